This design comes from an exercise in tuning for small area, a short achievable clock period and few clock cycles per item on the open sky130 flow, not from production work. At most, simulation tests tie the RTL to the original design; equivalence was not proved. The runs stand in the order in which they began. Some may have run side by side, so a run need not build on the results above it, and the first need not be the original design. The series may have gaps, and a smaller design here may also do less where the tests do not look. For run 3, only the layout was checked, not whether the RTL still works. No activity file was given, so power comes from the tool's default toggle rates.

==> flow/design.v <==
`default_nettype none
package ufph_pkg;
	localparam int INDEX_W     = 8;
	localparam int KIND_W      = 2;
	localparam int DEF_ENTRIES = 256;
	localparam int LUT_DEPTH   = 1 << INDEX_W;
	localparam logic [KIND_W-1:0] KIND_FIND   = 2'd0;
	localparam logic [KIND_W-1:0] KIND_UNITE  = 2'd1;
	localparam logic [KIND_W-1:0] KIND_CLEAR  = 2'd2;
	typedef struct packed {
		logic [KIND_W-1:0]  kind;
		logic [INDEX_W-1:0] first_index;
		logic [INDEX_W-1:0] second_index;
	} req_t;
	typedef struct packed {
		logic [INDEX_W-1:0] root;
		logic               joined;
	} rsp_t;
endpackage
`default_nettype wire
`default_nettype none
module union_find_path_halving #(
	parameter int ENTRIES = ufph_pkg::DEF_ENTRIES
) (
	input  wire logic            clk,
	input  wire logic            arst_n,
	input  wire logic            req_valid,
	output logic                 req_ready,
	input  wire ufph_pkg::req_t  req_data,
	output logic                 rsp_valid,
	input  wire logic            rsp_ready,
	output ufph_pkg::rsp_t       rsp_data
);
	localparam int DEPTH = (ENTRIES < ufph_pkg::LUT_DEPTH) ? ENTRIES : ufph_pkg::LUT_DEPTH;
	localparam int AW    = $clog2(DEPTH);
	localparam logic [1:0] ST_IDLE = 2'd0;  
	localparam logic [1:0] ST_NODE = 2'd1;  
	localparam logic [1:0] ST_GRAND = 2'd2;  
	localparam logic [1:0] ST_DONE = 2'd3;  
	logic [1:0]                  state_q;
	logic [ufph_pkg::KIND_W-1:0] kind_q;
	logic                        second_q;   
	logic [AW-1:0]               x_q;        
	logic [AW-1:0]               b_q;        
	logic [AW-1:0]               ra_q;       
	ufph_pkg::rsp_t              res_q;
	ufph_pkg::rsp_t              rsp_q;
	logic                        rsp_valid_q;
	logic [AW-1:0]    mem [DEPTH];
	logic [DEPTH-1:0] vld_q;
	logic [AW-1:0]    rd_data_s1;
	logic [AW-1:0]    rd_addr_s1;
	logic             rd_vld_s1;
	logic          rd_en;
	logic [AW-1:0] rd_addr;
	logic          wr_en;
	logic [AW-1:0] wr_addr;
	logic [AW-1:0] wr_data;
	logic [AW-1:0] node;
	logic          accept;
	logic          is_walk;
	logic          clear_all;
	logic [AW-1:0] wrap_lut [ufph_pkg::LUT_DEPTH];
	for (genvar g = 0; g < ufph_pkg::LUT_DEPTH; g++) begin : g_wrap
		localparam int WRAPPED = g % ENTRIES;
		assign wrap_lut[g] = AW'(WRAPPED);
	end
	assign req_ready = (state_q == ST_IDLE);
	assign accept    = req_valid && req_ready;
	assign is_walk   = (req_data.kind == ufph_pkg::KIND_FIND) ||
		(req_data.kind == ufph_pkg::KIND_UNITE);
	assign clear_all = accept && (req_data.kind == ufph_pkg::KIND_CLEAR);
	assign node      = rd_vld_s1 ? rd_data_s1 : rd_addr_s1;
	always_comb begin
		rd_en   = 1'b0;
		rd_addr = x_q;
		wr_en   = 1'b0;
		wr_addr = x_q;
		wr_data = node;
		case (state_q)
			ST_IDLE: begin
				rd_en   = accept && is_walk;
				rd_addr = wrap_lut[req_data.first_index];
			end
			ST_NODE: begin
				if (node != x_q) begin
					rd_en   = 1'b1;
					rd_addr = node;
				end else if (kind_q == ufph_pkg::KIND_UNITE && !second_q) begin
					rd_en   = 1'b1;
					rd_addr = b_q;
				end else if (kind_q == ufph_pkg::KIND_UNITE && ra_q != x_q) begin
					wr_en   = 1'b1;
					wr_addr = ra_q;
					wr_data = x_q;
				end
			end
			ST_GRAND: begin
				wr_en   = 1'b1;
				rd_en   = 1'b1;
				rd_addr = node;
			end
			default: begin
			end
		endcase
	end
	always_ff @(posedge clk) begin
		if (wr_en) begin
			mem[wr_addr] <= wr_data;
		end
		if (rd_en) begin
			rd_data_s1 <= mem[rd_addr];
			rd_addr_s1 <= rd_addr;
			rd_vld_s1  <= vld_q[rd_addr];
		end
	end
	always_ff @(posedge clk or negedge arst_n) begin
		if (!arst_n) begin
			vld_q <= '0;
		end else if (clear_all) begin
			vld_q <= '0;
		end else if (wr_en) begin
			vld_q[wr_addr] <= 1'b1;
		end
	end
	always_ff @(posedge clk or negedge arst_n) begin
		if (!arst_n) begin
			state_q  <= ST_IDLE;
			second_q <= 1'b0;
		end else begin
			case (state_q)
				ST_IDLE: begin
					if (accept) begin
						second_q <= 1'b0;
						state_q  <= is_walk ? ST_NODE : ST_DONE;
					end
				end
				ST_NODE: begin
					if (node != x_q) begin
						state_q <= ST_GRAND;
					end else if (kind_q == ufph_pkg::KIND_UNITE && !second_q) begin
						second_q <= 1'b1;
					end else begin
						state_q <= ST_DONE;
					end
				end
				ST_GRAND: begin
					state_q <= ST_NODE;
				end
				ST_DONE: begin
					if (!rsp_valid_q || rsp_ready) begin
						state_q <= ST_IDLE;
					end
				end
				default: begin
					state_q <= ST_IDLE;
				end
			endcase
		end
	end
	always_ff @(posedge clk) begin
		case (state_q)
			ST_IDLE: begin
				if (accept) begin
					kind_q <= req_data.kind;
					x_q    <= wrap_lut[req_data.first_index];
					b_q    <= wrap_lut[req_data.second_index];
					res_q  <= '0;
				end
			end
			ST_NODE: begin
				if (node == x_q) begin
					if (kind_q == ufph_pkg::KIND_UNITE && !second_q) begin
						ra_q <= x_q;
						x_q  <= b_q;
					end else if (kind_q == ufph_pkg::KIND_UNITE) begin
						res_q.root   <= ufph_pkg::INDEX_W'(ra_q);
						res_q.joined <= (ra_q != x_q);
					end else begin
						res_q.root   <= ufph_pkg::INDEX_W'(x_q);
						res_q.joined <= 1'b0;
					end
				end
			end
			ST_GRAND: begin
				x_q <= node;
			end
			default: begin
			end
		endcase
	end
	always_ff @(posedge clk or negedge arst_n) begin
		if (!arst_n) begin
			rsp_valid_q <= 1'b0;
		end else if (state_q == ST_DONE && (!rsp_valid_q || rsp_ready)) begin
			rsp_valid_q <= 1'b1;
		end else if (rsp_ready) begin
			rsp_valid_q <= 1'b0;
		end
	end
	always_ff @(posedge clk) begin
		if (state_q == ST_DONE && (!rsp_valid_q || rsp_ready)) begin
			rsp_q <= res_q;
		end
	end
	assign rsp_valid = rsp_valid_q;
	assign rsp_data  = rsp_q;
endmodule
`default_nettype wire
==> flow/run.sh <==
#!/bin/bash
# synth_recipe.tcl (not shown) runs the flow's synth.tcl, then flattens the netlist and writes it again
# the make line also repeats each setting of config.mk as NAME=value (left out here)
make -C /OpenROAD-flow-scripts/flow DESIGN_CONFIG=/design/flow/config.mk WORK_HOME=/design/flow/orfs CLKGATE_MAP_FILE= SYNTH_SCRIPT=/design/flow/synth_recipe.tcl finish
==> flow/config.mk <==
export PLATFORM = sky130hd
export DESIGN_NAME = union_find_path_halving
export DESIGN_NICKNAME = union_find_path_halving
export VERILOG_FILES = /design/flow/design.v
export SDC_FILE = /design/flow/constraint.sdc
export NUM_CORES = 4
export LEC_CHECK = 0
export CAP_MARGIN = 20
export CORE_MARGIN = 2
export CORE_UTILIZATION = 40
export SLEW_MARGIN = 20
==> flow/constraint.sdc <==
create_clock -name core_clock -period 8.0 [get_ports {clk}]
set_input_delay 1.6000 -clock core_clock [delete_from_list [all_inputs] [get_ports {clk}]]
set_output_delay 1.6000 -clock core_clock [all_outputs]
set_load 0.01 [all_outputs]
==> impl_results.md, run 1 <==
- Internal reg-to-reg setup slack: 0.60 ns
- GPL Wtd Cong: 0.898
- Metal2 WL: 137000 um
- Max stage delay cell, worst path: edfxtp_1
- Worst Setup SP: rd_vld_s1
- Capture point of the worst path: rd_data_s1[4]
- Ys flop type: edfxtp_1
- Total of warnings raised by yosys: 2
- Multi-input logic area: 25300 um^2
- Port-buffer cells: 32
- Largest net degree at the start of global routing: 200
- Rel. slew slack: 21.9%
- Worst path required time: 8.68 ns
- # DRC: 0
- # clock sinks: 2369
- Max stage delay on crit path: 0.87 ns
- Starting DRT DRC Count: 9387
- CTS Root Cell: clkbuf_16
- Final cell area excluding filler cells: 109000 um^2
- Die ar.: 247000 um^2
- Antenna violations before repair: 15
- Clock Skew: 0.0826 ns
- # fillers: 21354
- Post_cts resized: 0
- Reg2Reg Launch Point: rd_vld_s1
- Vias: 64737
- Yosys reg bits: 2369
- Cell family with most CP delay: compound AO/OA/AOI/OAI gates
- WL/cell: 28.5 um
- Post-DP HPWL: 183000 um
- Status: finished clean
- Crit path time final: 7.40 ns
- Sequential area share after synthesis: 71.8%
- Slew Viols, Final: 0
- CP bufs+invs: 2
- First-pass GRT wire length: 442000 um
- Vias in the first global route: 61806
- CTS H-tree lvls: 4
- Avg Synthesized Cell Area: 13.2 um^2
- Fin crit share: 92.5%
- WP depth: 13
- Post-synth ARST share: 11.0%
- Total congestion overflow: 0
- CTS tree: built
- Clk Latency, worst-skew pair: 0.91 ns
- Post-Syn Area: 97300 um^2
- Crit-path cells: mux2_8 > xor2_1 > nor4_4 > and3_4 > o21ai_4 > inv_8 > buf_12 > nand2_1 > a32oi_1 > nand4_1 > a22oi_1 > o2111ai_1 > a2111oi_0
- Dpl cell area: 102000 um^2
- Layout area overhead: 12.2%
- Postcts setup bufs: 0
- Setup TNS: 0 ns
- Hold crit path type: flop to flop
- First drt pass iteration count: 6
- Worst-Margin Slew: 1.17 ns
- Initial core utilization: 40.1%
- Post-layout net count: 7386
- CP Launch Type: flop
- Sequential cell area: 69800 um^2
- Post-synth EDFFs: 2109
- ANT nets after route: 0
- Metal-1 WL: 124000 um
- CP Max Fanout: 123
- Worst r2r path cells: 13
- Routed wire length: 306000 um
- Commonest non-fill, non-tap cells in the layout: edfxtp_1 (2109), nand2_1 (1326), nor2_1 (605), a21oi_1 (564), nand3_1 (396)
- Fin. Hold Viols: 0
- TritonCTS buffer count: 236
- Crit Path Class: flop to flop
- Core Footprint: 243000 um^2
- Width of the die: 497 um
- Layout cell share with drive strength beyond 1: 9.49%
- Fmax: 0.135 GHz
- Placed insts: 10318
- Max Cap Violations: 0
- Max layer used: met5
- Reg-to-Reg End: rd_data_s1[4]
- Crit. End Element: flop
- Io pins: 33
- Clock transition at path regs: 0.06 ns
- Mapped Cells: 7388
- Maximum root-to-sink buffer count: 3
- Commonest non-fill, non-tap cell in the layout: edfxtp_1
- Hold Buf Count CTS: 0
- Die height: 497 um
- Netlist cell types: 95
- Vias per cell: 6.02
- Final Util: 45.0%
- Crit path DAT: 8.08 ns
- Gr usage total: 24.2%
- Row count: 181
- Setup violators final: 0
- RSZ-0062 raised after global routing: no
- Fin cells: 10757
- Wire length on met3: 31800 um
state kept, by name, indices dropped and copies added, names as in the netlist, 2 cells and up:
name	cells
b_q	8
kind_q	2
mem	2048
ra_q	8
rd_addr_s1	8
rd_data_s1	8
res_q	9
rsp_q	9
state_q	2
vld_q	256
x_q	8
layout make-up:
cell class                      count  area share (%)
Clock inverter                    144            1.15
Sequential cell                  2369            64.0
Tap cell                         3202            3.67
Multi-Input combinational cell   4439            23.2
Timing Repair Buffer              268            2.19
Antenna cell                        2         0.00458
Clock buffer                      291            5.66
Inverter                           42           0.192
metrics by stage:
step / setup slack, ns / hold slack (ns)
2_1_floorplan: 1.22 / 0.400
3_3_place_gp: 0.861 / 0.405
3_5_place_dp: 0.768 / 0.405
4_1_cts: 0.704 / 0.422
5_1_grt: 0.260 / 0.426
6_report: 0.602 / 0.422
kinds of logic after synthesis:
kind of cell	share of synthesized area, %
adder cells (fa/ha/maj)	0.103
buffers and inverters	2.60
XOR/XNOR	0.231
AND/OR/NAND/NOR	11.5
multiplexers	3.90
flip-flops	71.8
AO/OA/AOI/OAI	9.85
worst min-delay path by stage:
stage | cells past startpoint | from | to
4_1_cts | 0 | res_q[1] | rsp_q[1]
3_5_place_dp | 0 | res_q[1] | rsp_q[1]
6_report | 0 | res_q[3] | rsp_q[3]
5_1_grt | 0 | res_q[3] | rsp_q[3]
2_1_floorplan | 0 | res_q[0] | rsp_q[0]
3_3_place_gp | 0 | res_q[7] | rsp_q[7]
cell usage after synthesis, types with 13 or more instances:
library cell	count	area share, %
a31oi_1	47	0.30
xnor2_1	20	0.18
nand3_1	413	2.1
inv_1	33	0.13
dfrtp_1	260	6.7
a32o_1	14	0.14
o221ai_1	13	0.12
nor2_1	614	2.4
a22oi_1	75	0.58
a211oi_1	111	0.86
o22ai_1	78	0.50
mux2i_1	349	3.6
o211ai_1	97	0.75
a211o_1	17	0.15
nor4_1	18	0.12
a21oi_1	564	2.9
a31o_2	19	0.17
clkbuf_1	258	1.0
o211a_1	49	0.50
nor3_1	36	0.19
edfxtp_1	2109	65
o2111ai_1	17	0.15
buf_1	48	0.19
nand2_1	1326	5.1
a32oi_1	90	0.81
and3_1	39	0.25
buf_2	209	1.1
o21ai_0	39	0.20
buf_4	21	0.16
nand4_1	52	0.33
a221oi_1	34	0.31
and2_1	13	0.084
o21a_1	18	0.14
a311oi_1	37	0.33
mux2_2	15	0.17
nand2b_1	20	0.13
metal layers:
layer,track usage [%],vias to the layer above
li1,-,27663
met2,36.4,3666
met3,4.51,652
met4,10.0,4
met5,0,-
met1,34.4,32752
Testbench counts, summed over its fixed seeds: cycles 80,505, items 14,400.
Power of run 1 is not shown: the default activity estimate is doubtful for this run.
==> run 2: changes to the inputs <==
==> flow/design.v (replaced) <==
`default_nettype none
package ufph_pkg;
	localparam int INDEX_W     = 8;
	localparam int KIND_W      = 2;
	localparam int DEF_ENTRIES = 256;
	localparam int LUT_DEPTH   = 1 << INDEX_W;
	localparam logic [KIND_W-1:0] KIND_FIND   = 2'd0;
	localparam logic [KIND_W-1:0] KIND_UNITE  = 2'd1;
	localparam logic [KIND_W-1:0] KIND_CLEAR  = 2'd2;
	typedef struct packed {
		logic [KIND_W-1:0]  kind;
		logic [INDEX_W-1:0] first_index;
		logic [INDEX_W-1:0] second_index;
	} req_t;
	typedef struct packed {
		logic [INDEX_W-1:0] root;
		logic               joined;
	} rsp_t;
endpackage
`default_nettype wire
`default_nettype none
module union_find_path_halving #(
	parameter int ENTRIES = ufph_pkg::DEF_ENTRIES
) (
	input  wire logic            clk,
	input  wire logic            arst_n,
	input  wire logic            req_valid,
	output logic                 req_ready,
	input  wire ufph_pkg::req_t  req_data,
	output logic                 rsp_valid,
	input  wire logic            rsp_ready,
	output ufph_pkg::rsp_t       rsp_data
);
	localparam int DEPTH = (ENTRIES < ufph_pkg::LUT_DEPTH) ? ENTRIES : ufph_pkg::LUT_DEPTH;
	localparam int AW    = (DEPTH > 1) ? $clog2(DEPTH) : 1;
	logic [AW-1:0] wrap_lut [ufph_pkg::LUT_DEPTH];
	for (genvar g = 0; g < ufph_pkg::LUT_DEPTH; g++) begin : g_wrap
		localparam int WRAPPED = g % ENTRIES;
		assign wrap_lut[g] = AW'(WRAPPED);
	end
	logic                        init_q;
	logic                        ready_q;
	logic                        r_vld_q;
	logic [ufph_pkg::KIND_W-1:0] r_kind_q;
	logic [AW-1:0]               r_a_q;
	logic [AW-1:0]               r_b_q;
	logic                        u_uni_q;    
	logic                        u_clr_q;    
	logic [AW-1:0]               u_from_q;
	logic [AW-1:0]               u_to_q;
	logic                        h_vld_q;
	ufph_pkg::rsp_t              h_q;
	logic                        t_vld_q;
	ufph_pkg::rsp_t              t_q;
	logic [DEPTH-1:0][AW-1:0]    tab_q;
	logic                        accept;
	logic                        adv;
	logic                        pop;
	logic                        tab_clr;
	logic [AW-1:0]               ra_raw;
	logic [AW-1:0]               rb_raw;
	logic [AW-1:0]               ra;
	logic [AW-1:0]               rb;
	logic                        differ;
	ufph_pkg::rsp_t              res;
	logic                        r_vld_d;
	logic                        h_vld_d;
	logic                        t_vld_d;
	assign req_ready = ready_q;
	assign accept    = req_valid && ready_q;
	assign adv       = r_vld_q && !(h_vld_q && t_vld_q);
	assign pop       = h_vld_q && rsp_ready;
	assign tab_clr   = u_clr_q || init_q;
	assign ra_raw = tab_q[r_a_q] ^ r_a_q;
	assign rb_raw = tab_q[r_b_q] ^ r_b_q;
	always_comb begin
		ra = ra_raw;
		rb = rb_raw;
		if (u_clr_q) begin
			ra = r_a_q;
			rb = r_b_q;
		end else if (u_uni_q) begin
			if (ra_raw == u_from_q) ra = u_to_q;
			if (rb_raw == u_from_q) rb = u_to_q;
		end
	end
	assign differ = (ra != rb);
	always_comb begin
		res = '0;
		case (r_kind_q)
			ufph_pkg::KIND_FIND: begin
				res.root = ufph_pkg::INDEX_W'(ra);
			end
			ufph_pkg::KIND_UNITE: begin
				res.root   = ufph_pkg::INDEX_W'(ra);
				res.joined = differ;
			end
			default: begin
			end
		endcase
	end
	for (genvar i = 0; i < DEPTH; i++) begin : g_ent
		localparam logic [AW-1:0] IDX = AW'(i);
		always_ff @(posedge clk) begin
			if (tab_clr) begin
				tab_q[i] <= '0;
			end else if (u_uni_q && ((tab_q[i] ^ IDX) == u_from_q)) begin
				tab_q[i] <= u_to_q ^ IDX;
			end
		end
	end
	assign r_vld_d = accept || (r_vld_q && !adv);
	always_comb begin
		h_vld_d = h_vld_q;
		t_vld_d = t_vld_q;
		if (pop) begin
			if (t_vld_q) begin
				t_vld_d = adv;
			end else begin
				h_vld_d = adv;
			end
		end else if (adv) begin
			if (h_vld_q) begin
				t_vld_d = 1'b1;
			end else begin
				h_vld_d = 1'b1;
			end
		end
	end
	always_ff @(posedge clk or negedge arst_n) begin
		if (!arst_n) begin
			init_q  <= 1'b1;
			ready_q <= 1'b0;
			r_vld_q <= 1'b0;
			u_uni_q <= 1'b0;
			u_clr_q <= 1'b0;
			h_vld_q <= 1'b0;
			t_vld_q <= 1'b0;
		end else begin
			init_q  <= 1'b0;
			ready_q <= !(r_vld_d && h_vld_d && t_vld_d);
			r_vld_q <= r_vld_d;
			u_uni_q <= adv && (r_kind_q == ufph_pkg::KIND_UNITE) && differ;
			u_clr_q <= adv && (r_kind_q == ufph_pkg::KIND_CLEAR);
			h_vld_q <= h_vld_d;
			t_vld_q <= t_vld_d;
		end
	end
	always_ff @(posedge clk) begin
		if (accept) begin
			r_kind_q <= req_data.kind;
			r_a_q    <= wrap_lut[req_data.first_index];
			r_b_q    <= wrap_lut[req_data.second_index];
		end
		u_from_q <= ra;
		u_to_q   <= rb;
		if (pop) begin
			if (t_vld_q) begin
				h_q <= t_q;
			end else begin
				h_q <= res;
			end
		end else if (!h_vld_q) begin
			h_q <= res;
		end
		if (adv) begin
			t_q <= res;
		end
	end
	assign rsp_valid = h_vld_q;
	assign rsp_data  = h_q;
endmodule
`default_nettype wire
==> impl_results.md, run 2 <==
- Final Total Pwr: 40.6 mW
- Post-Syn Area: 131000 um^2
- Status: finished clean
- Clock power share: 29.4%
- Multi-input logic area: 85900 um^2
- Reg2Reg Launch Point: r_b_q[2]
- CP Launch Type: flop
- Setup TNS: 0 ns
- Layout cell share with drive strength beyond 1: 16.5%
- Sequential power share: 28.4%
- Die height: 577 um
- Leading area contributor after synthesis: dfxtp_1
- Slew Viols, Final: 0
- Worst-Margin Slew: 1.36 ns
- Max Cap Violations: 0
- Crit path DAT: 8.13 ns
- Fmax: 0.134 GHz
- Clk Latency, worst-skew pair: 0.97 ns
- Total congestion overflow: 0
- Power per Cell Area: 276 nW/um^2
- Sequential cell area: 42600 um^2
- Hold EP: h_q[0]
- Width of the die: 577 um
- Count leader, synth: mux2i_1
- Leakage: 48.6 nW
- Largest net degree at the start of global routing: 230
- RSZ-0062 raised after global routing: no
- Hold Path Origin: t_q[0]
- Sequential area share after synthesis: 32.4%
- Vias per cell: 6.46
- Port-buffer cells: 32
- Layout area overhead: 12.1%
- Total of warnings raised by yosys: 2
- Avg Synthesized Cell Area: 10.1 um^2
- Initial core utilization: 40.2%
- Max FFs per register: 2048
- WL/cell: 33.5 um
- Setup violators final: 0
- Commonest non-fill, non-tap cell in the layout: mux2i_1
- CP Max Fanout: 17
- Post-DP HPWL: 379000 um
- Vias in the first global route: 103001
- Antenna violations before repair: 34
- Reg with most FFs: tab_q
- Die ar.: 333000 um^2
- Largest registers: tab_q: 2048 flops, h_q: 9 flops, t_q: 9 flops
- ANT nets after route: 0
- Switching pwr: 18.1 mW
- Clock Skew: 0.0575 ns
- First drt pass iteration count: 6
- GPL Wtd Cong: 1.02
- # clock sinks: 2107
- Routed wire length: 574000 um
- Crit Path Class: flop to flop
- Crit path time final: 7.45 ns
- Internal reg-to-reg setup slack: 0.55 ns
- Sw Ratio: 44.6%
- Maximum root-to-sink buffer count: 4
- Core Footprint: 327000 um^2
- # DRC: 0
- # fillers: 31086
- Commonest non-fill, non-tap cells in the layout: mux2i_1 (2497), nor2_1 (2107), dfxtp_1 (2048), xnor2_1 (1059), xor2_1 (1011)
- TritonCTS buffer count: 241
- Worst hold path depth: 2
- Worst path required time: 8.68 ns
- Vias: 110793
- Post-synth ARST share: 0.332%
- Comb pwr share: 42.2%
- CTS tree: built
- Fin crit share: 93.1%
- Netlist cell types: 93
- Ys flop type: dfxtp_1
- Fin. Hold Viols: 0
- Clock transition at path regs: 0.06 ns
- CTS Root Cell: clkbuf_16
- Starting DRT DRC Count: 15813
- First-pass GRT wire length: 807000 um
- Hold Buf Count CTS: 0
- Worst Setup SP: r_b_q[2]
- Hold crit path type: flop to flop
- Post-layout net count: 12594
- Reg-to-Reg End: h_q[0]
- Post-synth top cells: mux2i_1 (2497), nor2_1 (2125), dfxtp_1 (2064)
- Post_cts resized: 0
- Gr usage total: 33.3%
- Yosys reg bits: 2107
- Fin Hold WS: 0.540 ns
- Rel. slew slack: 9.42%
- Worst r2r path cells: 16
- Postcts setup bufs: 0
- Area share of the largest cell type after synthesis: 31.5%
- Row count: 210
- Main area contributors after synthesis: dfxtp_1 (31%), mux2i_1 (19%), mux4_2 (14%)
- Int Pwr: 22.5 mW
- Worst VDD drop: 0.301 mV
- Io pins: 33
- Crit. End Element: flop
- CTS H-tree lvls: 4
- Post-synth EDFFs: 36
- Mapped Cells: 12983
-- run 2: cell types whose count changed in the layout (fill, tap and decap cells not counted), moves of 174 or more --
cell / previous run / this run
edfxtp_1: 2109 / 36
dfrtp_1: 260 / 5
dfxtp_1: 0 / 2048
xor2_1: 2 / 1011
a21oi_1: 564 / 124
buf_4: 213 / 402
nor2_1: 605 / 2107
xnor2_1: 20 / 1059
a22oi_1: 75 / 249
mux2i_1: 346 / 2497
nor4_1: 18 / 277
mux4_2: 3 / 816
nand2_1: 1326 / 245
-- run 2: area by class of cell --
class	count	area share [%]
clock buffer	350	4.87
inverter	28	0.107
clock inverter	97	0.858
tap	4346	3.69
multi-input combinational	9695	58.4
timing repair buffer	499	3.12
antenna	16	0.0272
sequential	2107	29.0
-- run 2: through the flow --
step           worst slack [ns]  cells  utilization, %  area, um^2
2_1_floorplan              3.43  12983               -      131000
3_3_place_gp              0.661  16662            42.2      138000
3_5_place_dp               1.10  16673            42.3      138000
4_1_cts                    1.11  17120            44.8      147000
5_1_grt                   0.784  17123            45.0      147000
6_report                  0.551  17138            45.0      147000
-- run 2: worst max-delay path, cell delays in order (launching register included) --
cell and delay [ns]:
edfxtp_1 1.14, buf_4 0.45, buf_4 0.40, nand3b_1 0.90, o21ai_0 0.28, a311oi_1 0.78
a2111oi_0 0.25, buf_4 0.22, or4_1 0.46, xnor2_1 0.21, a2111oi_4 0.59, a31oi_1 0.18
o31a_1 0.37, xnor2_1 0.17, o2111ai_1 0.23, o21ai_2 0.45, o21ai_2 0.08
-- run 2: cells by family (layout without fill, tap and decap cells) --
group	after synthesis	in the layout	share of synthesized area (%)
mux	3373	3373	33.6
simple gates	3440	3440	11.6
flops	2107	2107	32.4
buf+inv	1181	974	4.12
other cells	1	17	0.00286
xor+xnor	2071	2071	13.8
compound gates	810	810	4.46
-- run 2: power groups by stage --
stage	combinational, mW	clock (mW)	sequential (mW)
2_1_floorplan	10.5	0	11.0
3_3_place_gp	16.3	0	11.7
3_5_place_dp	16.3	0	11.7
4_1_cts	16.4	12.0	11.5
5_1_grt	17.4	12.4	11.5
6_report	17.1	11.9	11.5
-- run 2: routing by layer --
metal | wire (um) | track usage, % | part of all wire (%)
met5 | 267 | 0 | 0.047
met4 | 44300 | 21.3 | 7.7
met3 | 70400 | 10.2 | 12
met2 | 235000 | 47.4 | 41
met1 | 225000 | 43.7 | 39
-- run 2: worst max-delay path by stage --
stage | to | slack [ns] | cells after the start
after detailed placement | h_q[0] | 1.10 | 15
after global routing | h_q[0] | 0.78 | 16
after CTS | h_q[0] | 1.11 | 15
after global placement | h_q[0] | 0.66 | 16
after floorplan | h_q[0] | 3.43 | 20
final | h_q[0] | 0.55 | 16
Testbench counts for the RTL of run 2, summed over its fixed seeds: cycles 14,416, items 14,400.
==> run 3: changes to the inputs <==
==> flow/design.v (replaced) <==
`default_nettype none
package ufph_pkg;
	localparam int INDEX_W     = 8;
	localparam int KIND_W      = 2;
	localparam int DEF_ENTRIES = 256;
	localparam int LUT_DEPTH   = 1 << INDEX_W;
	localparam logic [KIND_W-1:0] KIND_FIND   = 2'd0;
	localparam logic [KIND_W-1:0] KIND_UNITE  = 2'd1;
	localparam logic [KIND_W-1:0] KIND_CLEAR  = 2'd2;
	typedef struct packed {
		logic [KIND_W-1:0]  kind;
		logic [INDEX_W-1:0] first_index;
		logic [INDEX_W-1:0] second_index;
	} req_t;
	typedef struct packed {
		logic [INDEX_W-1:0] root;
		logic               joined;
	} rsp_t;
endpackage
`default_nettype wire
`default_nettype none
module union_find_path_halving #(
	parameter int ENTRIES = ufph_pkg::DEF_ENTRIES
) (
	input  wire logic            clk,
	input  wire logic            arst_n,
	input  wire logic            req_valid,
	output logic                 req_ready,
	input  wire ufph_pkg::req_t  req_data,
	output logic                 rsp_valid,
	input  wire logic            rsp_ready,
	output ufph_pkg::rsp_t       rsp_data
);
	localparam int DEPTH = (ENTRIES < ufph_pkg::LUT_DEPTH) ? ENTRIES : ufph_pkg::LUT_DEPTH;
	localparam int AW    = (DEPTH > 1) ? $clog2(DEPTH) : 1;
	localparam int QN    = 4;  
	logic [AW-1:0] wrap_lut [ufph_pkg::LUT_DEPTH];
	for (genvar g = 0; g < ufph_pkg::LUT_DEPTH; g++) begin : g_wrap
		localparam int WRAPPED = g % ENTRIES;
		assign wrap_lut[g] = AW'(WRAPPED);
	end
	logic                        init_q;
	logic                        ready_q;
	logic                        a_vld_q;
	logic [ufph_pkg::KIND_W-1:0] a_kind_q;
	logic [AW-1:0]               a_a_q;
	logic [AW-1:0]               a_b_q;
	logic                        b_vld_q;
	logic [ufph_pkg::KIND_W-1:0] b_kind_q;
	logic [AW-1:0]               b_a_q;
	logic [AW-1:0]               b_b_q;
	logic [AW-1:0]               b_sa_q;
	logic [AW-1:0]               b_sb_q;
	logic                        u_uni_q;    
	logic                        u_clr_q;    
	logic [AW-1:0]               u_from_q;
	logic [AW-1:0]               u_to_q;
	logic                        d_uni_q;
	logic                        d_clr_q;
	logic [AW-1:0]               d_from_q;
	logic [AW-1:0]               d_to_q;
	logic [QN-1:0]               q_vld_q;
	ufph_pkg::rsp_t              q_q [QN];
	logic [DEPTH-1:0][AW-1:0]    tab_q;
	logic                        accept;
	logic                        pop;
	logic                        tab_clr;
	logic [AW-1:0]               ra;
	logic [AW-1:0]               rb;
	logic                        differ;
	ufph_pkg::rsp_t              res;
	logic [QN-1:0]               q_vld_d;
	logic [2:0]                  occ_d;
	assign req_ready = ready_q;
	assign accept    = req_valid && ready_q;
	assign pop       = q_vld_q[0] && rsp_ready;
	assign tab_clr   = u_clr_q || init_q;
	function automatic logic [AW-1:0] fix_root(
		input logic [AW-1:0] s,
		input logic [AW-1:0] x,
		input logic          d_uni,
		input logic          d_clr,
		input logic [AW-1:0] d_from,
		input logic [AW-1:0] d_to,
		input logic          u_uni,
		input logic          u_clr,
		input logic [AW-1:0] u_from,
		input logic [AW-1:0] u_to
	);
		logic [AW-1:0] v;
		logic          hit_d;
		logic          hit_u;
		hit_d = (s == (d_from ^ x));
		hit_u = (s == (u_from ^ x));
		if (d_clr) begin
			v = x;
			hit_u = (x == u_from);
		end else if (d_uni && hit_d) begin
			v = d_to;
			hit_u = (d_to == u_from);
		end else begin
			v = s ^ x;
		end
		if (u_clr) begin
			v = x;
		end else if (u_uni && hit_u) begin
			v = u_to;
		end
		fix_root = v;
	endfunction
	assign ra = fix_root(b_sa_q, b_a_q, d_uni_q, d_clr_q, d_from_q, d_to_q,
		u_uni_q, u_clr_q, u_from_q, u_to_q);
	assign rb = fix_root(b_sb_q, b_b_q, d_uni_q, d_clr_q, d_from_q, d_to_q,
		u_uni_q, u_clr_q, u_from_q, u_to_q);
	assign differ = (ra != rb);
	always_comb begin
		res = '0;
		case (b_kind_q)
			ufph_pkg::KIND_FIND: begin
				res.root = ufph_pkg::INDEX_W'(ra);
			end
			ufph_pkg::KIND_UNITE: begin
				res.root   = ufph_pkg::INDEX_W'(ra);
				res.joined = differ;
			end
			default: begin
			end
		endcase
	end
	logic [AW-1:0] wr_t;
	logic [AW-1:0] wr_c;
	assign wr_t = tab_clr ? '0 : u_to_q;
	assign wr_c = tab_clr ? '0 : ~u_to_q;
	for (genvar i = 0; i < DEPTH; i++) begin : g_ent
		localparam logic [AW-1:0] IDX = AW'(i);
		logic          hit;
		logic [AW-1:0] wd;
		assign wd  = (wr_t & ~IDX) | (wr_c & IDX);
		assign hit = tab_clr || (u_uni_q && ((tab_q[i] ^ IDX) == u_from_q));
		always_ff @(posedge clk) begin
			if (hit) begin
				tab_q[i] <= wd;
			end
		end
	end
	always_comb begin
		q_vld_d = q_vld_q;
		if (pop) begin
			q_vld_d = {1'b0, q_vld_q[QN-1:1]};
		end
		if (b_vld_q) begin
			q_vld_d = {q_vld_d[QN-2:0], 1'b1};
		end
	end
	for (genvar j = 0; j < QN; j++) begin : g_q
		logic below;   
		logic here;    
		if (j == 0) begin : g_first
			assign below = 1'b1;
		end else begin : g_rest
			assign below = pop ? q_vld_q[j] : q_vld_q[j-1];
		end
		if (j == QN - 1) begin : g_last
			assign here = pop ? 1'b0 : q_vld_q[j];
		end else begin : g_inner
			assign here = pop ? q_vld_q[j+1] : q_vld_q[j];
		end
		always_ff @(posedge clk) begin
			if (b_vld_q && below && !here) begin
				q_q[j] <= res;
			end else if (pop) begin
				if (j < QN - 1) begin
					q_q[j] <= q_q[(j < QN - 1) ? j + 1 : j];
				end
			end
		end
	end
	assign occ_d = 3'(q_vld_d[0]) + 3'(q_vld_d[1]) + 3'(q_vld_d[2]) + 3'(q_vld_d[3]) +
		3'(accept) + 3'(a_vld_q);
	always_ff @(posedge clk or negedge arst_n) begin
		if (!arst_n) begin
			init_q  <= 1'b1;
			ready_q <= 1'b0;
			a_vld_q <= 1'b0;
			b_vld_q <= 1'b0;
			u_uni_q <= 1'b0;
			u_clr_q <= 1'b0;
			d_uni_q <= 1'b0;
			d_clr_q <= 1'b0;
			q_vld_q <= '0;
		end else begin
			init_q  <= 1'b0;
			ready_q <= (occ_d < 3'(QN));
			a_vld_q <= accept;
			b_vld_q <= a_vld_q;
			u_uni_q <= b_vld_q && (b_kind_q == ufph_pkg::KIND_UNITE) && differ;
			u_clr_q <= b_vld_q && (b_kind_q == ufph_pkg::KIND_CLEAR);
			d_uni_q <= u_uni_q;
			d_clr_q <= u_clr_q;
			q_vld_q <= q_vld_d;
		end
	end
	always_ff @(posedge clk) begin
		if (accept) begin
			a_kind_q <= req_data.kind;
			a_a_q    <= wrap_lut[req_data.first_index];
			a_b_q    <= wrap_lut[req_data.second_index];
		end
		b_kind_q <= a_kind_q;
		b_a_q    <= a_a_q;
		b_b_q    <= a_b_q;
		b_sa_q   <= tab_q[a_a_q];
		b_sb_q   <= tab_q[a_b_q];
		u_from_q <= ra;
		u_to_q   <= rb;
		d_from_q <= u_from_q;
		d_to_q   <= u_to_q;
	end
	assign rsp_valid = q_vld_q[0];
	assign rsp_data  = q_q[0];
endmodule
`default_nettype wire
==> impl_results.md, run 3 <==
- Initial core utilization: 40.2%
- # fillers: 26389
- Commonest non-fill, non-tap cells in the layout: edfxtp_1 (2070), mux4_2 (1360), xor2_1 (1064), xnor2_1 (1020), nand3_1 (518)
- CTS H-tree lvls: 4
- CP Max Fanout: 104
- Leading area contributor after synthesis: edfxtp_1
- Max Cap Violations: 0
- Layout cell share with drive strength beyond 1: 26.6%
- Worst VDD drop: 0.365 mV
- Netlist cell types: 61
- Post-layout net count: 7448
- Port-buffer cells: 24
- First drt pass iteration count: 6
- # clock sinks: 2148
- CP Launch Type: flop
- First-pass GRT wire length: 582000 um
- Crit path time final: 4.63 ns
- Vias in the first global route: 75273
- Post-DP HPWL: 256000 um
- Clk Latency, worst-skew pair: 0.93 ns
- Width of the die: 559 um
- Vias: 75616
- Post-synth ARST share: 0.559%
- Ys flop type: edfxtp_1
- Metal2 WL: 193000 um
- WL/cell: 34.8 um
- Worst slack, placed: 3.44 ns
- TritonCTS buffer count: 239
- Slew Viols, Final: 0
- Final Util: 44.4%
- Clock power share: 21.4%
- Commonest non-fill, non-tap cell in the layout: edfxtp_1
- CTS tree: built
- Maximum root-to-sink buffer count: 4
- Total of warnings raised by yosys: 2
- GPL Wtd Cong: 0.889
- Fin crit share: 57.8%
- Setup TNS: 0 ns
- Sequential power share: 38.0%
- Rel. slew slack: 20.4%
- Avg Synthesized Cell Area: 16.3 um^2
- Post-Syn Area: 123000 um^2
- Max layer used: met5
- Metal-1 WL: 161000 um
- Antenna violations before repair: 23
- Post-synth top cells: edfxtp_1 (2070), mux4_2 (1360), xor2_1 (1064)
- Postcts setup bufs: 0
- Post_cts resized: 0
- Count leader, synth: edfxtp_1
- # DRC: 0
- Gr usage total: 25.9%
- Worst-Margin Slew: 1.19 ns
- Io pins: 33
- Layout area overhead: 10.5%
- Crit path DAT: 5.39 ns
- Crit Path Class: flop to flop
- Clock transition at path regs: 0.06 ns
- RSZ-0062 raised after global routing: no
- Starting DRT DRC Count: 9696
- Hold crit path type: flop to flop
- Area share of the largest cell type after synthesis: 50.5%
- Clock Skew: 0.0628 ns
- CTS Root Cell: clkbuf_16
- Hold Buf Count CTS: 0
- Largest net degree at the start of global routing: 157
- Reg with most FFs: tab_q
- Switching pwr: 19.9 mW
- Vias per cell: 6.45
- Int Pwr: 31.6 mW
- Die ar.: 312000 um^2
- Mapped Cells: 7541
- Yosys reg bits: 2148
- Post-synth EDFFs: 2070
- Setup violators final: 0
- Crit. End Element: flop
- Core Footprint: 306000 um^2
- Status: finished clean
- Total congestion overflow: 0
- Main area contributors after synthesis: edfxtp_1 (50%), mux4_2 (25%), xor2_1 (7.6%)
- Row count: 203
- Worst path required time: 8.76 ns
- Routed wire length: 408000 um
- Die height: 559 um
- Sequential area share after synthesis: 51.8%
- Fmax: 0.216 GHz
- Comb pwr share: 40.6%
- Fin. Hold Viols: 0
- Sw Ratio: 38.7%
- Leakage: 44.9 nW
- ANT nets after route: 0
- Wire length on met3: 38000 um
- Post-route setup slack: 3.37 ns
- Power per Cell Area: 378 nW/um^2
- Max FFs per register: 2048
[run 3: cell families after synthesis]
| kind of cell | count (synthesis) | share of synthesized area (%) |
|---|---|---|
| adder cells (fa/ha/maj) | 3 | 0.0427 |
| AND/OR/NAND/NOR | 906 | 4.01 |
| buffers and inverters | 655 | 2.19 |
| XOR/XNOR | 2113 | 15.4 |
| other | 1 | 0.00305 |
| flip-flops | 2148 | 51.8 |
| multiplexers | 1372 | 25.0 |
| AO/OA/AOI/OAI | 343 | 1.57 |
[run 3: metal layers]
| metal | up-vias | GRT usage [%] |
|---|---|---|
| li1 | 29836 | - |
| met1 | 40692 | 35.6 |
| met2 | 4303 | 41.4 |
| met3 | 763 | 4.65 |
| met4 | 22 | 9.15 |
| met5 | - | 0 |
[run 3: power by group through the flow]
stage	sequential (mW)	clock (mW)	combinational (mW)
after detailed placement	19.6	0	20.7
after CTS	19.4	11.2	20.8
final	19.5	11.0	20.9
after global placement	19.5	0	20.6
after global routing	19.7	11.6	22.0
after floorplan	18.0	0	14.5
[run 3: cell type report]
cell class | count | area [um^2] | area share, %
flip-flops and latches | 2148 | 63800 | 46.9
diodes | 7 | 17.5 | 0.0129
well taps | 4100 | 5130 | 3.77
clock buffers | 303 | 6400 | 4.71
clock inverters | 133 | 1240 | 0.910
multi-input cells | 4746 | 56700 | 41.7
inverters | 11 | 41.3 | 0.0304
repair buffers | 277 | 2630 | 1.93
[run 3: critical path: stages (launching register included)]
cell	delay [ns]
edfxtp_1	0.79
buf_12	0.40
buf_12	0.56
mux4_2	0.66
mux4_2	0.57
mux4_2	0.58
mux4_2	0.50
[run 3: final timing paths]
| check | slack [ns] | cells after the start | start | to |
|---|---|---|---|---|
| setup / recovery | 3.37 | 6 | a_b_q[0] | b_sb_q[7] |
| hold / removal | 0.39 | 0 | a_kind_q[1] | b_kind_q[1] |
| setup reg to reg | 3.37 | 6 | a_b_q[0] | b_sb_q[7] |
| hold reg to reg | 0.39 | 0 | a_kind_q[1] | b_kind_q[1] |
| max in group asynchronous | 6.19 | 1 | arst_n | u_uni_q |
| min in group asynchronous | 1.17 | 1 | arst_n | q_vld_q[2] |
[run 3: through the flow]
stage / total power, mW / hold slack (ns) / instances / area (um^2)
after floorplan: 32.5 / 0.323 / 7549 / 123000
after global placement: 40.1 / 0.381 / 11270 / 128000
after detailed placement: 40.3 / 0.378 / 11273 / 128000
after CTS: 51.4 / 0.401 / 11709 / 136000
after global routing: 53.3 / 0.399 / 11719 / 136000
final: 51.4 / 0.386 / 11725 / 136000
==> run 4: changes to the inputs <==
==> flow/design.v (replaced) <==
`default_nettype none
package ufph_pkg;
	localparam int INDEX_W     = 8;
	localparam int KIND_W      = 2;
	localparam int DEF_ENTRIES = 256;
	localparam int LUT_DEPTH   = 1 << INDEX_W;
	localparam logic [KIND_W-1:0] KIND_FIND   = 2'd0;
	localparam logic [KIND_W-1:0] KIND_UNITE  = 2'd1;
	localparam logic [KIND_W-1:0] KIND_CLEAR  = 2'd2;
	typedef struct packed {
		logic [KIND_W-1:0]  kind;
		logic [INDEX_W-1:0] first_index;
		logic [INDEX_W-1:0] second_index;
	} req_t;
	typedef struct packed {
		logic [INDEX_W-1:0] root;
		logic               joined;
	} rsp_t;
endpackage
`default_nettype wire
`default_nettype none
module union_find_path_halving #(
	parameter int ENTRIES = ufph_pkg::DEF_ENTRIES
) (
	input  wire logic            clk,
	input  wire logic            arst_n,
	input  wire logic            req_valid,
	output logic                 req_ready,
	input  wire ufph_pkg::req_t  req_data,
	output logic                 rsp_valid,
	input  wire logic            rsp_ready,
	output ufph_pkg::rsp_t       rsp_data
);
	localparam int DEPTH = (ENTRIES < ufph_pkg::LUT_DEPTH) ? ENTRIES : ufph_pkg::LUT_DEPTH;
	localparam int AW    = (DEPTH > 1) ? $clog2(DEPTH) : 1;
	localparam int HW    = (AW > 2) ? AW - 2 : 0;    
	localparam int NC    = 1 << (AW - HW);           
	localparam int QN    = 5;                        
	localparam int OW    = $clog2(QN + 1);
	logic [AW-1:0] wrap_lut [ufph_pkg::LUT_DEPTH];
	for (genvar g = 0; g < ufph_pkg::LUT_DEPTH; g++) begin : g_wrap
		localparam int WRAPPED = g % ENTRIES;
		assign wrap_lut[g] = AW'(WRAPPED);
	end
	logic                        ready_q;
	logic                        a_vld_q;
	logic [ufph_pkg::KIND_W-1:0] a_kind_q;
	logic [AW-1:0]               a_a_q;
	logic [AW-1:0]               a_b_q;
	logic                        b_vld_q;
	logic [ufph_pkg::KIND_W-1:0] b_kind_q;
	logic [AW-1:0]               b_a_q;
	logic [AW-1:0]               b_b_q;
	logic [NC-1:0][AW-1:0]       b_ca_q;
	logic [NC-1:0][AW-1:0]       b_cb_q;
	logic                        c_vld_q;
	logic [ufph_pkg::KIND_W-1:0] c_kind_q;
	logic [AW-1:0]               c_a_q;
	logic [AW-1:0]               c_b_q;
	logic [AW-1:0]               c_ra_q;
	logic [AW-1:0]               c_rb_q;
	logic                        u_uni_q;    
	logic                        u_clr_q;    
	logic [AW-1:0]               u_from_q;
	logic [AW-1:0]               u_to_q;
	logic                        d_uni_q;
	logic                        d_clr_q;
	logic [AW-1:0]               d_from_q;
	logic [AW-1:0]               d_to_q;
	logic                        t_clr_q;
	logic                        t_nuni_q;
	logic [AW-1:0]               t_nfrom_q;  
	logic [AW-1:0]               t_from_q;   
	logic                        t_uni_q;    
	logic [AW-1:0]               t_wt_q;
	logic [AW-1:0]               t_wc_q;
	logic [QN-1:0]               q_vld_q;
	logic [QN-1:0][ufph_pkg::INDEX_W:0] q_q;
	logic [DEPTH-1:0][AW-1:0]    tab_q;
	logic                        accept;
	logic                        pop;
	logic [AW-1:0]               b_ra;
	logic [AW-1:0]               b_rb;
	logic [AW-1:0]               ra;
	logic [AW-1:0]               rb;
	logic                        differ;
	logic                        c_uni;
	logic                        c_clr;
	ufph_pkg::rsp_t              res;
	logic [QN-1:0]               q_vld_d;
	logic [OW-1:0]               occ_q;      
	assign req_ready = ready_q;
	assign accept    = req_valid && ready_q;
	assign pop       = q_vld_q[0] && rsp_ready;
	for (genvar k = 0; k < NC; k++) begin : g_cand
		always_ff @(posedge clk) begin
			b_ca_q[k] <= tab_q[{k[AW-HW-1:0], a_a_q[HW-1:0]}];
			b_cb_q[k] <= tab_q[{k[AW-HW-1:0], a_b_q[HW-1:0]}];
		end
	end
	function automatic logic [AW-1:0] fix1(
		input logic [AW-1:0] r,
		input logic [AW-1:0] x,
		input logic          uni,
		input logic          clr,
		input logic [AW-1:0] from,
		input logic [AW-1:0] to
	);
		if (clr) begin
			fix1 = x;
		end else if (uni && (r == from)) begin
			fix1 = to;
		end else begin
			fix1 = r;
		end
	endfunction
	assign b_ra = fix1(b_ca_q[b_a_q[AW-1:HW]] ^ b_a_q, b_a_q, d_uni_q, d_clr_q, d_from_q, d_to_q);
	assign b_rb = fix1(b_cb_q[b_b_q[AW-1:HW]] ^ b_b_q, b_b_q, d_uni_q, d_clr_q, d_from_q, d_to_q);
	function automatic logic [AW-1:0] fix2(
		input logic [AW-1:0] r,
		input logic [AW-1:0] x,
		input logic          d_uni,
		input logic          d_clr,
		input logic [AW-1:0] d_from,
		input logic [AW-1:0] d_to,
		input logic          u_uni,
		input logic          u_clr,
		input logic [AW-1:0] u_from,
		input logic [AW-1:0] u_to
	);
		logic [AW-1:0] v;
		logic          hit_u;
		if (d_clr) begin
			v = x;
			hit_u = (x == u_from);
		end else if (d_uni && (r == d_from)) begin
			v = d_to;
			hit_u = (d_to == u_from);
		end else begin
			v = r;
			hit_u = (r == u_from);
		end
		if (u_clr) begin
			v = x;
		end else if (u_uni && hit_u) begin
			v = u_to;
		end
		fix2 = v;
	endfunction
	assign ra = fix2(c_ra_q, c_a_q, d_uni_q, d_clr_q, d_from_q, d_to_q,
		u_uni_q, u_clr_q, u_from_q, u_to_q);
	assign rb = fix2(c_rb_q, c_b_q, d_uni_q, d_clr_q, d_from_q, d_to_q,
		u_uni_q, u_clr_q, u_from_q, u_to_q);
	assign differ = (ra != rb);
	assign c_uni  = c_vld_q && (c_kind_q == ufph_pkg::KIND_UNITE) && differ;
	assign c_clr  = c_vld_q && (c_kind_q == ufph_pkg::KIND_CLEAR);
	always_comb begin
		res = '0;
		case (c_kind_q)
			ufph_pkg::KIND_FIND: begin
				res.root = ufph_pkg::INDEX_W'(ra);
			end
			ufph_pkg::KIND_UNITE: begin
				res.root   = ufph_pkg::INDEX_W'(ra);
				res.joined = differ;
			end
			default: begin
			end
		endcase
	end
	for (genvar i = 0; i < DEPTH; i++) begin : g_ent
		localparam logic [AW-1:0] IDX = AW'(i);
		logic          hit;
		logic [AW-1:0] wd;
		assign wd  = (t_wt_q & ~IDX) | (t_wc_q & IDX);
		if (i < DEPTH / 2) begin : g_lo
			assign hit = t_clr_q || (!t_nuni_q && ((tab_q[i] ^ IDX) == ~t_nfrom_q));
		end else begin : g_hi
			assign hit = t_clr_q || (t_uni_q && ((tab_q[i] ^ IDX) == t_from_q));
		end
		always_ff @(posedge clk) begin
			if (hit) begin
				tab_q[i] <= wd;
			end
		end
	end
	always_comb begin
		q_vld_d = q_vld_q;
		if (pop) begin
			q_vld_d = {1'b0, q_vld_q[QN-1:1]};
		end
		if (c_vld_q) begin
			q_vld_d = {q_vld_d[QN-2:0], 1'b1};
		end
	end
	for (genvar j = 0; j < QN; j++) begin : g_q
		logic below;   
		logic here;    
		if (j == 0) begin : g_first
			assign below = 1'b1;
		end else begin : g_rest
			assign below = pop ? q_vld_q[j] : q_vld_q[j-1];
		end
		if (j == QN - 1) begin : g_last
			assign here = pop ? 1'b0 : q_vld_q[j];
		end else begin : g_inner
			assign here = pop ? q_vld_q[j+1] : q_vld_q[j];
		end
		always_ff @(posedge clk) begin
			if (c_vld_q && below && !here) begin
				q_q[j] <= res;
			end else if (pop) begin
				if (j < QN - 1) begin
					q_q[j] <= q_q[(j < QN - 1) ? j + 1 : j];
				end
			end
		end
	end
	always_ff @(posedge clk or negedge arst_n) begin
		if (!arst_n) begin
			ready_q  <= 1'b0;
			occ_q    <= '0;
			a_vld_q  <= 1'b0;
			b_vld_q  <= 1'b0;
			c_vld_q  <= 1'b0;
			u_uni_q  <= 1'b0;
			u_clr_q  <= 1'b0;
			d_uni_q  <= 1'b0;
			d_clr_q  <= 1'b0;
			t_clr_q  <= 1'b1;
			t_nuni_q <= 1'b1;
			t_from_q <= '0;
			t_wt_q   <= '0;
			t_wc_q   <= '0;
			q_vld_q  <= '0;
		end else begin
			if (accept && !pop) begin
				occ_q   <= occ_q + 1'b1;
				ready_q <= (occ_q < OW'(QN - 1));
			end else if (pop && !accept) begin
				occ_q   <= occ_q - 1'b1;
				ready_q <= 1'b1;
			end else begin
				ready_q <= (occ_q < OW'(QN));
			end
			a_vld_q  <= accept;
			b_vld_q  <= a_vld_q;
			c_vld_q  <= b_vld_q;
			u_uni_q  <= c_uni;
			u_clr_q  <= c_clr;
			d_uni_q  <= u_uni_q;
			d_clr_q  <= u_clr_q;
			t_clr_q  <= c_clr;
			t_nuni_q <= !c_uni;
			t_from_q <= ra;
			t_wt_q   <= c_clr ? '0 : rb;
			t_wc_q   <= c_clr ? '0 : ~rb;
			q_vld_q  <= q_vld_d;
		end
	end
	always_ff @(posedge clk) begin
		a_kind_q  <= req_data.kind;
		a_a_q     <= wrap_lut[req_data.first_index];
		a_b_q     <= wrap_lut[req_data.second_index];
		b_kind_q  <= a_kind_q;
		b_a_q     <= a_a_q;
		b_b_q     <= a_b_q;
		c_kind_q  <= b_kind_q;
		c_a_q     <= b_a_q;
		c_b_q     <= b_b_q;
		c_ra_q    <= b_ra;
		c_rb_q    <= b_rb;
		u_from_q  <= ra;
		u_to_q    <= rb;
		t_nfrom_q <= ~ra;
		t_uni_q   <= c_uni;
		d_from_q  <= u_from_q;
		d_to_q    <= u_to_q;
	end
	assign rsp_valid = q_vld_q[0];
	assign rsp_data  = q_q[0];
endmodule
`default_nettype wire
--- a/flow/config.mk
+++ b/flow/config.mk
@@ -9,3 +9,6 @@
 export CORE_MARGIN = 2
 export CORE_UTILIZATION = 40
+export CTS_CLUSTER_DIAMETER = 80
+export CTS_CLUSTER_SIZE = 30
+export SETUP_SLACK_MARGIN = 4.8
 export SLEW_MARGIN = 20
==> impl_results.md, run 4 <==
- Starting DRT DRC Count: 9922
- # clock sinks: 2310
- First-pass GRT wire length: 579000 um
- Post-synth top cells: edfxtp_1 (2093), mux4_2 (1341), xnor2_1 (1094)
- Area share of the largest cell type after synthesis: 49.4%
- Commonest non-fill, non-tap cell in the layout: edfxtp_1
- Maximum root-to-sink buffer count: 4
- Setup TNS: 0 ns
- Post-DP HPWL: 252000 um
- Clock transition at path regs: 0.10 ns
- Metal-1 WL: 169000 um
- GPL Wtd Cong: 0.892
- Initial core utilization: 40.1%
- Reg with most FFs: tab_q
- Max layer used: met5
- CTS Root Cell: clkbuf_16
- Final Util: 43.6%
- Power per Cell Area: 283 nW/um^2
- WL/cell: 34.9 um
- Fin cells: 11666
- Max Cap Violations: 0
- Avg Synthesized Cell Area: 16.6 um^2
- Main area contributors after synthesis: edfxtp_1 (49%), mux4_2 (24%), xnor2_1 (7.5%)
- Crit path time final: 3.27 ns
- Io pins: 33
- Status: finished clean
- Clk Latency, worst-skew pair: 0.88 ns
- Port-buffer cells: 32
- Leakage: 44.6 nW
- Final cell area excluding filler cells: 138000 um^2
- Largest net degree at the start of global routing: 111
- Clock Skew: 0.0683 ns
- Hold crit path type: flop to flop
- Total congestion overflow: 0
- Vias in the first global route: 74640
- Total of warnings raised by yosys: 2
- CTS tree: built
- Max FFs per register: 2048
- Yosys reg bits: 2310
- Worst VDD drop: 0.255 mV
- CTS H-tree lvls: 4
- Layout cell share with drive strength beyond 1: 26.2%
- Worst path required time: 8.62 ns
- Placed insts: 11324
- Crit Path Class: flop to flop
- Ys flop type: edfxtp_1
- Slew Viols, Final: 0
- First drt pass iteration count: 6
- Fin. Hold Viols: 0
- Worst slack, placed: 3.33 ns
- Post-layout net count: 7399
- Sequential area share after synthesis: 53.0%
- Fmax: 0.306 GHz
- Width of the die: 568 um
- Netlist cell types: 53
- Die ar.: 323000 um^2
- Crit. End Element: flop
- ANT nets after route: 0
- Commonest non-fill, non-tap cells in the layout: edfxtp_1 (2093), mux4_2 (1341), xnor2_1 (1085), xor2_1 (1048), nor3_1 (259)
- Dpl cell area: 132000 um^2
- CP Launch Type: flop
- TritonCTS buffer count: 148
- Crit path DAT: 3.88 ns
- Post-synth EDFFs: 2093
- Routed wire length: 407000 um
- Worst-Margin Slew: 1.22 ns
- Setup violators final: 0
- Post-Syn Area: 127000 um^2
- Fin crit share: 40.8%
- CP Max Fanout: 8
- Wire length on met3: 35000 um
- Core Footprint: 317000 um^2
- Vias per cell: 6.44
- Metal2 WL: 192000 um
- # DRC: 0
- Vias: 75183
- Largest registers: tab_q: 2048 flops, q_q: 45 flops
- Die height: 568 um
- Post-synth ARST share: 1.82%
- Leading area contributor after synthesis: edfxtp_1
- RSZ-0062 raised after global routing: yes
- Row count: 207
- Rel. slew slack: 18.7%
- Layout area overhead: 8.78%
- Count leader, synth: edfxtp_1
- Antenna violations before repair: 30
- Gr usage total: 24.8%
- Post-route setup slack: 4.73 ns
- Mapped Cells: 7641
## run 4: changes by cell type after synthesis, sizes merged, moves of 126 or more
cell / change
a41o: +256
nand4: +129
clkbuf: +126
nand3: -508
o21ai: -226
nor3: +253
## run 4: worst max-delay path, stage by stage, from the launching register on
cell and delay (ns):
dfxtp_4 0.39, buf_4 0.14, xnor2_1 0.22, nand4_1 0.14, o21ai_0 0.17, nand2_1 0.10, a211o_1 0.33, a21oi_4 0.29
o211ai_2 0.30, xnor2_2 0.23, nor4_2 0.21, a21oi_2 0.17, mux2_1 0.31
## run 4: what timing repair did
action,in CTS,in global routing
setup endpoints to repair,1428,337
hold buffers,0,0
gates resized for setup,125,73
pin swaps,12,27
setup buffers,45,27
gates cloned,6,2
## run 4: metal layers
layer / vias up / track usage (%)
met4: 28 / 6.14
met3: 545 / 4.13
met5: - / 0
li1: 30018 / -
met2: 3866 / 39.3
met1: 40726 / 35.5
## run 4: final cells by class
cell class,instances,area [um^2]
Tap cell,4180,5230
Multi-Input combinational cell,4665,57400
Sequential cell,2310,67600
Fill cell,27428,179000
Clock buffer,158,3850
Timing Repair Buffer,231,2900
Inverter,18,67.6
Antenna cell,5,12.5
Clock inverter,99,1240
## run 4: through the flow
step | power, mW | hold WS (ns)
finish | 39.2 | 0.325
global route | 40.5 | 0.333
CTS | 39.1 | 0.328
detailed placement | 30.3 | 0.312
global placement | 30.1 | 0.316
floorplan | 25.5 | 0.310
## run 4: cell families (layout without fill, tap and decap cells)
kind of cell             after synthesis  count (layout)  share of synthesized area (%)
buffers and inverters                666             506                           2.07
multiplexers                        1408            1408                           24.3
XOR/XNOR                            2143            2143                           14.8
adder cells (fa/ha/maj)                3               3                         0.0354
AND/OR/NAND/NOR                      738             738                           3.13
flip-flops                          2310            2310                           53.0
AO/OA/AOI/OAI                        373             373                           2.71
other                                  0               5                              0
## run 4: final timing paths
check | start | endpoint | slack (ns) | cells after the start
max | u_from_q[3] | q_q[0] | 4.73 | 12
min | a_kind_q[0] | b_kind_q[0] | 0.32 | 0
max reg2reg | u_from_q[3] | q_q[0] | 4.73 | 12
min reg2reg | a_kind_q[0] | b_kind_q[0] | 0.32 | 0
max in group asynchronous | arst_n | t_wc_q[7] | 6.58 | 2
min in group asynchronous | arst_n | t_wc_q[6] | 0.87 | 2
## run 4: where the power goes
group / internal [mW] / leakage [nW] / switching, mW / total [mW]
logic: 4.80 / 21.0 / 7.28 / 12.1
clock network: 3.95 / 2.47 / 4.72 / 8.67
registers: 15.9 / 21.1 / 2.51 / 18.4
Testbench counts for the RTL of run 4, summed over its fixed seeds: cycles 14,432, items 14,400.
==> run 5: changes to the inputs <==
--- a/flow/config.mk
+++ b/flow/config.mk
@@ -11,4 +11,4 @@
 export CTS_CLUSTER_DIAMETER = 80
 export CTS_CLUSTER_SIZE = 30
-export SETUP_SLACK_MARGIN = 4.8
+export SETUP_SLACK_MARGIN = 5.0
 export SLEW_MARGIN = 20
==> impl_results.md, run 5 <==
- Internal reg-to-reg setup slack: 4.81 ns
- GPL Wtd Cong: 0.890
- Largest net degree at the start of global routing: 111
- Reg2Reg Launch Point: u_from_q[4]
- First drt pass iteration count: 7
- Area share of the largest cell type after synthesis: 49.4%
- Sequential area share after synthesis: 53.0%
- Sequential power share: 46.8%
- Clk Latency, worst-skew pair: 0.89 ns
- Ys flop type: edfxtp_1
- Worst VDD drop: 0.328 mV
- Switching pwr: 15.0 mW
- Vias in the first global route: 75271
- CTS Root Cell: clkbuf_16
- Max FFs per register: 2048
- Core Footprint: 317000 um^2
- Antenna violations before repair: 45
- Power per Cell Area: 285 nW/um^2
- Crit path DAT: 3.82 ns
- Reg with most FFs: tab_q
- Maximum root-to-sink buffer count: 4
- Starting DRT DRC Count: 10875
- CTS H-tree lvls: 4
- Fin crit share: 39.9%
- Avg Synthesized Cell Area: 16.6 um^2
- Layout area overhead: 9.33%
- Io pins: 33
- Gr usage total: 26.3%
- Port-buffer cells: 32
- Fin. Hold Viols: 0
- WL/cell: 37.2 um
- Initial core utilization: 40.1%
- Clock power share: 21.3%
- Max Cap Violations: 0
- Routed wire length: 435000 um
- Mapped Cells: 7641
- CTS tree: built
- Commonest non-fill, non-tap cell in the layout: edfxtp_1
- Yosys reg bits: 2310
- Post-synth top cells: edfxtp_1 (2093), mux4_2 (1341), xnor2_1 (1094)
- Post-synth EDFFs: 2093
- Leading area contributor after synthesis: edfxtp_1
- Status: finished clean
- Netlist cell types: 53
- Die height: 568 um
- Fmax: 0.313 GHz
- Post-Syn Area: 127000 um^2
- Total congestion overflow: 0
- Total of warnings raised by yosys: 2
- Largest registers: tab_q: 2048 flops, q_q: 45 flops
- Clock transition at path regs: 0.10 ns
- CP Launch Type: flop
- Die ar.: 323000 um^2
- Fin Hold WS: 0.336 ns
- # DRC: 0
- Crit Path Class: flop to flop
- CP Max Fanout: 8
- Hold Path Origin: a_b_q[7]
- Worst r2r path cells: 13
- Vias per cell: 6.55
- Worst path required time: 8.63 ns
- Leakage: 44.9 nW
- Count leader, synth: edfxtp_1
- Post-layout net count: 7435
- Slew Viols, Final: 0
- Width of the die: 568 um
- Setup violators final: 0
- Rel. slew slack: 22.5%
- Clock Skew: 0.0464 ns
- Commonest non-fill, non-tap cells in the layout: edfxtp_1 (2093), mux4_2 (1341), xnor2_1 (1082), xor2_1 (1048), nor3_1 (259)
- Layout cell share with drive strength beyond 1: 26.6%
- Crit path time final: 3.19 ns
- Worst-Margin Slew: 1.16 ns
- Row count: 207
- # clock sinks: 2310
- Crit. End Element: flop
- ANT nets after route: 0
- Setup TNS: 0 ns
- Worst hold path depth: 0
- Hold EP: b_b_q[7]
- Post-synth ARST share: 1.82%
- Reg-to-Reg End: q_q[9]
- Sw Ratio: 37.8%
- TritonCTS buffer count: 141
- Vias: 76584
- Hold crit path type: flop to flop
- Main area contributors after synthesis: edfxtp_1 (49%), mux4_2 (24%), xnor2_1 (7.5%)
- Hold Buf Count CTS: 0
- Final Total Pwr: 39.6 mW
- Post-DP HPWL: 264000 um
- Comb pwr share: 31.9%
- RSZ-0062 raised after global routing: yes
- Int Pwr: 24.6 mW
- First-pass GRT wire length: 606000 um
run 5: cell counts after synthesis:
Identical to the previous run, type by type.
run 5: worst max-delay path by stage:
| stage | from | endpoint | slack, ns | cells after the start |
|---|---|---|---|---|
| global placement | rsp_ready | q_q[33] | 3.88 | 6 |
| global route | u_from_q[4] | q_q[9] | 4.66 | 14 |
| floorplan | d_from_q[0] | q_q[0] | 5.01 | 13 |
| CTS | d_from_q[0] | q_q[9] | 4.80 | 13 |
| finish | u_from_q[4] | q_q[9] | 4.81 | 13 |
| detailed placement | rsp_ready | q_q[28] | 3.85 | 6 |
run 5: area by class of cell:
cell class	count	area [um^2]
fillers	27337	178000
flip-flops and latches	2310	67600
multi-input cells	4665	57400
well taps	4180	5230
repair buffers	274	3790
clock buffers	148	3610
clock inverters	96	1260
inverters	18	67.6
diodes	8	20.0
run 5: cells by family after synthesis:
group | Yosys count | share of synthesized area (%)
DFF | 2310 | 53.0
xor gates and xnor gates | 2143 | 14.8
muxes | 1408 | 24.3
and+or+nand+nor | 738 | 3.13
buffers and inverters | 666 | 2.07
AOI/OAI and AO/OA | 373 | 2.71
adders and majority gates | 3 | 0.0354
run 5: power by group through the flow:
stage	registers [mW]	clock network, mW	logic [mW]
after floorplan	17.4	0	8.06
after global placement	18.9	0	11.4
after detailed placement	19.0	0	11.4
after CTS	18.6	8.57	12.1
after global routing	18.6	8.96	13.3
final	18.5	8.45	12.6
run 5: repair_timing:
action / CTS / global route
setup endpoints to repair: 2200 / 455
cloned: 13 / 8
pin swaps: 24 / 16
hold endpoints to repair: 0 / 0
setup buffers: 63 / 32
resized for setup: 194 / 72
run 5: routing by layer:
layer / vias up / part of all wire (%) / global-route usage [%]
li1: 30092 / - / -
met1: 41457 / 40 / 37.5
met2: 4333 / 47 / 41.3
met3: 654 / 9.8 / 4.82
met4: 48 / 3.2 / 7.06
met5: - / 0.076 / 0
run 5: stage by stage:
step                utilization (%)  std cells  setup slack [ns]  area [um^2]
floorplan                         -       7641              5.01       127000
global placement               41.5      11329              3.88       132000
global route                   43.8      11693              4.66       139000
detailed placement             41.5      11329              3.85       132000
finish                         43.8      11699              4.81       139000
CTS                            43.6      11649              4.80       138000
run 5: critical path: stages (launching register included):
cell and delay [ns]:
dfxtp_4 0.40, xor2_1 0.15, nor4_1 0.39, a21oi_2 0.13
nand2b_4 0.18, a21oi_4 0.17, buf_12 0.14, buf_4 0.11
a21oi_2 0.04, a211oi_4 0.32, xnor2_1 0.14, nor4_2 0.31
a21oi_2 0.16, mux2_4 0.29
==> run 6: changes to the inputs <==
--- a/flow/design.v
+++ b/flow/design.v
@@ -207,10 +207,24 @@
 			assign here = pop ? q_vld_q[j+1] : q_vld_q[j];
 		end
-		always_ff @(posedge clk) begin
-			if (c_vld_q && below && !here) begin
-				q_q[j] <= res;
-			end else if (pop) begin
-				if (j < QN - 1) begin
-					q_q[j] <= q_q[(j < QN - 1) ? j + 1 : j];
+		if (j == 0) begin : g_head
+			logic ld;
+			logic sh;
+			logic hd;
+			assign ld = c_vld_q && !here;
+			assign sh = !ld && pop;
+			assign hd = !ld && !pop;
+			always_ff @(posedge clk) begin
+				q_q[0] <= ({(ufph_pkg::INDEX_W + 1){ld}} & res) |
+					({(ufph_pkg::INDEX_W + 1){sh}} & q_q[1]) |
+					({(ufph_pkg::INDEX_W + 1){hd}} & q_q[0]);
+			end
+		end else begin : g_body
+			always_ff @(posedge clk) begin
+				if (c_vld_q && below && !here) begin
+					q_q[j] <= res;
+				end else if (pop) begin
+					if (j < QN - 1) begin
+						q_q[j] <= q_q[(j < QN - 1) ? j + 1 : j];
+					end
 				end
 			end
==> impl_results.md, run 6 <==
- Total congestion overflow: 0
- CTS tree: built
- Crit path DAT: 3.86 ns
- Sequential power share: 46.3%
- Io pins: 33
- Post-Syn Area: 127000 um^2
- Final Util: 44.3%
- Count leader, synth: edfxtp_1
- Sequential area share after synthesis: 53.0%
- First drt pass iteration count: 7
- Vias in the first global route: 75921
- Largest registers: tab_q: 2048 flops, q_q: 45 flops
- TritonCTS buffer count: 141
- Post-DP HPWL: 254000 um
- Avg Synthesized Cell Area: 16.7 um^2
- Clock power share: 21.4%
- Hold Buf Count CTS: 0
- Initial core utilization: 40.3%
- Post-synth ARST share: 1.82%
- Dpl cell area: 132000 um^2
- Core Footprint: 315000 um^2
- Leading area contributor after synthesis: edfxtp_1
- CP Max Fanout: 7
- # DRC: 0
- Multi-input logic area: 57800 um^2
- Fin Hold WS: 0.347 ns
- Row count: 206
- Metal2 WL: 202000 um
- Post-layout net count: 7459
- Starting DRT DRC Count: 10168
- Power per Cell Area: 285 nW/um^2
- Int Pwr: 24.9 mW
- Worst VDD drop: 0.246 mV
- Antenna violations before repair: 25
- Rel. slew slack: 19.0%
- Width of the die: 568 um
- Commonest non-fill, non-tap cells in the layout: edfxtp_1 (2084), mux4_2 (1345), xnor2_1 (1079), xor2_1 (1040), nor3_1 (259)
- Layout cell share with drive strength beyond 1: 27.4%
- Final Total Pwr: 39.8 mW
- Maximum root-to-sink buffer count: 4
- Max layer used: met5
- Netlist cell types: 56
- Wire length on met3: 37500 um
- Crit Path Class: flop to flop
- Max Cap Violations: 0
- Setup TNS: 0 ns
- RSZ-0062 raised after global routing: yes
- # fillers: 27302
- Worst-Margin Slew: 1.22 ns
- Gr usage total: 25.7%
- Total of warnings raised by yosys: 2
- Clk Latency, worst-skew pair: 0.89 ns
- Metal-1 WL: 173000 um
- Setup violators final: 0
- Post-synth EDFFs: 2084
- Area share of the largest cell type after synthesis: 49.2%
- Slew Viols, Final: 0
- Status: finished clean
- Placed insts: 11289
- Fmax: 0.309 GHz
- Sequential cell area: 67600 um^2
- Main area contributors after synthesis: edfxtp_1 (49%), mux4_2 (24%), xnor2_1 (7.6%)
- Crit path time final: 3.24 ns
- Clock transition at path regs: 0.11 ns
- Reg with most FFs: tab_q
- WL/cell: 36.5 um
- Die height: 568 um
- Comb pwr share: 32.3%
- Post-synth top cells: edfxtp_1 (2084), mux4_2 (1345), xnor2_1 (1097)
- Post-route setup slack: 4.76 ns
- Sw Ratio: 37.6%
- CTS H-tree lvls: 4
- Port-buffer cells: 32
- Worst slack, placed: 3.42 ns
- Fin crit share: 40.5%
- # clock sinks: 2310
- Routed wire length: 427000 um
- Ys flop type: edfxtp_1
- Die ar.: 322000 um^2
- Hold crit path type: flop to flop
- Max FFs per register: 2048
- ANT nets after route: 0
- Layout area overhead: 9.93%
- Yosys reg bits: 2310
- Vias: 76813
- GPL Wtd Cong: 0.882
- Largest net degree at the start of global routing: 118
- CTS Root Cell: clkbuf_16
- Leakage: 45.3 nW
- Fin cells: 11711
- Mapped Cells: 7630
- Vias per cell: 6.56
- Worst path required time: 8.63 ns
- First-pass GRT wire length: 596000 um
- Crit. End Element: flop
- Fin. Hold Viols: 0
- Clock Skew: 0.0528 ns
- Final cell area excluding filler cells: 140000 um^2
- CP Launch Type: flop
- Commonest non-fill, non-tap cell in the layout: edfxtp_1
- Switching pwr: 15.0 mW
run 6: cell count changes in the layout (fill, tap and decap cells not counted), sizes merged, moves of 8 or more:
cell    before   now
o41ai        0     8
nand2      105    80
o21ai       41    32
nor2        37    58
buf        239   271
edfxtp    2093  2084
clkbuf     156   165
mux2i       45    35
dfxtp      175   184
run 6: power groups by stage:
stage          registers (mW)  clock network (mW)  logic, mW
2_1_floorplan            17.4                   0       8.12
3_3_place_gp             18.8                   0       11.4
3_5_place_dp             18.9                   0       11.5
4_1_cts                  18.5                8.67       12.4
5_1_grt                  18.5                9.04       13.5
6_report                 18.4                8.53       12.8
run 6: worst max-delay path, cell delays in order, from the launching register on:
cell and delay, ns:
dfxtp_4 0.39, xnor2_2 0.18, nand3_2 0.20, or3_4 0.46
o211ai_4 0.23, buf_4 0.18, o41ai_2 0.07, nor2_2 0.32
xnor2_2 0.14, nor4_4 0.34, a21oi_4 0.15, mux2_1 0.31
run 6: worst paths after layout:
check | startpoint | to | slack [ns] | depth (start not counted)
hold reg to reg | a_kind_q[0] | b_kind_q[0] | 0.35 | 0
hold / removal | a_kind_q[0] | b_kind_q[0] | 0.35 | 0
setup / recovery | d_from_q[4] | q_q[27] | 4.76 | 11
max in group asynchronous | arst_n | t_wt_q[1] | 6.63 | 2
min in group asynchronous | arst_n | c_vld_q | 0.83 | 2
setup reg to reg | d_from_q[4] | q_q[27] | 4.76 | 11
run 6: cells by family (layout without fill, tap and decap cells):
| kind of cell | count (synthesis) | count (layout) | synth area share, % |
|---|---|---|---|
| buffers and inverters | 668 | 575 | 2.04 |
| xor gates and xnor gates | 2143 | 2143 | 14.8 |
| DFF | 2310 | 2310 | 53.0 |
| muxes | 1397 | 1397 | 24.3 |
| AOI/OAI and AO/OA | 393 | 394 | 2.88 |
| other | 0 | 12 | 0 |
| and+or+nand+nor | 716 | 717 | 3.04 |
| adders and majority gates | 3 | 3 | 0.0354 |
run 6: layout make-up:
cell class                 instances  area share, %
clock buffer                     157           2.67
inverter                          18         0.0510
multi-input combinational       4654           41.4
timing repair buffer             309           2.92
tap                             4160           3.72
antenna                           12         0.0215
clock inverter                    91          0.853
sequential                      2310           48.4
run 6: timing repair:
action | CTS | global route
pin swaps | 34 | 21
gates resized for setup | 234 | 81
cloned | 21 | 7
setup buffers | 98 | 35
setup endpoints to repair | 2115 | 753
run 6: layer usage:
metal,global-route usage [%],up-vias
li1,-,30218
met1,35.9,41640
met2,41.2,4265
met3,4.43,668
met4,7.80,22
met5,0,-
Testbench counts for the RTL of run 6, summed over its fixed seeds: cycles 14,432, items 14,400.
==> run 7: changes to the inputs <==
--- a/flow/config.mk
+++ b/flow/config.mk
@@ -8,7 +8,8 @@
 export CAP_MARGIN = 20
 export CORE_MARGIN = 2
-export CORE_UTILIZATION = 40
+export CORE_UTILIZATION = 55
 export CTS_CLUSTER_DIAMETER = 80
 export CTS_CLUSTER_SIZE = 30
+export PLACE_DENSITY = 0.65
 export SETUP_SLACK_MARGIN = 5.0
 export SLEW_MARGIN = 20
==> impl_results.md, run 7 <==
- Status: finished clean
- Mapped Cells: 7630
- Post-synth top cells: edfxtp_1 (2084), mux4_2 (1345), xnor2_1 (1097)
- Worst VDD drop: 0.304 mV
- Routed wire length: 414000 um
- WL/cell: 39.2 um
- Core Footprint: 230000 um^2
- Leakage: 45.1 nW
- Initial core utilization: 55.3%
- Crit Path Class: flop to flop
- Clock transition at path regs: 0.11 ns
- Post-DP HPWL: 251000 um
- TritonCTS buffer count: 138
- Rel. slew slack: 22.0%
- Slew Viols, Final: 0
- Metal2 WL: 191000 um
- Worst-Margin Slew: 1.17 ns
- Die ar.: 235000 um^2
- Crit. End Element: flop
- Hold Path Origin: a_kind_q[0]
- CTS Root Cell: clkbuf_16
- Avg Synthesized Cell Area: 16.7 um^2
- Yosys reg bits: 2310
- Hold crit path type: flop to flop
- Fmax: 0.319 GHz
- First-pass GRT wire length: 578000 um
- Reg-to-Reg End: q_q[9]
- Ys flop type: edfxtp_1
- Max layer used: met5
- Reg with most FFs: tab_q
- Fin Hold WS: 0.336 ns
- Layout area overhead: 8.51%
- Gr usage total: 34.5%
- Worst slack, placed: 3.36 ns
- Crit path time final: 3.14 ns
- Maximum root-to-sink buffer count: 3
- Clock Skew: 0.0436 ns
- Multi-input logic area: 57600 um^2
- Internal reg-to-reg setup slack: 4.86 ns
- Fin. Hold Viols: 0
- Netlist cell types: 56
- Wire length on met3: 44000 um
- Hold Buf Count CTS: 0
- Starting DRT DRC Count: 11479
- Hold EP: b_kind_q[0]
- Vias: 77379
- Worst hold path depth: 0
- Setup violators final: 0
- Layout cell share with drive strength beyond 1: 27.2%
- Metal-1 WL: 163000 um
- ANT nets after route: 0
- Largest net degree at the start of global routing: 93
- Count leader, synth: edfxtp_1
- Setup TNS: 0 ns
- Antenna violations before repair: 31
- Sequential cell area: 67600 um^2
- Leading area contributor after synthesis: edfxtp_1
- Crit path DAT: 3.73 ns
- Row count: 176
- Width of the die: 485 um
- Fin cells: 10561
- Placed insts: 10166
- Sequential area share after synthesis: 53.0%
- # DRC: 0
- CTS tree: built
- Max Cap Violations: 0
- Post-layout net count: 7444
- Main area contributors after synthesis: edfxtp_1 (49%), mux4_2 (24%), xnor2_1 (7.6%)
- Post-route setup slack: 4.86 ns
- Post-Syn Area: 127000 um^2
- # fillers: 16954
- CP Launch Type: flop
- Power per Cell Area: 286 nW/um^2
- CP Max Fanout: 7
- Reg2Reg Launch Point: d_from_q[5]
- # clock sinks: 2310
- Max FFs per register: 2048
- GPL Wtd Cong: 0.884
- Worst path required time: 8.60 ns
- Die height: 485 um
- Post-synth EDFFs: 2084
- Vias per cell: 7.33
- Fin crit share: 39.2%
- Port-buffer cells: 32
- RSZ-0062 raised after global routing: yes
- Io pins: 33
- Vias in the first global route: 75077
- Commonest non-fill, non-tap cells in the layout: edfxtp_1 (2084), mux4_2 (1345), xnor2_1 (1084), xor2_1 (1040), nor3_1 (259)
- Total of warnings raised by yosys: 2
- Post-synth ARST share: 1.82%
- First drt pass iteration count: 6
- Worst r2r path cells: 11
- Total congestion overflow: 0
- Largest registers: tab_q: 2048 flops, q_q: 45 flops
- Clk Latency, worst-skew pair: 0.85 ns
- Commonest non-fill, non-tap cell in the layout: edfxtp_1
- CTS H-tree lvls: 4
- Area share of the largest cell type after synthesis: 49.2%
==> run 7: changes by cell type in the layout (fill, tap and decap cells not counted), sizes merged <==
| cell | previous run | this run |
|---|---|---|
| nand2 | 80 | 79 |
| nand4 | 138 | 139 |
| bufinv | 6 | 7 |
| clkinv | 32 | 37 |
| buf | 271 | 259 |
| o211ai | 12 | 11 |
| clkinvlp | 4 | 5 |
| clkbuf | 165 | 169 |
| bufbuf | 10 | 6 |
| diode | 12 | 7 |
| inv | 67 | 62 |
==> run 7: critical path, stage by stage (launching register included) <==
cell	delay, ns
dfxtp_4	0.39
xnor2_1	0.20
nand3_2	0.18
buf_4	0.19
o31a_1	0.28
a2111oi_0	0.48
o22a_1	0.20
nor2_1	0.09
xnor2_2	0.18
nor4_2	0.25
a21oi_2	0.15
mux2_4	0.29
==> run 7: power by group <==
part           switching (mW)  internal (mW)  leakage, nW
registers                2.46           15.9         21.1
clock network            4.55           3.77         2.36
logic                    7.69           5.05         21.6
==> run 7: logic make-up (layout without fill, tap and decap cells) <==
family,count (synthesis),after routing,share of synthesized area [%]
flops,2310,2310,53.0
xor+xnor,2143,2143,14.8
mux,1397,1397,24.3
simple gates,716,717,3.04
buf+inv,668,565,2.04
compound gates,393,393,2.88
fa+ha+maj,3,3,0.0354
other cells,0,7,0
==> run 7: worst max path at each step <==
stage	startpoint	end	slack, ns	depth (start not counted)
2_1_floorplan	d_from_q[7]	q_q[18]	4.99	12
3_3_place_gp	rsp_ready	q_q[29]	3.45	6
3_5_place_dp	rsp_ready	q_q[33]	3.36	6
4_1_cts	ready_q	req_ready	4.92	1
5_1_grt	d_from_q[6]	q_q[9]	4.78	11
6_report	d_from_q[5]	q_q[9]	4.86	11
==> run 7: cell type report <==
type | instances | area share (%)
clock buffers | 156 | 2.67
inverters | 18 | 0.0517
multi-input cells | 4653 | 41.8
repair buffers | 298 | 2.90
clock inverters | 93 | 0.839
diodes | 7 | 0.0127
flip-flops and latches | 2310 | 49.0
well taps | 3026 | 2.74
==> run 7: timing repair <==
item,4_1_cts,5_1_grt
gates cloned,14,11
pin swaps,35,21
gates resized for setup,222,84
hold endpoints to repair,0,0
setup endpoints to repair,2126,482
setup buffers,86,28
==> run 7: stage by stage <==
stage          power (mW)  cell area (um^2)  util (%)
2_1_floorplan        25.6            127000         -
6_report             39.4            138000      60.0
5_1_grt              40.7            138000      60.0
3_5_place_dp         30.3            130000      56.6
3_3_place_gp         30.1            130000      56.6
4_1_cts              39.0            137000      59.6
==> run 7: metal layers <==
metal / vias to the layer above / global-route usage (%)
met2: 4836 / 53.0
met4: 36 / 11.3
li1: 30214 / -
met1: 41567 / 50.0
met3: 726 / 6.77
met5: - / 0
==> run 8: changes to the inputs <==
--- a/flow/design.v
+++ b/flow/design.v
@@ -115,6 +115,4 @@
 		end
 	endfunction
-	assign b_ra = fix1(b_ca_q[b_a_q[AW-1:HW]] ^ b_a_q, b_a_q, d_uni_q, d_clr_q, d_from_q, d_to_q);
-	assign b_rb = fix1(b_cb_q[b_b_q[AW-1:HW]] ^ b_b_q, b_b_q, d_uni_q, d_clr_q, d_from_q, d_to_q);
 	function automatic logic [AW-1:0] fix2(
 		input logic [AW-1:0] r,
@@ -148,8 +146,10 @@
 		fix2 = v;
 	endfunction
-	assign ra = fix2(c_ra_q, c_a_q, d_uni_q, d_clr_q, d_from_q, d_to_q,
+	assign b_ra = fix2(b_ca_q[b_a_q[AW-1:HW]] ^ b_a_q, b_a_q, d_uni_q, d_clr_q, d_from_q, d_to_q,
 		u_uni_q, u_clr_q, u_from_q, u_to_q);
-	assign rb = fix2(c_rb_q, c_b_q, d_uni_q, d_clr_q, d_from_q, d_to_q,
+	assign b_rb = fix2(b_cb_q[b_b_q[AW-1:HW]] ^ b_b_q, b_b_q, d_uni_q, d_clr_q, d_from_q, d_to_q,
 		u_uni_q, u_clr_q, u_from_q, u_to_q);
+	assign ra = fix1(c_ra_q, c_a_q, u_uni_q, u_clr_q, u_from_q, u_to_q);
+	assign rb = fix1(c_rb_q, c_b_q, u_uni_q, u_clr_q, u_from_q, u_to_q);
 	assign differ = (ra != rb);
 	assign c_uni  = c_vld_q && (c_kind_q == ufph_pkg::KIND_UNITE) && differ;
--- a/flow/config.mk
+++ b/flow/config.mk
@@ -8,8 +8,7 @@
 export CAP_MARGIN = 20
 export CORE_MARGIN = 2
-export CORE_UTILIZATION = 55
+export CORE_UTILIZATION = 40
 export CTS_CLUSTER_DIAMETER = 80
 export CTS_CLUSTER_SIZE = 30
-export PLACE_DENSITY = 0.65
 export SETUP_SLACK_MARGIN = 5.0
 export SLEW_MARGIN = 20
==> impl_results.md, run 8 <==
- Comb pwr share: 32.7%
- Hold crit path type: flop to flop
- Antenna violations before repair: 18
- CP Launch Type: flop
- GRT Max-Usage Layer: met2
- CTS H-tree lvls: 4
- Die ar.: 323000 um^2
- Post-Syn Area: 127000 um^2
- Largest registers: tab_q: 2048 flops, q_q: 45 flops
- Commonest non-fill, non-tap cells in the layout: edfxtp_1 (2084), mux4_2 (1344), xnor2_1 (1073), xor2_1 (1053), nor3_1 (269)
- Post-DP HPWL: 257000 um
- Width of the die: 568 um
- Final Total Pwr: 39.6 mW
- CP Max Fanout: 7
- Mapped Cells: 7673
- First-pass GRT wire length: 606000 um
- Grt met1 use: 36.6%
- Setup TNS: 0 ns
- Layout cell share with drive strength beyond 1: 26.5%
- Max FFs per register: 2048
- Final Util: 44.0%
- Count leader, synth: edfxtp_1
- Largest net degree at the start of global routing: 107
- Total congestion overflow: 0
- Clock transition at path regs: 0.12 ns
- WL/cell: 37.1 um
- Io pins: 33
- # DRC: 0
- Fin crit share: 38.8%
- Post-synth top cells: edfxtp_1 (2084), mux4_2 (1344), xnor2_1 (1084)
- GPL Wtd Cong: 0.860
- Fmax: 0.323 GHz
- Routed wire length: 435000 um
- Post-synth EDFFs: 2084
- Hold Path Origin: a_kind_q[0]
- Power per Cell Area: 284 nW/um^2
- # clock sinks: 2310
- Dpl cell area: 132000 um^2
- Final cell area excluding filler cells: 140000 um^2
- Internal reg-to-reg setup slack: 4.90 ns
- Initial core utilization: 40.1%
- First drt pass iteration count: 6
- ANT nets after route: 0
- Yosys reg bits: 2310
- Ys flop type: edfxtp_1
- Clk Latency, worst-skew pair: 0.90 ns
- Reg with most FFs: tab_q
- Status: finished clean
- Total of warnings raised by yosys: 2
- Reg-to-Reg End: q_q[18]
- Max Cap Violations: 0
- TritonCTS buffer count: 139
- Die height: 568 um
- Hold Buf Count CTS: 0
- CTS tree: built
- Worst path required time: 8.65 ns
- Sw Ratio: 37.9%
- Commonest non-fill, non-tap cell in the layout: edfxtp_1
- Port-buffer cells: 32
- Gr usage total: 26.2%
- Maximum root-to-sink buffer count: 4
- Core Footprint: 317000 um^2
- Worst hold path depth: 0
- Area share of the largest cell type after synthesis: 49.2%
- Netlist cell types: 65
- Starting DRT DRC Count: 10857
- Switching pwr: 15.0 mW
- Clock Skew: 0.0681 ns
- Fin. Hold Viols: 0
- Post-synth ARST share: 1.82%
- Sequential area share after synthesis: 52.9%
- Int Pwr: 24.6 mW
- Vias: 77296
- CTS Root Cell: clkbuf_16
- Clock power share: 21.4%
- Setup violators final: 0
- RSZ-0062 raised after global routing: yes
- Crit Path Class: flop to flop
- Leakage: 45.2 nW
- Slew Viols, Final: 0
- Crit path time final: 3.10 ns
- Met3 GRT Util: 5.02%
- Vias in the first global route: 76700
- Hold EP: b_kind_q[0]
- Crit. End Element: flop
- Worst VDD drop: 0.267 mV
- Layout area overhead: 9.65%
- Main area contributors after synthesis: edfxtp_1 (49%), mux4_2 (24%), xnor2_1 (7.5%)
- Worst-Margin Slew: 1.18 ns
- Crit path DAT: 3.75 ns
- Post-layout net count: 7465
- Row count: 207
- Routing usage on met2: 41.5%
- Rel. slew slack: 21.2%
- Sequential power share: 45.9%
- Reg2Reg Launch Point: u_from_q[0]
- Leading area contributor after synthesis: edfxtp_1
- Vias per cell: 6.59
- Worst r2r path cells: 9
- # fillers: 27376
- Avg Synthesized Cell Area: 16.6 um^2
==> run 8: cell count changes after synthesis, sizes merged, moves of 10 or more <==
| cell | delta |
|---|---|
| xnor2 | -15 |
| and2 | -10 |
| xor2 | +15 |
| buf | +12 |
| nor3 | +11 |
| a2bb2oi | +13 |
| clkbuf | -18 |
| a31oi | +12 |
==> run 8: repair_timing <==
action / 4_1_cts / 5_1_grt
gates resized for setup: 188 / 69
endpoints found under the hold margin: 0 / 0
cloned: 23 / 8
pin swaps: 16 / 9
setup buffers: 69 / 24
endpoints found under the setup margin: 1846 / 418
==> run 8: stage by stage <==
step	instances	setup WS, ns	hold WS [ns]
after floorplan	7673	5.01	0.310
after global placement	11354	3.40	0.319
after detailed placement	11355	3.37	0.312
after CTS	11698	4.91	0.330
after global routing	11731	4.84	0.335
final	11736	4.90	0.327
==> run 8: cells by family (layout without fill, tap and decap cells) <==
| family | Yosys count | count (layout) | share of synthesized area, % |
|---|---|---|---|
| compound gates | 416 | 416 | 2.90 |
| xor+xnor | 2143 | 2143 | 14.8 |
| fa+ha+maj | 3 | 3 | 0.0354 |
| buf+inv | 670 | 547 | 2.03 |
| flops | 2310 | 2310 | 52.9 |
| mux | 1399 | 1399 | 24.2 |
| other cells | 0 | 6 | 0 |
| simple gates | 732 | 732 | 3.11 |
==> run 8: cell type report <==
| class | count | area [um^2] | area share (%) |
|---|---|---|---|
| diodes | 6 | 15.0 | 0.0108 |
| multi-input cells | 4693 | 57800 | 41.4 |
| well taps | 4180 | 5230 | 3.75 |
| clock buffers | 155 | 3660 | 2.62 |
| inverters | 26 | 106 | 0.0762 |
| clock inverters | 96 | 1200 | 0.858 |
| repair buffers | 269 | 3960 | 2.84 |
| repair inverters | 1 | 7.51 | 0.00538 |
| flip-flops and latches | 2310 | 67500 | 48.4 |
==> run 8: worst max-delay path: stages, from the launching register on <==
cell	delay (ns)
dfxtp_4	0.39
buf_6	0.13
xor2_4	0.15
or4_4	0.61
nor3_4	0.23
mux2i_2	0.30
a21oi_4	0.12
xnor2_1	0.15
o41a_1	0.46
mux2_4	0.32
==> run 8: worst max-delay path by stage <==
stage	startpoint	endpoint	slack (ns)	cells after the start
final	u_from_q[0]	q_q[18]	4.90	9
after global routing	u_from_q[0]	q_q[9]	4.84	10
after CTS	ready_q	req_ready	4.91	1
after detailed placement	rsp_ready	q_q[34]	3.37	6
after global placement	rsp_ready	q_q[27]	3.40	6
after floorplan	rsp_ready	occ_q[2]	5.01	9
==> run 8: routing by layer <==
layer / up-vias / part of all wire (%)
met5: - / 0.020
met4: 12 / 3.8
met3: 646 / 10
met2: 4574 / 47
met1: 41759 / 39
li1: 30305 / -
==> run 8: power by group through the flow <==
stage / combinational [mW] / sequential [mW] / clock, mW
2_1_floorplan: 8.09 / 17.2 / 0
3_3_place_gp: 11.4 / 18.5 / 0
3_5_place_dp: 11.5 / 18.6 / 0
4_1_cts: 12.5 / 18.1 / 8.58
5_1_grt: 13.6 / 18.3 / 8.98
6_report: 12.9 / 18.2 / 8.46
Testbench counts for the RTL of run 8, summed over its fixed seeds: cycles 14,432, items 14,400.
==> run 9: changes to the inputs <==
--- a/flow/config.mk
+++ b/flow/config.mk
@@ -8,7 +8,8 @@
 export CAP_MARGIN = 20
 export CORE_MARGIN = 2
-export CORE_UTILIZATION = 40
+export CORE_UTILIZATION = 55
 export CTS_CLUSTER_DIAMETER = 80
 export CTS_CLUSTER_SIZE = 30
+export PLACE_DENSITY = 0.65
 export SETUP_SLACK_MARGIN = 5.0
 export SLEW_MARGIN = 20
==> impl_results.md, run 9 <==
- Vias in the first global route: 75942
- Hold crit path type: flop to flop
- Crit. End Element: flop
- ANT nets after route: 0
- Commonest non-fill, non-tap cells in the layout: edfxtp_1 (2084), mux4_2 (1344), xnor2_1 (1069), xor2_1 (1050), nor3_1 (269)
- Port-buffer cells: 32
- Max FFs per register: 2048
- CTS H-tree lvls: 4
- Placed insts: 10214
- Die height: 485 um
- CTS Root Cell: clkbuf_16
- Clock transition at path regs: 0.10 ns
- Rel. slew slack: 22.0%
- Initial core utilization: 55.3%
- Layout area overhead: 9.08%
- Post-Syn Area: 127000 um^2
- Post-synth EDFFs: 2084
- Post-synth top cells: edfxtp_1 (2084), mux4_2 (1344), xnor2_1 (1084)
- Layout cell share with drive strength beyond 1: 27.5%
- CP Launch Type: flop
- Xor and xnor area share after synthesis: 14.8%
- Total congestion overflow: 0
- Adder-Cell Fraction of Synth Area: 0.0354%
- Setup violators final: 0
- # clock sinks: 2310
- Crit Path Class: flop to flop
- Largest family of logic cells by synthesized area: multiplexers
- Clock Skew: 0.0430 ns
- Die ar.: 235000 um^2
- Cell family with most CP delay: compound AO/OA/AOI/OAI gates
- Avg Synthesized Cell Area: 16.6 um^2
- Setup TNS: 0 ns
- CTS tree: built
- Hold Buf Count CTS: 0
- Area share of the largest cell type after synthesis: 49.2%
- Routed wire length: 422000 um
- Mux cell area share after synthesis: 24.2%
- Vias per cell: 7.35
- Leading area contributor after synthesis: edfxtp_1
- Ys flop type: edfxtp_1
- TritonCTS buffer count: 141
- WL/cell: 39.6 um
- Worst-Margin Slew: 1.17 ns
- Io pins: 33
- Gr usage total: 35.2%
- Width of the die: 485 um
- Worst path required time: 8.59 ns
- Clk Latency, worst-skew pair: 0.86 ns
- Count leader, synth: edfxtp_1
- Status: finished clean
- Main area contributors after synthesis: edfxtp_1 (49%), mux4_2 (24%), xnor2_1 (7.5%)
- Fin cells: 10639
- Power per Cell Area: 284 nW/um^2
- Max stage delay on crit path: 0.46 ns
- Max stage delay cell, worst path: dfxtp_4
- Total of warnings raised by yosys: 2
- Starting DRT DRC Count: 11540
- CP Max Fanout: 7
- Final Total Pwr: 39.4 mW
- Commonest non-fill, non-tap cell in the layout: edfxtp_1
- Fin crit share: 38.2%
- Fin. Hold Viols: 0
- Crit path DAT: 3.65 ns
- Simple-gate share of the synthesized area: 3.11%
- Largest registers: tab_q: 2048 flops, q_q: 45 flops
- Fin Hold WS: 0.337 ns
- Post-synthesis compound-gate area fraction: 2.90%
- Max Cap Violations: 0
- Row count: 176
- Post-layout net count: 7506
- Crit-path cells: xnor2_2 > nand4_1 > buf_4 > buf_4 > o31ai_2 > a2bb2oi_4 > xnor2_1 > nand4_1 > o41a_1 > buf_6 > mux2_2
- Mapped Cells: 7673
- Slew Viols, Final: 0
- First drt pass iteration count: 8
- # DRC: 0
- Vias: 78245
- Sequential area share after synthesis: 52.9%
- RSZ-0062 raised after global routing: yes
- First-pass GRT wire length: 588000 um
- Reg with most FFs: tab_q
- Antenna violations before repair: 35
- CP bufs+invs: 3
- Crit path time final: 3.06 ns
- Largest net degree at the start of global routing: 118
- Core Footprint: 230000 um^2
- Netlist cell types: 65
- Post-synth ARST share: 1.82%
- Post-DP HPWL: 252000 um
- Worst VDD drop: 0.355 mV
- Maximum root-to-sink buffer count: 3
- Yosys reg bits: 2310
- Leakage: 45.5 nW
- GPL Wtd Cong: 0.908
- Fmax: 0.327 GHz
run 9: changes by cell type in the layout (fill, tap and decap cells not counted), moves of 6 or more:
cell and delta:
a41o_1 -13, a41o_2 +13, buf_2 +6, buf_4 +23, buf_8 +11, bufbuf_16 -6
clkbuf_16 +13, clkinv_1 -6, clkinv_8 +11, diode_2 +6, inv_12 +6
run 9: worst reg2reg max path: stages, from the launching register on:
cell and delay [ns]:
dfxtp_4 0.46, xnor2_2 0.15, nand4_1 0.20, buf_4 0.20, buf_4 0.15, o31ai_2 0.26
a2bb2oi_4 0.21, xnor2_1 0.20, nand4_1 0.12, o41a_1 0.44, buf_6 0.16, mux2_2 0.27
run 9: power by group:
part / internal (mW) / switching, mW
combinational: 5.04 / 7.67
sequential: 15.8 / 2.33
clock: 3.88 / 4.77
run 9: final timing paths:
kind / slack (ns) / from / end / cells past startpoint
max: 4.94 / u_from_q[7] / q_q[27] / 11
min: 0.34 / b_kind_q[1] / c_kind_q[1] / 0
max reg2reg: 4.94 / u_from_q[7] / q_q[27] / 11
min reg2reg: 0.34 / b_kind_q[1] / c_kind_q[1] / 0
max in group asynchronous: 6.47 / arst_n / t_from_q[0] / 2
min in group asynchronous: 0.90 / arst_n / u_clr_q / 2
run 9: per-stage QoR:
stage               setup slack (ns)  area [um^2]  utilization, %
floorplan                       5.01       127000               -
global placement                3.42       130000            56.7
detailed placement              3.37       130000            56.7
CTS                             4.83       137000            59.8
global route                    4.88       139000            60.4
finish                          4.94       139000            60.4
run 9: area by class of cell:
cell class,count,area (um^2)
multi-input combinational,4693,57900
sequential,2310,67600
tap,3026,3790
fill,16876,91100
antenna,12,30.0
inverter,26,108
clock inverter,104,1340
timing repair buffer,309,4240
clock buffer,159,3850
run 9: metal layers:
layer  vias to the layer above  routed length, um  GRT usage (%)
met1                     41873             165000           51.1
met4                        30              16700           12.1
li1                      30415                  -              -
met3                       805              48100           7.54
met2                      5122             192000           53.2
met5                         -                207              0
run 9: kinds of logic (layout without fill, tap and decap cells):
group | count (synthesis) | in the layout
adders and majority gates | 3 | 3
AOI/OAI and AO/OA | 416 | 416
buffers and inverters | 670 | 598
and+or+nand+nor | 732 | 732
xor gates and xnor gates | 2143 | 2143
DFF | 2310 | 2310
muxes | 1399 | 1399
other | 0 | 12
run 9: what timing repair did:
item | CTS | global route
pin swaps | 10 | 23
endpoints found under the setup margin | 1979 | 311
gates cloned | 16 | 14
gates resized for setup | 203 | 94
endpoints found under the hold margin | 0 | 0
setup buffers | 62 | 58

==> what the ideal ports hide <==
No port has a modelled driver above. Below, the same layouts with a new extraction and two added sets of constraints. Step 1 (the two cells are an assumption about what drives the block):
set clk [get_ports {clk}]
set_driving_cell -lib_cell sky130_fd_sc_hd__clkbuf_16 $clk
set_driving_cell -lib_cell sky130_fd_sc_hd__buf_2 [delete_from_list [all_inputs] $clk]
Step 2 adds t to the input delays and takes it off the output delays; t is the mean of the earliest and latest rising clock arrival at the registers after step 1. Input paths then give back, and output paths get back, about the clock's delay inside the block. Slacks: ideal / step 1 / step 2; pairs: ideal / step 1.
| run | t (ns) | setup WS [ns] | worst setup path after step 2 | worst data-port slew with drivers (ns) |
|---|---|---|---|---|
| run 1 | 0.961 | 0.602 / 0.602 / 0.602 | register to register | 0.05 |
| run 2 | 1.054 | 0.551 / 0.551 / 0.551 | register to register | 0.04 |
| run 3 | 1.004 | 3.374 / 3.374 / 3.374 | register to register | 0.07 |
| run 4 | 0.940 | 4.735 / 4.735 / 4.113 | input to register | 0.04 |
| run 5 | 0.961 | 4.806 / 4.758 / 4.262 | input to register | 0.05 |
| run 6 | 0.966 | 4.761 / 4.761 / 4.266 | input to register | 0.07 |
| run 7 | 0.920 | 4.863 / 4.863 / 4.102 | input to register | 0.07 |
| run 8 | 0.977 | 4.900 / 4.869 / 4.117 | input to register | 0.05 |
| run 9 | 0.932 | 4.943 / 4.935 / 4.210 | input to register | 0.10 |
After both steps every run listed still meets setup and hold. The setup slack of run 8, which loses most, moves by -0.031 ns with the drivers and by -0.783 ns with both steps.
